This is an optimization exercise on Yosys and OpenROAD, whose aim is small area, a short achievable clock period and few clock cycles per item, not a production implementation.
The RTL was checked by simulation tests, not by an equivalence proof against the original design.
Order is by start time. A run may have started before the one above it ended, and the first run may already hold edits.
Some runs may be left out. An edit can pass the tests and still lose a function that they never use.
Power and IR drop assume default switching activity.

==> design/flow/design.v <==
package dcache_pkg;
	localparam int N_SETS = 8;
	localparam int IDX_W  = 3;
	localparam int TAG_W  = 26;
	typedef logic [31:0] word_t;
	typedef logic [TAG_W-1:0] tag_t;
	typedef logic [IDX_W-1:0] idx_t;
endpackage
`timescale 1ns/1ps
module dcache (
	input logic CLK,
	input logic nRST,
	input logic dmemREN,
	input logic dmemWEN,
	input dcache_pkg::word_t dmemaddr,
	input dcache_pkg::word_t dmemstore,
	input logic halt,
	output logic dhit,
	output dcache_pkg::word_t dmemload,
	output logic flushed,
	input logic dwait,
	input dcache_pkg::word_t dload,
	output logic dREN,
	output logic dWEN,
	output dcache_pkg::word_t daddr,
	output dcache_pkg::word_t dstore
);
	localparam int NS = dcache_pkg::N_SETS;
	logic [NS-1:0][25:0] tag0, tag1;
	logic [NS-1:0][31:0] dat00, dat01, dat10, dat11;   
	logic [NS-1:0] dirty0, dirty1, valid0, valid1;
	logic [NS-1:0] lru;   
	logic st_wb1;     
	logic st_fill0;   
	logic st_fill1;   
	logic st_flush;   
	logic st_done;    
	logic fword;      
	logic idle;
	logic req;
	logic [2:0] idx;
	logic off;
	logic [25:0] atag;
	logic [NS-1:0] dec;
	assign req = dmemREN | dmemWEN;
	assign idx = dmemaddr[5:3];
	assign off = dmemaddr[2];
	assign atag = dmemaddr[31:6];
	assign idle = ~(st_wb1 | st_fill0 | st_fill1 | st_flush | st_done);
	always_comb begin
		for (int s = 0; s < NS; s++) dec[s] = (idx == s);
	end
	logic [NS-1:0] g0, g1;
	logic any0, any1, fway;
	logic [2:0] fidx;
	always_comb begin
		logic seen;
		seen = 1'b0;
		for (int s = 0; s < NS; s++) begin
			g0[s] = dirty0[s] & ~seen;
			seen = seen | dirty0[s];
		end
		for (int s = 0; s < NS; s++) begin
			g1[s] = dirty1[s] & ~seen;
			seen = seen | dirty1[s];
		end
		fidx = '0;
		for (int s = 0; s < NS; s++) if (g0[s] | g1[s]) fidx = 3'(s);
	end
	assign any0 = |dirty0;
	assign any1 = |dirty1;
	assign fway = ~any0;
	logic [NS-1:0] rsel0, rsel1;
	assign rsel0 = st_flush ? g0 : dec;
	assign rsel1 = st_flush ? g1 : dec;
	logic [25:0] t0, t1;
	logic [31:0] y00, y01, y10, y11;
	always_comb begin
		t0 = '0; t1 = '0;
		y00 = '0; y01 = '0; y10 = '0; y11 = '0;
		for (int s = 0; s < NS; s++) begin
			t0 = t0 | (tag0[s] & {26{rsel0[s]}});
			t1 = t1 | (tag1[s] & {26{rsel1[s]}});
			y00 = y00 | (dat00[s] & {32{rsel0[s]}});
			y01 = y01 | (dat01[s] & {32{rsel0[s]}});
			y10 = y10 | (dat10[s] & {32{rsel1[s]}});
			y11 = y11 | (dat11[s] & {32{rsel1[s]}});
		end
	end
	logic m0, m1, hit, vway, vdirty;
	assign m0 = |(valid0 & dec) & (t0 == atag);
	assign m1 = |(valid1 & dec) & (t1 == atag);
	assign hit = m0 | m1;
	assign vway = |(lru & dec);
	assign vdirty = vway ? |(dirty1 & dec) : |(dirty0 & dec);
	logic miss;       
	logic hit_done;   
	logic fill_done;
	assign miss = idle & req & ~hit;
	assign hit_done = idle & req & hit;
	assign fill_done = st_fill1 & ~dwait;
	logic wb_now, tway, tword, use_tag;
	assign wb_now = (miss & vdirty) | st_wb1;
	assign dWEN = wb_now | (st_flush & (any0 | any1));
	assign dREN = (miss & ~vdirty) | st_fill0 | st_fill1;
	assign tway = st_flush ? fway : vway;
	assign use_tag = wb_now | st_flush;
	assign tword = st_wb1 | st_fill1 | (st_flush & fword);
	assign daddr = {use_tag ? (tway ? t1 : t0) : atag,
			st_flush ? fidx : idx, tword, 2'b00};
	logic rway, rword, bypass;
	assign rway = st_flush ? fway : (m1 | (~m0 & vway));
	assign rword = st_flush ? fword : ((idle & off & hit) | st_wb1);
	assign bypass = st_fill1 & off;   
	always_comb begin
		if (bypass) dstore = dload;
		else case ({rway, rword})
			2'b00: dstore = y00;
			2'b01: dstore = y01;
			2'b10: dstore = y10;
			default: dstore = y11;
		endcase
	end
	assign dmemload = dstore;
	assign dhit = hit_done | fill_done;
	assign flushed = st_done;
	logic fill_we, fill_w, use_store, set_way;
	logic [31:0] wdata;
	assign fill_we = ~dwait & ((miss & ~vdirty) | st_fill0 | st_fill1);
	assign fill_w = st_fill1;
	assign use_store = dmemWEN & (hit | (off == fill_w));
	assign wdata = use_store ? dmemstore : dload;
	logic store_hit;
	assign store_hit = hit_done & dmemWEN;
	logic [NS-1:0] we00, we01, we10, we11;
	always_comb begin
		for (int s = 0; s < NS; s++) begin
			we00[s] = dec[s] & ((store_hit & m0 & ~off) | (fill_we & ~vway & ~fill_w));
			we01[s] = dec[s] & ((store_hit & m0 & off) | (fill_we & ~vway & fill_w));
			we10[s] = dec[s] & ((store_hit & m1 & ~off) | (fill_we & vway & ~fill_w));
			we11[s] = dec[s] & ((store_hit & m1 & off) | (fill_we & vway & fill_w));
		end
	end
	always_ff @(posedge CLK) begin
		for (int s = 0; s < NS; s++) begin
			if (we00[s]) dat00[s] <= wdata;
			if (we01[s]) dat01[s] <= wdata;
			if (we10[s]) dat10[s] <= wdata;
			if (we11[s]) dat11[s] <= wdata;
			if (fill_done & dec[s] & ~vway) tag0[s] <= atag;
			if (fill_done & dec[s] & vway) tag1[s] <= atag;
		end
	end
	always_ff @(posedge CLK, negedge nRST) begin
		if (!nRST) begin
			valid0 <= '0;
			valid1 <= '0;
			dirty0 <= '0;
			dirty1 <= '0;
			lru <= '0;
		end else begin
			for (int s = 0; s < NS; s++) begin
				if (dec[s]) begin
					if (hit_done) begin
						lru[s] <= m0;   
						if (dmemWEN & m0) dirty0[s] <= 1'b1;
						if (dmemWEN & m1) dirty1[s] <= 1'b1;
					end
					if (fill_done) begin
						lru[s] <= ~vway;
						if (~vway) begin
							valid0[s] <= 1'b1;
							dirty0[s] <= dmemWEN;
						end else begin
							valid1[s] <= 1'b1;
							dirty1[s] <= dmemWEN;
						end
					end
				end
				if (st_flush & fword & ~dwait) begin
					if (g0[s]) dirty0[s] <= 1'b0;
					if (g1[s]) dirty1[s] <= 1'b0;
				end
			end
		end
	end
	always_ff @(posedge CLK, negedge nRST) begin
		if (!nRST) begin
			st_wb1 <= 1'b0;
			st_fill0 <= 1'b0;
			st_fill1 <= 1'b0;
			st_flush <= 1'b0;
			st_done <= 1'b0;
			fword <= 1'b0;
		end else begin
			if (idle) begin
				if (halt) begin
					st_flush <= 1'b1;
				end else if (miss & ~dwait) begin
					st_wb1 <= vdirty;
					st_fill1 <= ~vdirty;
				end
			end
			if (st_wb1 & ~dwait) begin
				st_wb1 <= 1'b0;
				st_fill0 <= 1'b1;
			end
			if (st_fill0 & ~dwait) begin
				st_fill0 <= 1'b0;
				st_fill1 <= 1'b1;
			end
			if (fill_done) st_fill1 <= 1'b0;
			if (st_flush) begin
				if (~(any0 | any1)) begin
					st_flush <= 1'b0;
					st_done <= 1'b1;
				end else if (~dwait) begin
					fword <= ~fword;
				end
			end
		end
	end
endmodule
==> design/flow/run.sh <==
#!/bin/bash
# synth_recipe.tcl (not shown) runs the flow's synth.tcl, then flattens the netlist and writes it again
# the make line also repeats each setting of config.mk as NAME=value (left out here)
make -C /OpenROAD-flow-scripts/flow DESIGN_CONFIG=/design/flow/config.mk WORK_HOME=/design/flow/orfs CLKGATE_MAP_FILE= SYNTH_SCRIPT=/design/flow/synth_recipe.tcl finish
==> design/flow/config.mk <==
export PLATFORM = sky130hd
export DESIGN_NAME = dcache
export DESIGN_NICKNAME = dcache
export VERILOG_FILES = /design/flow/design.v
export SDC_FILE = /design/flow/constraint.sdc
export NUM_CORES = 4
export LEC_CHECK = 0
export CAP_MARGIN = 20
export CELL_PAD_IN_SITES_DETAIL_PLACEMENT = 1
export CELL_PAD_IN_SITES_GLOBAL_PLACEMENT = 2
export CORE_MARGIN = 2
export CORE_UTILIZATION = 30
export PLACE_DENSITY = 0.45
export SETUP_SLACK_MARGIN = 0.3
export SLEW_MARGIN = 20
==> design/flow/constraint.sdc <==
create_clock -name core_clock -period 8.0 [get_ports {CLK}]
set_input_delay 1.6000 -clock core_clock [delete_from_list [all_inputs] [get_ports {CLK}]]
set_output_delay 1.6000 -clock core_clock [all_outputs]
set_load 0.01 [all_outputs]
==> results.txt, run 1 <==
H-tree levels=4; Simple-Gate Fraction of Synth Area=7.64%; Worst IR Drop VDD=0.183 mV; cell depth of the worst flop-to-flop path=24; CP Max Fanout=18; total power=17.9 mW; clk slew on worst S/H paths=0.05 ns; max frequency=130 MHz; Placement Rows=164; met2 wire length=134000 um; gr usage total=24.6%; Clk Latency, worst-skew pair=0.83 ns; largest family of logic cells by synthesized area=compound AO/OA/AOI/OAI gates; drt pass-1 iters=9; Area after DPL=0.0698 mm2; Avg WL per Cell=34.6 um; RSZ-0062 raised after global routing=yes; startpoint types=primary input; Clock Path Buffers=3; Synth cell types=95; Critical Path, Cell by Cell=buf_12 -> buf_16 -> nor4b_4 -> or2_4 -> buf_4 -> buf_12 -> a222oi_1 -> a31oi_1 -> nor4b_2 -> buf_4 -> nand4_1 -> buf_4 -> or4_1 -> buf_6 -> a41oi_4 -> buf_12 -> buf_12 -> buf_6 -> nand2_1 -> o21ai_0 -> clkdlybuf4s15_1; clk sinks=1486; Crit. End Element=primary output; outcome=no timing/DRC/antenna violations; Die Span X=451 um; pin count of the biggest net entering global routing=65; Pleak=26.1 nW; layout cell share with drive strength beyond 1=28.2%; DR vias=41600; met1 wire length=103000 um; slowest cell delay on critical path=0.57 ns; CP Buf/Inv Count=11; Compound-Gate Fraction of Synth Area=13.8%; DR iter-0 viols=3860; Post-Syn Area=0.0601 mm2; Initial Util=30.1%; most frequent CP cell=buf_12; Synthesis Warnings=1; Tcrit/Tclk final=95.9%; final net count=4728; register area share after synthesis=73.9%; vias per inst=5.60; total die area=0.204 mm2; area of the multi-input gates=0.0155 mm2; CP delay by family, top=buffers and inverters; hpwl dp=162000 um; Worst Hold Path EP=valid0[4]$_DFFE_PN0P_; Post-synth top flop=edfxtp_1; Post-DRT Antenna Nets=0; core box area=0.199 mm2; Hold Startpoint=valid0[4]$_DFFE_PN0P_; XOR/XNOR Fraction of Synth Area=0.102%; Post-Syn Instances=3830; relative slew slack=24.0%; total gr overflow=0; Non-Filler Instances=7425; antenna violations before repair=6; min Tclk post-route=7.67 ns; setup violators final=0; Placer Congestion=0.812; Hold Path Depth=1; ys async rst share=3.10%; critical path type=primary input to primary output; multiplexer share of the synthesized area=1.83%; top sig layer=met5; die extent in y=451 um; number of flops mapped to enable cells by yosys=1440; drt drc=0; fillcell total=19800; fin util=39.3%; I/O pin cnt=202; critical path arrival=6.07 ns; Num CTS Buffers=173; Slew Limit Fails=0; pin slew with the least headroom to its limit=1.14 ns; Area Overhead vs Synth=30.2%; clock skew=0.0355 ns; Adder-Cell Fraction of Synth Area=0.0208%; final hold vios=0; first-pass GRT wire length=353000 um; Sequential cell area=0.0444 mm2; Slowest-stage cell, CP=or4_1; vias in the first global route=43900; Hold WC Path Type=register to register; Post-Place Cells=6965; final wirelength=257000 um; Max Cap Viol=0; WL met3=9660 um; #FFs+latches synth=1486; CTS tree=done; setup slack, reg-to-reg=1.98 ns; clock root cell=clkbuf_16; # port buffers=197; setup_tns=0 ns; r2r startpoint=dirty0[0]$_DFF_PN0_; WP data required=6.40 ns; Reg-to-Reg End=dat11[126]$_DFFE_PP_; post-route cell area=0.0782 mm2; syn_area_per_cell=15.7 um2; PwrDens=229 mW/mm2
[through the flow]
| step | hold slack, ns | worst slack (ns) |
|---|---|---|
| finish | 0.469 | 0.330 |
| global route | 0.480 | 0.230 |
| CTS | 0.467 | 0.200 |
| detailed placement | 0.454 | -0.817 |
| global placement | 0.445 | -0.756 |
| floorplan | 0.433 | 0.738 |
[placed cells by master (no fill, tap or decap), types with 22 or more instances in the layout]
cell type	n
nor3_1	41
nand3_2	23
clkbuf_16	182
a22oi_1	261
nand3_1	132
nand4_1	98
and3_1	26
nor2_1	48
clkbuf_2	27
dfrtp_1	45
o211ai_1	74
buf_6	40
nand2_1	178
a32oi_1	32
a21oi_1	67
a222oi_1	220
nor2_4	42
o21ai_0	104
buf_4	591
buf_2	23
clkdlybuf4s50_1	102
a22o_1	25
o32ai_1	23
bufinv_16	22
inv_1	37
mux2_2	35
edfxtp_1	1440
mux2i_1	47
clkinv_1	41
clkbuf_1	38
buf_12	93
and4_1	46
[state kept, by name, summed over array words and instances, names as in the netlist]
register and cells:
dat11 256, tag0 208, lru 8, st_done 1, tag1 208, st_fill0 1, fword 1, dirty0 8
st_wb1 1, dat01 256, valid1 8, st_fill1 1, st_flush 1, dat10 256, valid0 8, dat00 256
dirty1 8
[kinds of logic (layout without fill, tap and decap cells)]
kind of cell | after synthesis | after routing
other | 1 | 5
xor gates and xnor gates | 7 | 7
and+or+nand+nor | 825 | 825
buffers and inverters | 356 | 1287
muxes | 100 | 100
adders and majority gates | 1 | 1
AOI/OAI and AO/OA | 1054 | 1058
DFF | 1486 | 1486
[report_power, final]
part | internal [mW] | leakage, nW | switching, mW | total (mW)
logic | 0.486 | 9.72 | 0.829 | 1.31
registers | 8.58 | 13.6 | 0.000488 | 8.58
clock network | 4.79 | 2.78 | 3.24 | 8.04
[cell usage after synthesis (all sizes together) (32+ instances only)]
cell | n | area, um2
nor2 | 93 | 349
o21ai | 114 | 582
o211ai | 74 | 556
a32oi | 34 | 298
a222oi | 220 | 2200
a22oi | 269 | 2020
nand4 | 99 | 634
nor4 | 32 | 234
dfrtp | 46 | 1150
mux2 | 50 | 563
nand3 | 156 | 781
a21oi | 77 | 385
and4 | 48 | 420
mux2i | 47 | 470
clkbuf | 201 | 754
inv | 38 | 143
nor3 | 47 | 240
nand2 | 184 | 691
buf | 117 | 706
edfxtp | 1440 | 43200
[worst max path at each step]
stage / to / cells after the start / slack [ns] / start
finish: daddr[6] / 21 / 0.33 / dmemaddr[4]
detailed placement: dmemload[14] / 17 / -0.82 / dmemaddr[5]
CTS: dstore[15] / 22 / 0.20 / dmemaddr[4]
floorplan: dstore[10] / 18 / 0.74 / dmemaddr[3]
global route: dstore[30] / 25 / 0.23 / dmemaddr[4]
global placement: dmemload[19] / 18 / -0.76 / dmemaddr[5]
[cell type report]
cell class / instances / share of cell area, %
inverters: 38 / 0.182
diodes: 3 / 0.00960
flip-flops and latches: 1486 / 56.8
clock inverters: 99 / 1.45
repair buffers: 933 / 11.6
well taps: 2656 / 4.25
multi-input cells: 1993 / 19.9
clock buffers: 217 / 5.90
[what timing repair did]
action,CTS,global route
resized for setup,358,169
pin swaps,76,66
endpoints found under the setup margin,93,93
cloned,17,5
hold buffers,0,0
setup buffers,73,42
[routing by layer]
| layer | global-route usage (%) | up-vias |
|---|---|---|
| met3 | 2.67 | 365 |
| met4 | 8.96 | 4 |
| met5 | 0 | - |
| met2 | 44.7 | 1183 |
| li1 | - | 17800 |
| met1 | 30.1 | 22300 |
Testbench counts, summed over its fixed seeds: cycles 72,223, requests 24,000.
==> inputs of run 2 (changes only) <==
==> design/flow/design.v (replaced) <==
package dcache_pkg;
	localparam int N_SETS = 8;
	localparam int IDX_W  = 3;
	localparam int TAG_W  = 26;
	typedef logic [31:0] word_t;
	typedef logic [TAG_W-1:0] tag_t;
	typedef logic [IDX_W-1:0] idx_t;
endpackage
`timescale 1ns/1ps
module dcache (
	input logic CLK,
	input logic nRST,
	input logic dmemREN,
	input logic dmemWEN,
	input dcache_pkg::word_t dmemaddr,
	input dcache_pkg::word_t dmemstore,
	input logic halt,
	output logic dhit,
	output dcache_pkg::word_t dmemload,
	output logic flushed,
	input logic dwait,
	input dcache_pkg::word_t dload,
	output logic dREN,
	output logic dWEN,
	output dcache_pkg::word_t daddr,
	output dcache_pkg::word_t dstore
);
	localparam int NS = dcache_pkg::N_SETS;
	logic [NS-1:0][25:0] tag0, tag1;
	logic [NS-1:0][31:0] dat00, dat01, dat10, dat11;   
	logic [NS-1:0] dirty0, dirty1, valid0, valid1;
	logic [NS-1:0] lru;   
	logic st_wb1;     
	logic st_fill0;   
	logic st_fill1;   
	logic st_flush;   
	logic st_done;    
	logic fword;      
	logic bg;         
	logic idle;
	logic [25:0] ptag;
	logic [2:0] pidx;
	logic pway, poff, pstore;
	logic req, store;
	logic [2:0] idx;
	logic off;
	logic [25:0] atag;
	logic [NS-1:0] dec, pdec;
	assign req = dmemREN | dmemWEN;
	assign store = dmemWEN;
	assign idx = dmemaddr[5:3];
	assign off = dmemaddr[2];
	assign atag = dmemaddr[31:6];
	assign idle = ~(st_wb1 | st_fill0 | st_fill1 | st_flush | st_done);
	always_comb begin
		for (int s = 0; s < NS; s++) begin
			dec[s] = (idx == s);
			pdec[s] = (pidx == s);
		end
	end
	logic [NS-1:0] g0, g1;
	logic anyd, fway;
	logic [2:0] fidx;
	always_comb begin
		logic seen;
		seen = 1'b0;
		for (int s = 0; s < NS; s++) begin
			g0[s] = dirty0[s] & ~seen;
			seen = seen | dirty0[s];
		end
		for (int s = 0; s < NS; s++) begin
			g1[s] = dirty1[s] & ~seen;
			seen = seen | dirty1[s];
		end
		fidx = '0;
		for (int s = 0; s < NS; s++) if (g0[s] | g1[s]) fidx = 3'(s);
	end
	assign anyd = |{dirty0, dirty1};
	assign fway = ~(|dirty0);
	logic [NS-1:0] rsel0, rsel1;
	assign rsel0 = st_flush ? g0 : dec;
	assign rsel1 = st_flush ? g1 : dec;
	logic [25:0] t0, t1;
	logic [31:0] y00, y01, y10, y11;
	always_comb begin
		t0 = '0; t1 = '0;
		y00 = '0; y01 = '0; y10 = '0; y11 = '0;
		for (int s = 0; s < NS; s++) begin
			t0 = t0 | (tag0[s] & {26{rsel0[s]}});
			t1 = t1 | (tag1[s] & {26{rsel1[s]}});
			y00 = y00 | (dat00[s] & {32{rsel0[s]}});
			y01 = y01 | (dat01[s] & {32{rsel0[s]}});
			y10 = y10 | (dat10[s] & {32{rsel1[s]}});
			y11 = y11 | (dat11[s] & {32{rsel1[s]}});
		end
	end
	logic m0, m1, hit, vway, vdirty;
	logic [NS-1:0] eq0, eq1;
	always_comb begin
		for (int s = 0; s < NS; s++) begin
			eq0[s] = valid0[s] & (tag0[s] == atag);
			eq1[s] = valid1[s] & (tag1[s] == atag);
		end
	end
	assign m0 = |(eq0 & dec);
	assign m1 = |(eq1 & dec);
	assign hit = m0 | m1;
	assign vway = |(lru & dec);
	assign vdirty = vway ? |(dirty1 & dec) : |(dirty0 & dec);
	logic miss, fill0_now, fill1_now, st_conflict, hit_done;
	assign miss = idle & req & ~hit;
	assign fill0_now = ~dwait & ((miss & ~vdirty) | st_fill0);
	assign fill1_now = ~dwait & st_fill1;
	assign st_conflict = store & bg & (off ? fill1_now : fill0_now);
	logic pconf, hit_ok;
	assign pconf = bg & (idx == pidx);
	assign hit_ok = pconf ? (pway ? m0 : m1) : hit;
	assign hit_done = (idle | bg) & req & hit_ok & ~st_conflict;
	logic c_store, c_load0, c_load1, miss_done;
	assign c_store = (miss & store & ~vdirty) | (st_wb1 & ~dwait & store);
	assign c_load0 = (fill0_now & ~bg & ~store & ~off) & (idle | st_fill0);
	assign c_load1 = fill1_now & ~bg;
	assign miss_done = c_store | c_load0 | c_load1;
	assign dhit = hit_done | miss_done;
	assign flushed = st_done;
	logic tway, tword;
	assign dWEN = (miss & vdirty) | st_wb1 | (st_flush & anyd);
	assign dREN = (miss & ~vdirty) | st_fill0 | st_fill1;
	assign tway = st_flush ? fway : vway;
	assign tword = st_flush ? fword : st_wb1;
	always_comb begin
		if (st_fill0 | st_fill1) daddr = {ptag, pidx, st_fill1, 2'b00};
		else if (st_flush) daddr = {tway ? t1 : t0, fidx, fword, 2'b00};
		else daddr = {(st_wb1 | vdirty) ? (tway ? t1 : t0) : atag, idx, st_wb1, 2'b00};
	end
	always_comb begin
		case ({tway, tword})
			2'b00: dstore = y00;
			2'b01: dstore = y01;
			2'b10: dstore = y10;
			default: dstore = y11;
		endcase
	end
	logic [31:0] y0, y1;
	assign y0 = off ? y01 : y00;
	assign y1 = off ? y11 : y10;
	assign dmemload = m1 ? y1 : (m0 ? y0 : dload);
	logic fw0, fw1, fway_w;
	logic [NS-1:0] fdec;
	assign fdec = idle ? dec : pdec;
	assign fway_w = idle ? vway : pway;
	assign fw0 = fill0_now & ~(idle ? (store & ~off) : (pstore & ~poff));
	assign fw1 = fill1_now & ~(pstore & poff);
	logic sw0, sw1;   
	assign sw0 = (hit_done & store & m0) | (c_store & ~vway);
	assign sw1 = (hit_done & store & m1) | (c_store & vway);
	logic [31:0] wd0, wd1;   
	assign wd0 = fw0 ? dload : dmemstore;
	assign wd1 = fw1 ? dload : dmemstore;
	always_ff @(posedge CLK) begin
		for (int s = 0; s < NS; s++) begin
			if ((fw0 & ~fway_w & fdec[s]) | (sw0 & ~off & dec[s])) dat00[s] <= wd0;
			if ((fw1 & ~fway_w & fdec[s]) | (sw0 & off & dec[s])) dat01[s] <= wd1;
			if ((fw0 & fway_w & fdec[s]) | (sw1 & ~off & dec[s])) dat10[s] <= wd0;
			if ((fw1 & fway_w & fdec[s]) | (sw1 & off & dec[s])) dat11[s] <= wd1;
			if (miss_done & dec[s] & ~vway) tag0[s] <= atag;
			if (miss_done & dec[s] & vway) tag1[s] <= atag;
		end
		if (idle) begin
			ptag <= atag;
			pidx <= idx;
			pway <= vway;
			poff <= off;
			pstore <= store;
		end
	end
	always_ff @(posedge CLK, negedge nRST) begin
		if (!nRST) begin
			valid0 <= '0;
			valid1 <= '0;
			dirty0 <= '0;
			dirty1 <= '0;
			lru <= '0;
		end else begin
			for (int s = 0; s < NS; s++) begin
				if (dec[s]) begin
					if (hit_done) begin
						lru[s] <= m0;   
						if (store & m0) dirty0[s] <= 1'b1;
						if (store & m1) dirty1[s] <= 1'b1;
					end
					if (miss_done) begin
						lru[s] <= ~vway;
						if (~vway) begin
							valid0[s] <= 1'b1;
							dirty0[s] <= store;
						end else begin
							valid1[s] <= 1'b1;
							dirty1[s] <= store;
						end
					end
				end
				if (st_flush & fword & ~dwait) begin
					if (g0[s]) dirty0[s] <= 1'b0;
					if (g1[s]) dirty1[s] <= 1'b0;
				end
			end
		end
	end
	always_ff @(posedge CLK, negedge nRST) begin
		if (!nRST) begin
			st_wb1 <= 1'b0;
			st_fill0 <= 1'b0;
			st_fill1 <= 1'b0;
			st_flush <= 1'b0;
			st_done <= 1'b0;
			fword <= 1'b0;
			bg <= 1'b0;
		end else begin
			if (miss_done & ~c_load1) bg <= 1'b1;
			if (idle) begin
				if (halt) begin
					st_flush <= 1'b1;
				end else if (miss) begin
					if (~dwait) begin
						st_wb1 <= vdirty;
						st_fill1 <= ~vdirty;
					end else if (c_store) begin
						st_fill0 <= 1'b1;   
					end
				end
			end
			if (st_wb1 & ~dwait) begin
				st_wb1 <= 1'b0;
				st_fill0 <= 1'b1;
			end
			if (st_fill0 & ~dwait) begin
				st_fill0 <= 1'b0;
				st_fill1 <= 1'b1;
			end
			if (fill1_now) begin
				st_fill1 <= 1'b0;
				bg <= 1'b0;
			end
			if (st_flush) begin
				if (~anyd) begin
					st_flush <= 1'b0;
					st_done <= 1'b1;
				end else if (~dwait) begin
					fword <= ~fword;
				end
			end
		end
	end
endmodule
--- a/design/flow/config.mk
+++ b/design/flow/config.mk
@@ -9,7 +9,10 @@
 export CELL_PAD_IN_SITES_DETAIL_PLACEMENT = 1
 export CELL_PAD_IN_SITES_GLOBAL_PLACEMENT = 2
 export CORE_MARGIN = 2
-export CORE_UTILIZATION = 30
-export PLACE_DENSITY = 0.45
-export SETUP_SLACK_MARGIN = 0.3
+export CORE_UTILIZATION = 50
+export CTS_BUF_LIST = sky130_fd_sc_hd__clkbuf_4 sky130_fd_sc_hd__clkbuf_8 sky130_fd_sc_hd__clkbuf_16
+export CTS_CLUSTER_DIAMETER = 50
+export CTS_CLUSTER_SIZE = 20
+export PLACE_DENSITY = 0.6
+export SETUP_SLACK_MARGIN = 1.8
 export SLEW_MARGIN = 20
==> run 2 against run 1 <==
Effect of this change:
- register-to-register slack better by 1.2 ns
- utilization is 21 points higher
- count of clock-buffer cells in the layout is 51 lower
- combinational power grew to 3.9 times the previous value
- critical path type is now register to primary output
- largest power group unchanged
==> results.txt, run 2 <==
clock root cell=clkbuf_16; CP Max Fanout=10; RSZ-0062 raised after global routing=yes; clock skew=0.0412 ns; worst slack at placement=0.210 ns; setup violators final=0; DR iter-0 viols=8098; Num CTS Buffers=155; vias in the first global route=48500; final net count=5083; WP data required=6.40 ns; Die Span X=369 um; Avg WL per Cell=39.0 um; critical path arrival=4.75 ns; PwrDens=276 mW/mm2; clk sinks=1519; total die area=0.136 mm2; min Tclk post-route=6.35 ns; Clock Path Buffers=3; core box area=0.133 mm2; most frequent cells in the layout=edfxtp_1 (1471), a22oi_1 (489), xnor2_1 (411), nand4_1 (254), buf_4 (225); outcome=no timing/DRC/antenna violations; Pleak=25.4 nW; Slew Limit Fails=0; leading area contributor after synthesis=edfxtp_1; pin count of the biggest net entering global routing=75; Placement Rows=134; clk slew on worst S/H paths=0.07 ns; setup slack, reg-to-reg=3.16 ns; Post-Place Cells=6454; #FFs+latches synth=1519; # port buffers=197; Placer Congestion=0.923; Hold WC Path Type=register to register; I/O pin cnt=202; setup_tns=0 ns; vias per inst=7.11; Post-Syn Area=0.0667 mm2; first-pass GRT wire length=372000 um; final wirelength=268000 um; gr usage total=38.6%; Post-DRT Antenna Nets=0; Post-synth top cells=edfxtp_1 (1471), a22oi_1 (492), xnor2_1 (420); Initial Util=50.2%; Max Cap Viol=0; drt pass-1 iters=7; max frequency=158 MHz; startpoint types=register; number of flops mapped to enable cells by yosys=1471; register area share after synthesis=68.0%; synth top area cells=edfxtp_1 (66%), a22oi_1 (5.5%), xnor2_1 (5.5%), a222oi_1 (2.4%), nand4_1 (2.4%); H-tree levels=4; Post-synth top flop=edfxtp_1; total gr overflow=0; Synthesis Warnings=1; pin slew with the least headroom to its limit=1.13 ns; Crit. End Element=primary output; die extent in y=369 um; CTS tree=done; DR vias=49000; hpwl dp=162000 um; Synth cell types=86; Worst IR Drop VDD=0.229 mV; Non-Filler Instances=6885; Post-Syn Instances=4617; Clk Latency, worst-skew pair=0.81 ns; critical path type=register to primary output; count leader, synth=edfxtp_1; final setup margin=1.65 ns; Area Overhead vs Synth=20.8%; relative slew slack=24.1%; most common cell after layout, fill and taps aside=edfxtp_1; fin util=60.6%; drt drc=0; antenna violations before repair=7; layout cell share with drive strength beyond 1=19.4%; syn_area_per_cell=14.5 um2; Synth top area share=66.2%; final hold vios=0; Tcrit/Tclk final=79.4%; ys async rst share=3.09%
## run 2: cell count changes after synthesis, moves of 31 or more
cell	change
xnor2_1	+415
mux2i_1	+84
o21ai_0	+32
a221oi_1	+37
mux2_2	+33
nor2_1	-51
o211ai_1	+74
a32oi_1	-34
and4_1	-44
a21oi_1	+38
nand4_1	+156
a22oi_1	+223
edfxtp_1	+31
a222oi_1	-60
## run 2: cell families after synthesis
family / Yosys count / synth area share (%)
buf+inv: 394 / 2.69
xor+xnor: 420 / 5.51
compound gates: 1241 / 13.9
other cells: 1 / 0.00562
simple gates: 840 / 6.68
flops: 1519 / 68.0
mux: 202 / 3.19
## run 2: critical path, stage by stage, from the launching register on
cell and delay (ns):
dfrtp_1 0.90, inv_1 0.56, a41o_4 0.40, buf_12 0.16
a222oi_1 0.71, nand3_1 0.38, a21oi_4 0.38, o21ai_2 0.09
o21ai_2 0.08, o211ai_1 0.09, buf_2 0.17
## run 2: final timing paths
check	start	to	cells after the start
worst min register to register	valid0[0]$_DFFE_PN0P_	valid0[0]$_DFFE_PN0P_	1
worst min-delay path	valid0[0]$_DFFE_PN0P_	valid0[0]$_DFFE_PN0P_	1
worst max register to register	tag0[179]$_DFFE_PP_	dat01[142]$_DFFE_PP_	12
max in group asynchronous	nRST	dirty1[2]$_DFF_PN0_	2
min in group asynchronous	nRST	st_wb1$_DFFE_PN0P_	2
worst max-delay path	dirty0[4]$_DFF_PN0_	daddr[8]	10
## run 2: final cells by class
cell class / count / area, um2
Fill cell: 12200 / 52400
Sequential cell: 1519 / 45400
Multi-Input combinational cell: 2716 / 21200
Timing Repair Buffer: 554 / 6130
Clock buffer: 166 / 4080
Tap cell: 1768 / 2210
Clock inverter: 121 / 1400
Inverter: 35 / 131
Antenna cell: 6 / 15.0
## run 2: report_power, final
group,internal [mW],switching [mW]
clock network,4.29,3.53
logic,1.72,3.43
registers,9.05,0.212
total,15.1,7.17
## run 2: metal layers
metal / GRT usage, % / wire, um / vias to the layer above
met4: 13.6 / 10100 / 4
met3: 9.37 / 31700 / 518
met2: 56.4 / 116000 / 3183
met1: 56.2 / 110000 / 25600
met5: 0 / 23 / -
li1: - / - / 19700
## run 2: stage by stage
| stage | cell area, um2 | power [mW] | hold WS (ns) |
|---|---|---|---|
| 2_1_floorplan | 66800 | 11.6 | 0.450 |
| 3_5_place_dp | 72100 | 13.9 | 0.510 |
| 3_3_place_gp | 72100 | 13.8 | 0.509 |
| 5_1_grt | 80600 | 22.8 | 0.555 |
| 4_1_cts | 79700 | 22.0 | 0.528 |
| 6_report | 80600 | 22.2 | 0.519 |
## run 2: timing repair
item,4_1_cts,5_1_grt
setup buffers,79,28
gates resized for setup,364,164
hold buffers,0,0
setup endpoints to repair,399,78
pin swaps,98,73
cloned,22,8
Testbench counts for the RTL of run 2, summed over its fixed seeds: cycles 66,487, requests 24,000.
==> inputs of run 3 (changes only) <==
--- a/design/flow/design.v
+++ b/design/flow/design.v
@@ -38,7 +38,6 @@
 	logic fword;      
 	logic bg;         
 	logic idle;
-	logic [25:0] ptag;
 	logic [2:0] pidx;
 	logic pway, poff, pstore;
 	logic req, store;
@@ -80,14 +79,10 @@
 	logic [NS-1:0] rsel0, rsel1;
 	assign rsel0 = st_flush ? g0 : dec;
 	assign rsel1 = st_flush ? g1 : dec;
-	logic [25:0] t0, t1;
 	logic [31:0] y00, y01, y10, y11;
 	always_comb begin
-		t0 = '0; t1 = '0;
 		y00 = '0; y01 = '0; y10 = '0; y11 = '0;
 		for (int s = 0; s < NS; s++) begin
-			t0 = t0 | (tag0[s] & {26{rsel0[s]}});
-			t1 = t1 | (tag1[s] & {26{rsel1[s]}});
 			y00 = y00 | (dat00[s] & {32{rsel0[s]}});
 			y01 = y01 | (dat01[s] & {32{rsel0[s]}});
 			y10 = y10 | (dat10[s] & {32{rsel1[s]}});
@@ -128,11 +123,31 @@
 	assign dREN = (miss & ~vdirty) | st_fill0 | st_fill1;
 	assign tway = st_flush ? fway : vway;
 	assign tword = st_flush ? fword : st_wb1;
-	always_comb begin
-		if (st_fill0 | st_fill1) daddr = {ptag, pidx, st_fill1, 2'b00};
-		else if (st_flush) daddr = {tway ? t1 : t0, fidx, fword, 2'b00};
-		else daddr = {(st_wb1 | vdirty) ? (tway ? t1 : t0) : atag, idx, st_wb1, 2'b00};
-	end
+	logic fill_bg, tag_arr;
+	logic [NS-1:0] vsel0, vsel1;
+	logic [25:0] dtag;
+	assign fill_bg = bg & (st_fill0 | st_fill1);
+	assign tag_arr = st_flush | st_wb1 | fill_bg | (idle & vdirty);
+	always_comb begin
+		for (int s = 0; s < NS; s++) begin
+			if (st_flush) begin
+				vsel0[s] = g0[s];
+				vsel1[s] = g1[s];
+			end else if (fill_bg) begin
+				vsel0[s] = pdec[s] & ~pway;
+				vsel1[s] = pdec[s] & pway;
+			end else begin
+				vsel0[s] = dec[s] & ~lru[s] & (st_wb1 | (idle & dirty0[s]));
+				vsel1[s] = dec[s] & lru[s] & (st_wb1 | (idle & dirty1[s]));
+			end
+		end
+		dtag = atag & {26{~tag_arr}};
+		for (int s = 0; s < NS; s++) begin
+			dtag = dtag | (tag0[s] & {26{vsel0[s]}}) | (tag1[s] & {26{vsel1[s]}});
+		end
+	end
+	assign daddr = {dtag, st_flush ? fidx : ((st_fill0 | st_fill1) ? pidx : idx),
+			st_wb1 | st_fill1 | (st_flush & fword), 2'b00};
 	always_comb begin
 		case ({tway, tword})
 			2'b00: dstore = y00;
@@ -167,7 +182,6 @@
 			if (miss_done & dec[s] & vway) tag1[s] <= atag;
 		end
 		if (idle) begin
-			ptag <= atag;
 			pidx <= idx;
 			pway <= vway;
 			poff <= off;
==> design/flow/flow/run.sh (new file) <==
#!/bin/bash
# The standard layout, with plain buffers (buf_4) as the port buffers instead of
# the delay cell that buffer_ports picks by itself. Every port is still buffered.
set -euo pipefail
export BUFFER_PORTS_ARGS="-buffer_cell sky130_fd_sc_hd__buf_4"
bash standard.sh > standard_flow.log 2>&1
==> design/flow/standard.sh (new file) <==
#!/bin/bash
# synth_recipe.tcl (not shown) runs the flow's synth.tcl, then flattens the netlist and writes it again
# the make line also repeats each setting of config.mk as NAME=value (left out here)
make -C /OpenROAD-flow-scripts/flow DESIGN_CONFIG=/design/flow/config.mk WORK_HOME=/design/flow/orfs CLKGATE_MAP_FILE= SYNTH_SCRIPT=/design/flow/synth_recipe.tcl "${@:-finish}"
--- a/design/flow/config.mk
+++ b/design/flow/config.mk
@@ -10,9 +10,10 @@
 export CELL_PAD_IN_SITES_GLOBAL_PLACEMENT = 2
 export CORE_MARGIN = 2
 export CORE_UTILIZATION = 50
-export CTS_BUF_LIST = sky130_fd_sc_hd__clkbuf_4 sky130_fd_sc_hd__clkbuf_8 sky130_fd_sc_hd__clkbuf_16
-export CTS_CLUSTER_DIAMETER = 50
+export CTS_BUF_LIST = sky130_fd_sc_hd__clkbuf_8
+export CTS_CLUSTER_DIAMETER = 40
 export CTS_CLUSTER_SIZE = 20
 export PLACE_DENSITY = 0.6
-export SETUP_SLACK_MARGIN = 1.8
+export SETUP_SLACK_MARGIN = 2.0
 export SLEW_MARGIN = 20
+export TNS_END_PERCENT = 20
removed: design/flow/run.sh
==> run 3 against run 2 <==
Effect of this change:
- critical path depth increased by 1
- register-to-register slack got worse by 0.12 ns
- die area down 1.9%
- sequential power shrank 2%
- final cell count down 0.57%
- count of clock-buffer cells in the layout increased by 37
- first-iteration DRC count shrank 11%
- design area decreased by 4.2%
- clock skew rose by 0.016 ns
- via count shrank 2.6%
- critical path type is now primary input to primary output
- largest power group unchanged
- highest routed layer unchanged
==> results.txt, run 3 <==
outcome=no timing/DRC/antenna violations; critical path arrival=4.56 ns; CP delay by family, top=compound AO/OA/AOI/OAI gates; Worst Hold Path EP=fword$_DFFE_PN0P_; total die area=0.134 mm2; critical path type=primary input to primary output; Placer Congestion=0.975; pin slew with the least headroom to its limit=1.17 ns; final wirelength=266000 um; Pleak=24.7 nW; setup slack, reg-to-reg=3.04 ns; register area share after synthesis=68.1%; most frequent CP cell=buf_6; Area Overhead vs Synth=17.9%; leading area contributor after synthesis=edfxtp_1; DR iter-0 viols=7212; PwrDens=267 mW/mm2; Post-Syn Area=0.0655 mm2; vias per inst=6.97; Avg WL per Cell=38.9 um; total gr overflow=0; clock root cell=clkbuf_8; first-pass GRT wire length=369000 um; CP Buf/Inv Count=4; cell depth of the worst flop-to-flop path=11; Post-Syn Instances=4544; ys async rst share=3.15%; CP Max Fanout=26; Hold Path Depth=1; max frequency=162 MHz; final net count=5026; most frequent cells in the layout=edfxtp_1 (1445), buf_4 (376), nand4_1 (372), xnor2_1 (370), a22oi_1 (276); min Tclk post-route=6.16 ns; drt pass-1 iters=10; Num CTS Buffers=197; Critical Path, Cell by Cell=buf_12 -> nand3b_1 -> buf_6 -> nor4_1 -> nor3_2 -> a21oi_4 -> buf_6 -> a222oi_1 -> nand4_1 -> a211o_1 -> buf_4; setup violators final=0; DR vias=47700; H-tree levels=4; relative slew slack=21.9%; Hold Startpoint=fword$_DFFE_PN0P_; Hold WC Path Type=register to register; Post-synth top cells=edfxtp_1 (1445), xnor2_1 (420), nand4_1 (372); clk sinks=1493; RSZ-0062 raised after global routing=yes; syn_area_per_cell=14.4 um2; final hold vios=0; clock skew=0.0570 ns; WP data required=6.40 ns; r2r startpoint=tag1[82]$_DFFE_PP_; clk slew on worst S/H paths=0.08 ns; Post-DRT Antenna Nets=0; Synthesis Warnings=1; synth top area cells=edfxtp_1 (66%), xnor2_1 (5.6%), nand4_1 (3.6%), a22oi_1 (3.3%), a222oi_1 (2.2%); Worst IR Drop VDD=0.198 mV; Max Cap Viol=0; slowest cell delay on critical path=0.71 ns; gr usage total=39.2%; die extent in y=366 um; Slew Limit Fails=0; hold slack final=0.485 ns; Placement Rows=132; CTS tree=done; layout cell share with drive strength beyond 1=23.3%; pin count of the biggest net entering global routing=65; vias in the first global route=46700; Synth cell types=89; Synth top area share=66.3%; most common cell after layout, fill and taps aside=edfxtp_1; setup_tns=0 ns; Initial Util=50.4%; Post-synth top flop=edfxtp_1; core box area=0.130 mm2; number of flops mapped to enable cells by yosys=1445; # port buffers=197; CP startpoint=dmemaddr[4]; Crit. End Element=primary output; Slowest-stage cell, CP=a222oi_1; startpoint types=primary input; Clock Path Buffers=3; Clk Latency, worst-skew pair=0.99 ns; count leader, synth=edfxtp_1; hpwl dp=167000 um; Tcrit/Tclk final=77.0%; antenna violations before repair=13; drt drc=0; Reg-to-Reg End=dat10[36]$_DFFE_PP_; Die Span X=366 um; #FFs+latches synth=1493; fillcell total=12200; I/O pin cnt=202
-- run 3: changes by cell type in the layout (fill, tap and decap cells not counted), sizes merged, moves of 83 or more --
cell | before | now
o211ai | 148 | 0
a22oi | 492 | 285
nand3 | 174 | 53
nand4 | 255 | 373
a22o | 1 | 128
buf | 380 | 483
nor2 | 42 | 217
o21ai | 143 | 60
mux2i | 131 | 36
-- run 3: area by class of cell --
class                           instances  area, um2  share of cell area, %
Timing Repair Buffer                  488       4710                   6.10
Inverter                               28        110                  0.143
Antenna cell                            7       17.5                 0.0227
Sequential cell                      1493      44600                   57.8
Multi-Input combinational cell       2716      21000                   27.2
Clock inverter                        169       1780                   2.31
Clock buffer                          203       2790                   3.62
Tap cell                             1742       2180                   2.82
-- run 3: kinds of logic after synthesis --
kind of cell	share of synthesized area [%]
flip-flops	68.1
AND/OR/NAND/NOR	9.23
AO/OA/AOI/OAI	12.0
XOR/XNOR	5.63
buffers and inverters	2.56
multiplexers	2.43
other	0.00573
-- run 3: worst max-delay path by stage --
stage                                     to  slack [ns]  depth (start not counted)
after floorplan           dat00[0]$_DFFE_PP_        1.46                         11
after detailed placement         dmemload[0]        0.99                         10
final                              daddr[26]        1.84                         11
after global placement          dmemload[26]        0.99                         10
after global routing            dmemload[25]        1.90                         11
after CTS                        dmemload[6]        1.91                         11
-- run 3: per-layer routing --
metal | vias up | share of wire, % | track usage [%]
li1 | 19200 | - | -
met2 | 3066 | 45 | 59.9
met5 | - | 0.043 | 0
met4 | 18 | 4.7 | 16.1
met1 | 24900 | 39 | 54.2
met3 | 572 | 11 | 9.18
-- run 3: per-stage QoR --
stage	power (mW)	std cells	cell area, um2	util, %	worst slack (ns)
after detailed placement	13.6	6344	70100	54.0	0.991
after CTS	20.5	6808	76500	58.9	1.91
after global routing	21.1	6841	77200	59.5	1.90
after global placement	13.6	6343	70100	54.0	0.994
final	20.6	6846	77200	59.5	1.84
after floorplan	11.5	4545	65500	-	1.46
-- run 3: what timing repair did --
item                                    CTS  global route
hold buffers                              0             0
gates cloned                             11             1
resized for setup                       150            63
endpoints found under the setup margin   93            76
pin swaps                                42            25
setup buffers                            81            30
-- run 3: report_power, final --
| group | leakage (nW) | switching (mW) | total, mW | internal [mW] |
|---|---|---|---|---|
| Sequential | 13.6 | 0.154 | 9.10 | 8.95 |
| Clock | 2.33 | 3.46 | 6.58 | 3.12 |
| Combinational | 8.75 | 3.23 | 4.94 | 1.71 |
Testbench counts for the RTL of run 3, summed over its fixed seeds: cycles 66,487, requests 24,000.
==> inputs of run 4 (changes only) <==
--- a/design/flow/design.v
+++ b/design/flow/design.v
@@ -39,7 +39,8 @@
 	logic bg;         
 	logic idle;
 	logic [2:0] pidx;
-	logic pway, poff, pstore;
+	logic pway;
+	logic [1:0] have;   
 	logic req, store;
 	logic [2:0] idx;
 	logic off;
@@ -109,7 +110,7 @@
 	assign st_conflict = store & bg & (off ? fill1_now : fill0_now);
 	logic pconf, hit_ok;
 	assign pconf = bg & (idx == pidx);
-	assign hit_ok = pconf ? (pway ? m0 : m1) : hit;
+	assign hit_ok = hit & ~(pconf & (pway ? m1 : m0) & ~store & ~have[off]);
 	assign hit_done = (idle | bg) & req & hit_ok & ~st_conflict;
 	logic c_store, c_load0, c_load1, miss_done;
 	assign c_store = (miss & store & ~vdirty) | (st_wb1 & ~dwait & store);
@@ -164,8 +165,8 @@
 	logic [NS-1:0] fdec;
 	assign fdec = idle ? dec : pdec;
 	assign fway_w = idle ? vway : pway;
-	assign fw0 = fill0_now & ~(idle ? (store & ~off) : (pstore & ~poff));
-	assign fw1 = fill1_now & ~(pstore & poff);
+	assign fw0 = fill0_now & ~(idle ? (store & ~off) : have[0]);
+	assign fw1 = fill1_now & ~have[1];
 	logic sw0, sw1;   
 	assign sw0 = (hit_done & store & m0) | (c_store & ~vway);
 	assign sw1 = (hit_done & store & m1) | (c_store & vway);
@@ -184,8 +185,11 @@
 		if (idle) begin
 			pidx <= idx;
 			pway <= vway;
-			poff <= off;
-			pstore <= store;
+			have <= {c_store & off, (c_store & ~off) | fill0_now};
+		end else begin
+			if (fill0_now) have[0] <= 1'b1;
+			if (fill1_now) have[1] <= 1'b1;
+			if (c_store | (hit_done & store & pconf & (pway ? m1 : m0))) have[off] <= 1'b1;
 		end
 	end
 	always_ff @(posedge CLK, negedge nRST) begin
--- a/design/flow/config.mk
+++ b/design/flow/config.mk
@@ -14,6 +14,6 @@
 export CTS_CLUSTER_DIAMETER = 40
 export CTS_CLUSTER_SIZE = 20
 export PLACE_DENSITY = 0.6
-export SETUP_SLACK_MARGIN = 2.0
+export SETUP_SLACK_MARGIN = 2.5
 export SLEW_MARGIN = 20
 export TNS_END_PERCENT = 20
==> run 4 against run 3 <==
Effect of this change:
- final cell count increased by 2.0%
- register-to-register slack hardly changed
- worst setup slack about the same
- critical path depth up 2
- power grew 26%
- design area increased by 4.6%
- count of clock-buffer cells in the layout down 5
- sequential power up 2%
==> results.txt, run 4 <==
Avg WL per Cell=38.3 um; vias per inst=6.84; Post-synth top cells=edfxtp_1 (1443), nand2_1 (449), xnor2_1 (420); most frequent cells in the layout=edfxtp_1 (1443), nand2_1 (429), buf_4 (418), xnor2_1 (385), a22oi_1 (238); Placement Rows=132; final wirelength=267000 um; clock skew=0.0605 ns; final hold vios=0; Slowest-stage cell, CP=or4_4; Clk Latency, worst-skew pair=0.97 ns; I/O pin cnt=202; Worst IR Drop VDD=0.236 mV; fin util=62.2%; Hold WC Path Type=register to register; gr usage total=39.2%; Slew Limit Fails=0; drt drc=0; critical path arrival=4.56 ns; register area share after synthesis=67.9%; Synth top area share=66.0%; first-pass GRT wire length=371000 um; slowest cell delay on critical path=0.56 ns; setup violators final=0; DR iter-0 viols=6839; Hold Startpoint=fword$_DFFE_PN0P_; Hold Path Depth=1; min Tclk post-route=6.16 ns; most common cell after layout, fill and taps aside=edfxtp_1; Pleak=26.4 nW; leading area contributor after synthesis=edfxtp_1; clk slew on worst S/H paths=0.08 ns; r2r startpoint=tag1[184]$_DFFE_PP_; Post-Syn Instances=4594; Placer Congestion=0.905; Post-Syn Area=0.0656 mm2; total gr overflow=0; synth top area cells=edfxtp_1 (66%), xnor2_1 (5.6%), a22oi_1 (2.8%), nand2_1 (2.6%), a221oi_1 (2.5%); total die area=0.134 mm2; antenna violations before repair=8; pin slew with the least headroom to its limit=1.15 ns; Initial Util=50.6%; cell depth of the worst flop-to-flop path=12; Die Span X=366 um; max frequency=162 MHz; #FFs+latches synth=1493; setup slack, reg-to-reg=3.03 ns; relative slew slack=23.1%; Max Cap Viol=0; PwrDens=322 mW/mm2; Area Overhead vs Synth=23.0%; DR vias=47800; CP Buf/Inv Count=5; H-tree levels=4; Post-DRT Antenna Nets=0; Post-synth top flop=edfxtp_1; ys async rst share=3.15%; setup_tns=0 ns; syn_area_per_cell=14.3 um2; die extent in y=366 um; # port buffers=197; Synthesis Warnings=1; pin count of the biggest net entering global routing=65; CP delay by family, top=simple AND/OR/NAND/NOR gates; WP data required=6.40 ns; fillcell total=11900; Reg-to-Reg End=dat10[73]$_DFFE_PP_; count leader, synth=edfxtp_1; Crit. End Element=primary output; final net count=5181; Num CTS Buffers=191; total power=26.0 mW; Worst Hold Path EP=fword$_DFFE_PN0P_; core box area=0.130 mm2; CTS hold repair buffers=0; number of flops mapped to enable cells by yosys=1443; outcome=no timing/DRC/antenna violations; RSZ-0062 raised after global routing=yes; CP Max Fanout=7; CP startpoint=dirty0[1]$_DFF_PN0_; hpwl dp=151000 um; layout cell share with drive strength beyond 1=27.5%; critical path type=register to primary output; Clock Path Buffers=3; startpoint types=register; clock root cell=clkbuf_8; CTS tree=done; vias in the first global route=47500; drt pass-1 iters=6; Critical Path, Cell by Cell=or4_4 -> or4_4 -> buf_6 -> nor4_4 -> and3_4 -> buf_6 -> buf_12 -> buf_16 -> nand2_4 -> and3_4 -> mux2_2 -> o21ai_4 -> buf_4; Tcrit/Tclk final=77.0%; clk sinks=1493; Synth cell types=86
==> run 4: changes by cell type after synthesis, sizes merged, moves of 37 or more <==
cell and change:
nand2 +234, nand4 -199, a221oi +180, nor2 -131, and3 +123, a222oi -116
a21oi -70, a22o -69, a221o +63, a22oi -38, o211ai +37
==> run 4: where the power goes <==
part | leakage, nW | total, mW | switching [mW] | internal, mW
sequential | 13.6 | 9.27 | 0.255 | 9.01
clock | 2.25 | 6.51 | 3.28 | 3.24
combinational | 10.6 | 10.2 | 6.07 | 4.16
==> run 4: worst max-delay path by stage <==
stage	end	slack, ns	depth (start not counted)
after global placement	dhit	1.11	10
final	dstore[17]	1.84	13
after CTS	dmemload[29]	1.88	12
after floorplan	dat10[0]$_DFFE_PP_	1.43	8
after global routing	dmemload[21]	1.84	14
after detailed placement	dmemload[29]	1.04	9
==> run 4: logic make-up after synthesis <==
kind of cell | Yosys count | share of synthesized area [%]
DFF | 1493 | 67.9
and+or+nand+nor | 1179 | 9.41
AOI/OAI and AO/OA | 976 | 11.6
xor gates and xnor gates | 421 | 5.62
buffers and inverters | 345 | 2.35
muxes | 179 | 3.08
other | 1 | 0.00571
==> run 4: stage by stage <==
step / instances / hold WS (ns) / cell area (um2) / setup slack [ns]
final: 6985 / 0.473 / 80700 / 1.84
after global routing: 6980 / 0.489 / 80700 / 1.84
after CTS: 6965 / 0.478 / 80300 / 1.88
after detailed placement: 6390 / 0.458 / 70300 / 1.04
after global placement: 6388 / 0.446 / 70200 / 1.11
after floorplan: 4595 / 0.433 / 65700 / 1.43
==> run 4: final cells by class <==
class                           instances  area [um2]  area share [%]
Timing Repair Buffer                  608        6840            8.47
Antenna cell                            6        15.0          0.0186
Inverter                               15        72.6          0.0899
Sequential cell                      1493       44600            55.2
Tap cell                             1742        2180            2.70
Multi-Input combinational cell       2770       22600            28.0
Clock buffer                          198        2730            3.38
Clock inverter                        153        1690            2.09
==> run 4: repair_timing <==
action | CTS | global route
cloned | 47 | 1
pin swaps | 141 | 15
endpoints found under the setup margin | 463 | 93
setup buffers | 177 | 13
gates resized for setup | 569 | 72
==> run 4: routing by layer <==
metal | routed length, um | up-vias | track usage, % | part of all wire [%]
li1 | - | 19200 | - | -
met1 | 102000 | 24700 | 52.3 | 38
met2 | 121000 | 3134 | 60.3 | 45
met3 | 27400 | 735 | 8.24 | 10
met4 | 16900 | 2 | 21.3 | 6.3
met5 | 13 | - | 0 | 0.0049
Testbench counts for the RTL of run 4, summed over its fixed seeds: cycles 66,078, requests 24,000.
==> inputs of run 5 (changes only) <==
==> design/flow/design.v (replaced) <==
package dcache_pkg;
	localparam int N_SETS = 8;
	localparam int IDX_W  = 3;
	localparam int TAG_W  = 26;
	typedef logic [31:0] word_t;
	typedef logic [TAG_W-1:0] tag_t;
	typedef logic [IDX_W-1:0] idx_t;
endpackage
`timescale 1ns/1ps
module dcache (
	input logic CLK,
	input logic nRST,
	input logic dmemREN,
	input logic dmemWEN,
	input dcache_pkg::word_t dmemaddr,
	input dcache_pkg::word_t dmemstore,
	input logic halt,
	output logic dhit,
	output dcache_pkg::word_t dmemload,
	output logic flushed,
	input logic dwait,
	input dcache_pkg::word_t dload,
	output logic dREN,
	output logic dWEN,
	output dcache_pkg::word_t daddr,
	output dcache_pkg::word_t dstore
);
	localparam int NS = dcache_pkg::N_SETS;
	logic [NS-1:0][25:0] tag0, tag1;
	logic [NS-1:0][31:0] dat00, dat01, dat10, dat11;   
	logic [NS-1:0] dirty0, dirty1, valid0, valid1;
	logic [NS-1:0] lru;   
	logic st_wb0, st_wb1;     
	logic st_fill0, st_fill1;   
	logic st_flp;     
	logic st_fl;      
	logic st_done;    
	logic fword;
	logic bg;         
	logic idle;
	logic dhit_q, cm_q;   
	logic dren_q, dwen_q, flushed_q;
	logic [29:0] daddr_q;
	logic [31:0] dstore_q, dmemload_q;
	logic [NS-1:0] decq;
	logic offq, storeq, m0q, m1q, hpq;
	logic [2:0] pidx;
	logic pway;
	logic [1:0] have;   
	logic req, store;
	logic [2:0] idx;
	logic off;
	logic [25:0] atag;
	logic [NS-1:0] dec, pdec;
	assign req = dmemREN | dmemWEN;
	assign store = dmemWEN;
	assign idx = dmemaddr[5:3];
	assign off = dmemaddr[2];
	assign atag = dmemaddr[31:6];
	assign idle = ~(st_wb0 | st_wb1 | st_fill0 | st_fill1 | st_flp | st_fl | st_done);
	always_comb begin
		for (int s = 0; s < NS; s++) begin
			dec[s] = (idx == s);
			pdec[s] = (pidx == s);
		end
	end
	logic [NS-1:0] g0, g1;
	logic anyd, fway, flushing;
	logic [2:0] fidx;
	always_comb begin
		logic seen;
		seen = 1'b0;
		for (int s = 0; s < NS; s++) begin
			g0[s] = dirty0[s] & ~seen;
			seen = seen | dirty0[s];
		end
		for (int s = 0; s < NS; s++) begin
			g1[s] = dirty1[s] & ~seen;
			seen = seen | dirty1[s];
		end
		fidx = '0;
		for (int s = 0; s < NS; s++) if (g0[s] | g1[s]) fidx = 3'(s);
	end
	assign anyd = |{dirty0, dirty1};
	assign fway = ~(|dirty0);
	assign flushing = st_flp | st_fl;
	logic [NS-1:0] rsel0, rsel1;
	assign rsel0 = flushing ? g0 : dec;
	assign rsel1 = flushing ? g1 : dec;
	logic [31:0] y00, y01, y10, y11;
	always_comb begin
		y00 = '0; y01 = '0; y10 = '0; y11 = '0;
		for (int s = 0; s < NS; s++) begin
			y00 = y00 | (dat00[s] & {32{rsel0[s]}});
			y01 = y01 | (dat01[s] & {32{rsel0[s]}});
			y10 = y10 | (dat10[s] & {32{rsel1[s]}});
			y11 = y11 | (dat11[s] & {32{rsel1[s]}});
		end
	end
	logic [NS-1:0] eq0, eq1;
	logic m0, m1, hit, vway, vdirty;
	always_comb begin
		for (int s = 0; s < NS; s++) begin
			eq0[s] = valid0[s] & (tag0[s] == atag);
			eq1[s] = valid1[s] & (tag1[s] == atag);
		end
	end
	assign m0 = |(eq0 & dec);
	assign m1 = |(eq1 & dec);
	assign hit = m0 | m1;
	assign vway = |(lru & dec);
	assign vdirty = vway ? |(dirty1 & dec) : |(dirty0 & dec);
	logic [NS-1:0] tsel0, tsel1;
	logic [25:0] vtag;
	always_comb begin
		for (int s = 0; s < NS; s++) begin
			tsel0[s] = flushing ? g0[s] : (dec[s] & ~lru[s]);
			tsel1[s] = flushing ? g1[s] : (dec[s] & lru[s]);
		end
		vtag = '0;
		for (int s = 0; s < NS; s++) begin
			vtag = vtag | (tag0[s] & {26{tsel0[s]}}) | (tag1[s] & {26{tsel1[s]}});
		end
	end
	logic look, hp, st_conf, hit_ok, go_hit, free, go_miss;
	logic wb0_done, wb1_done, fill0_done, fill1_done, fl_done;
	assign wb0_done = st_wb0 & ~dwait;
	assign wb1_done = st_wb1 & ~dwait;
	assign fill0_done = st_fill0 & ~dwait;
	assign fill1_done = st_fill1 & ~dwait;
	assign fl_done = st_fl & ~dwait;
	assign look = req & ~dhit_q;
	assign hp = bg & (idx == pidx) & (pway ? m1 : m0);
	assign hit_ok = hit & ~(hp & ~store & ~have[off]);
	assign st_conf = store & bg & ~have[off] &
			(off ? ((st_fill1 & dwait) | fill0_done) : (st_fill0 & dwait));
	assign go_hit = look & (idle | bg) & hit_ok & ~st_conf;
	assign free = idle | (bg & fill1_done);
	assign go_miss = look & free & ~hit;
	logic inst;
	assign inst = (dhit_q & cm_q) | (wb1_done & storeq) |
			(fill0_done & ~bg & ~storeq & ~offq) | (fill1_done & ~bg);
	assign dhit = dhit_q | (wb1_done & storeq) | (fill0_done & ~bg & ~storeq & ~offq) |
			(fill1_done & ~bg);
	assign dmemload = ((st_fill0 | st_fill1) & ~bg) ? dload : dmemload_q;
	assign dREN = dren_q;
	assign dWEN = dwen_q;
	assign daddr = {daddr_q, 2'b00};
	assign dstore = dstore_q;
	assign flushed = flushed_q;
	logic sthit, stmiss, fw0, fw1;
	assign sthit = dhit_q & ~cm_q & storeq;
	assign stmiss = inst & storeq;
	assign fw0 = fill0_done & ~have[0] & ~(stmiss & ~offq);
	assign fw1 = fill1_done & ~have[1] & ~(stmiss & offq);
	logic [31:0] wd0, wd1;   
	assign wd0 = fw0 ? dload : dmemstore;
	assign wd1 = fw1 ? dload : dmemstore;
	always_ff @(posedge CLK) begin
		for (int s = 0; s < NS; s++) begin
			if ((fw0 & ~pway & pdec[s]) | (((sthit & m0q & decq[s]) | (stmiss & ~pway & pdec[s])) & ~offq))
				dat00[s] <= wd0;
			if ((fw1 & ~pway & pdec[s]) | (((sthit & m0q & decq[s]) | (stmiss & ~pway & pdec[s])) & offq))
				dat01[s] <= wd1;
			if ((fw0 & pway & pdec[s]) | (((sthit & m1q & decq[s]) | (stmiss & pway & pdec[s])) & ~offq))
				dat10[s] <= wd0;
			if ((fw1 & pway & pdec[s]) | (((sthit & m1q & decq[s]) | (stmiss & pway & pdec[s])) & offq))
				dat11[s] <= wd1;
			if (inst & pdec[s] & ~pway) tag0[s] <= atag;
			if (inst & pdec[s] & pway) tag1[s] <= atag;
		end
		decq <= dec;
		offq <= off;
		storeq <= store;
		m0q <= m0;
		m1q <= m1;
		hpq <= hp;
		dmemload_q <= m1 ? (off ? y11 : y10) : (off ? y01 : y00);
		if (go_miss) begin
			pidx <= idx;
			pway <= vway;
			have <= 2'b00;
		end else begin
			if (fill0_done) have[0] <= 1'b1;
			if (fill1_done) have[1] <= 1'b1;
			if (stmiss | (sthit & hpq)) have[offq] <= 1'b1;
		end
		if (go_miss) begin
			daddr_q <= {vdirty ? vtag : atag, idx, 1'b0};
			dstore_q <= vway ? y10 : y00;
		end else if (st_flp) begin
			daddr_q <= {vtag, fidx, 1'b0};
			dstore_q <= fway ? y10 : y00;
		end else if (wb0_done) begin
			daddr_q[0] <= 1'b1;
			dstore_q <= pway ? y11 : y01;
		end else if (fl_done & ~fword) begin
			daddr_q[0] <= 1'b1;
			dstore_q <= fway ? y11 : y01;
		end else if (wb1_done) begin
			daddr_q <= {atag, idx, 1'b0};
		end else if (fill0_done) begin
			daddr_q[0] <= 1'b1;
		end
	end
	always_ff @(posedge CLK, negedge nRST) begin
		if (!nRST) begin
			valid0 <= '0;
			valid1 <= '0;
			dirty0 <= '0;
			dirty1 <= '0;
			lru <= '0;
		end else begin
			for (int s = 0; s < NS; s++) begin
				if (dhit_q & ~cm_q & decq[s]) begin
					lru[s] <= m0q;   
					if (storeq & m0q) dirty0[s] <= 1'b1;
					if (storeq & m1q) dirty1[s] <= 1'b1;
				end
				if (inst & pdec[s]) begin
					lru[s] <= ~pway;
					if (~pway) begin
						valid0[s] <= 1'b1;
						dirty0[s] <= storeq;
					end else begin
						valid1[s] <= 1'b1;
						dirty1[s] <= storeq;
					end
				end
				if (fl_done & fword) begin
					if (g0[s]) dirty0[s] <= 1'b0;
					if (g1[s]) dirty1[s] <= 1'b0;
				end
			end
		end
	end
	always_ff @(posedge CLK, negedge nRST) begin
		if (!nRST) begin
			st_wb0 <= 1'b0;
			st_wb1 <= 1'b0;
			st_fill0 <= 1'b0;
			st_fill1 <= 1'b0;
			st_flp <= 1'b0;
			st_fl <= 1'b0;
			st_done <= 1'b0;
			fword <= 1'b0;
			bg <= 1'b0;
			dhit_q <= 1'b0;
			cm_q <= 1'b0;
			dren_q <= 1'b0;
			dwen_q <= 1'b0;
			flushed_q <= 1'b0;
		end else begin
			dhit_q <= go_hit;
			cm_q <= 1'b0;
			if (inst) bg <= 1'b1;
			if (wb0_done) begin
				st_wb0 <= 1'b0;
				st_wb1 <= 1'b1;
			end
			if (wb1_done) begin
				st_wb1 <= 1'b0;
				st_fill0 <= 1'b1;
				dwen_q <= 1'b0;
				dren_q <= 1'b1;
			end
			if (fill0_done) begin
				st_fill0 <= 1'b0;
				st_fill1 <= 1'b1;
			end
			if (fill1_done) begin
				st_fill1 <= 1'b0;
				dren_q <= 1'b0;
				bg <= 1'b0;
			end
			if (idle & halt & ~req) st_flp <= 1'b1;
			if (st_flp) begin
				st_flp <= 1'b0;
				if (anyd) begin
					st_fl <= 1'b1;
					fword <= 1'b0;
					dwen_q <= 1'b1;
				end else begin
					st_done <= 1'b1;
					flushed_q <= 1'b1;
				end
			end
			if (fl_done) begin
				fword <= 1'b1;
				if (fword) begin
					st_fl <= 1'b0;
					st_flp <= 1'b1;
					dwen_q <= 1'b0;
				end
			end
			if (go_miss) begin
				bg <= 1'b0;
				if (vdirty) begin
					st_wb0 <= 1'b1;
					dwen_q <= 1'b1;
				end else begin
					st_fill0 <= 1'b1;
					dren_q <= 1'b1;
					if (store) begin
						dhit_q <= 1'b1;
						cm_q <= 1'b1;
					end
				end
			end
		end
	end
endmodule
--- a/design/flow/config.mk
+++ b/design/flow/config.mk
@@ -14,6 +14,6 @@
 export CTS_CLUSTER_DIAMETER = 40
 export CTS_CLUSTER_SIZE = 20
 export PLACE_DENSITY = 0.6
-export SETUP_SLACK_MARGIN = 2.5
+export SETUP_SLACK_MARGIN = 4.2
 export SLEW_MARGIN = 20
 export TNS_END_PERCENT = 20
==> run 5 against run 4 <==
Effect of this change:
- design area decreased by 2.2%
- area after synthesis increased by 3.0%
- clock skew decreased by 0.025 ns
- die area increased by 2.9%
- largest cell class unchanged
- highest routed layer unchanged
==> results.txt, run 5 <==
post-route cell area=0.0790 mm2; sequential group share of total power=40.1%; setup_tns=0 ns; max frequency=244 MHz; ys async rst share=3.30%; Slowest-stage cell, CP=dfrtp_2; core box area=0.134 mm2; drt drc=0; Post-synth top cells=edfxtp_1 (1505), nand2_1 (493), xnor2_1 (328); Placement Rows=134; first-pass GRT wire length=356000 um; CTS tree=done; Num CTS Buffers=212; Post-Syn Instances=4534; Area Overhead vs Synth=16.9%; CP Max Fanout=16; CTS hold repair buffers=0; CP Buf/Inv Count=2; layout cell share with drive strength beyond 1=21.4%; min Tclk post-route=4.09 ns; Slew Limit Fails=0; internal power consumption=16.6 mW; gr usage total=37.1%; Placer Congestion=0.938; pin count of the biggest net entering global routing=65; vias per inst=6.77; Die Span X=372 um; H-tree levels=4; Synth cell types=79; Clk Latency, worst-skew pair=0.98 ns; clk slew on worst S/H paths=0.07 ns; RSZ-0062 raised after global routing=yes; critical path arrival=2.49 ns; Post-Syn Area=0.0676 mm2; drt pass-1 iters=12; Sw Pwr=9.40 mW; Worst IR Drop VDD=0.214 mV; Avg WL per Cell=37.9 um; pin slew with the least headroom to its limit=1.11 ns; Post-DRT Antenna Nets=0; most frequent cells in the layout=edfxtp_1 (1505), nand2_1 (472), xnor2_1 (314), buf_4 (287), a222oi_1 (250); total power=26.0 mW; Crit. End Element=primary output; count leader, synth=edfxtp_1; outcome=no timing/DRC/antenna violations; leading area contributor after synthesis=edfxtp_1; Synthesis Warnings=1; slowest cell delay on critical path=0.44 ns; Clock Path Buffers=3; CP delay by family, top=flip-flops; clk sinks=1606; Initial Util=50.5%; Critical Path, Cell by Cell=nor2_4 -> or2_4 -> buf_12 -> mux2_2 -> buf_4; Synth top area share=66.9%; #FFs+latches synth=1606; die extent in y=372 um; Gate power share=32.8%; Pleak=26.2 nW; total die area=0.138 mm2; clock root cell=clkbuf_8; final hold vios=0; critical path type=register to primary output; hpwl dp=155000 um; final wirelength=258000 um; Post-synth top flop=edfxtp_1; antenna violations before repair=8; Tcrit/Tclk final=51.1%; relative slew slack=25.7%; DR vias=46200; total gr overflow=0; WP data required=6.40 ns; Clock power frac=27.1%; # port buffers=197; most common cell after layout, fill and taps aside=edfxtp_1; Max Cap Viol=0; vias in the first global route=45700; syn_area_per_cell=14.9 um2; register area share after synthesis=70.3%; Sw Share=36.1%; synth top area cells=edfxtp_1 (67%), xnor2_1 (4.3%), a222oi_1 (3.7%), nand2_1 (2.7%), a22oi_1 (2.2%); Area after DPL=0.0715 mm2; final net count=4963; DR iter-0 viols=7057; startpoint types=register; clock skew=0.0360 ns; setup violators final=0; I/O pin cnt=202; Hold WC Path Type=register to register; number of flops mapped to enable cells by yosys=1505; PwrDens=329 mW/mm2
[run 5: final cells by class]
cell class / count / area, um2
Antenna cell: 3 / 7.51
Clock buffer: 219 / 3010
Clock inverter: 180 / 1860
Fill cell: 12400 / 54800
Inverter: 122 / 487
Multi-Input combinational cell: 2504 / 19500
Sequential cell: 1606 / 47500
Tap cell: 1768 / 2210
Timing Repair Buffer: 414 / 4390
Timing Repair inverter: 1 / 5.00
[run 5: per-layer routing]
layer	vias to the layer above	share of wire (%)	track usage, %
li1	18700	-	-
met1	24100	39	51.0
met2	2810	47	57.9
met3	490	10	7.57
met4	6	4.3	15.0
met5	-	0.018	0
[run 5: path summary, 6_finish.rpt]
path | startpoint | endpoint | slack (ns) | cells after the start
max | st_fill1$_DFFE_PN0P_ | dmemload[2] | 3.91 | 5
min | valid1[3]$_DFFE_PN0P_ | valid1[3]$_DFFE_PN0P_ | 0.47 | 1
min reg2reg | valid1[3]$_DFFE_PN0P_ | valid1[3]$_DFFE_PN0P_ | 0.47 | 1
max in group asynchronous | nRST | st_flp$_DFF_PN0_ | 6.33 | 2
max reg2reg | st_fl$_DFF_PN0_ | dstore_q[30]$_DFFE_PP_ | 4.16 | 10
min in group asynchronous | nRST | valid1[3]$_DFFE_PN0P_ | 0.56 | 1
[run 5: cells by family after synthesis]
| family | Yosys count | synth area share (%) |
|---|---|---|
| simple gates | 1026 | 7.46 |
| flops | 1606 | 70.3 |
| other cells | 1 | 0.00555 |
| mux | 103 | 2.39 |
| xor+xnor | 417 | 5.40 |
| compound gates | 953 | 11.4 |
| buf+inv | 428 | 3.07 |
[run 5: power by group through the flow]
stage / Clock, mW / Combinational, mW / Sequential (mW)
floorplan: 0 / 4.54 / 10.4
global placement: 0 / 7.67 / 10.6
detailed placement: 0 / 7.78 / 10.6
CTS: 7.12 / 8.28 / 10.4
global route: 7.43 / 8.97 / 10.4
finish: 7.06 / 8.53 / 10.4
[run 5: worst register-to-register path, stage by stage (launching register included)]
cell      delay, ns
dfrtp_1        0.57
or2_4          0.33
buf_4          0.34
nand3_1        0.30
nand2_8        0.45
buf_6          0.49
a222oi_1       0.19
and3_1         0.26
mux2_2         0.28
o21ai_1        0.12
o22a_1         0.32
[run 5: through the flow]
stage	cells	setup WS (ns)	util, %	hold WS, ns
finish	6817	3.91	59.0	0.469
global route	6815	3.87	59.0	0.485
CTS	6776	3.87	58.3	0.474
detailed placement	6310	1.82	53.4	0.456
global placement	6310	1.84	53.4	0.451
floorplan	4535	3.66	-	0.434
[run 5: timing repair]
item,4_1_cts,5_1_grt
gates resized for setup,190,124
gates cloned,8,5
pin swaps,34,29
endpoints found under the setup margin,2250,2019
setup buffers,59,32
hold endpoints to repair,0,0
Testbench counts for the RTL of run 5, summed over its fixed seeds: cycles 84,822, requests 24,000.
==> inputs of run 6 (changes only) <==
--- a/design/flow/design.v
+++ b/design/flow/design.v
@@ -137,35 +137,44 @@
 	assign go_hit = look & (idle | bg) & hit_ok & ~st_conf;
 	assign free = idle | (bg & fill1_done);
 	assign go_miss = look & free & ~hit;
-	logic inst;
-	assign inst = (dhit_q & cm_q) | (wb1_done & storeq) |
-			(fill0_done & ~bg & ~storeq & ~offq) | (fill1_done & ~bg);
-	assign dhit = dhit_q | (wb1_done & storeq) | (fill0_done & ~bg & ~storeq & ~offq) |
-			(fill1_done & ~bg);
-	assign dmemload = ((st_fill0 | st_fill1) & ~bg) ? dload : dmemload_q;
+	logic inst, cdone;
+	assign cdone = (st_wb1 & storeq) | (st_fill0 & ~bg & ~storeq & ~offq) | (st_fill1 & ~bg);
+	assign inst = (dhit_q & cm_q) | (cdone & ~dwait);
+	assign dhit = dhit_q | (cdone & ~dwait);
+	assign dmemload = dhit_q ? dmemload_q : dload;
 	assign dREN = dren_q;
 	assign dWEN = dwen_q;
 	assign daddr = {daddr_q, 2'b00};
 	assign dstore = dstore_q;
 	assign flushed = flushed_q;
-	logic sthit, stmiss, fw0, fw1;
+	logic sthit, stnow, stwait, fp0, fp1;
 	assign sthit = dhit_q & ~cm_q & storeq;
-	assign stmiss = inst & storeq;
-	assign fw0 = fill0_done & ~have[0] & ~(stmiss & ~offq);
-	assign fw1 = fill1_done & ~have[1] & ~(stmiss & offq);
+	assign stnow = dhit_q & cm_q & storeq;   
+	assign stwait = st_wb1 & storeq;         
+	assign fp0 = st_fill0 & ~have[0] & ~(stnow & ~offq);
+	assign fp1 = st_fill1 & ~have[1];
 	logic [31:0] wd0, wd1;   
-	assign wd0 = fw0 ? dload : dmemstore;
-	assign wd1 = fw1 ? dload : dmemstore;
+	assign wd0 = fp0 ? dload : dmemstore;
+	assign wd1 = fp1 ? dload : dmemstore;
+	logic [NS-1:0] en00, en01, en10, en11;
+	always_comb begin
+		for (int s = 0; s < NS; s++) begin
+			en00[s] = (~offq & ((sthit & m0q & decq[s]) | (stnow & ~pway & pdec[s]))) |
+				(~dwait & ~pway & pdec[s] & (fp0 | (stwait & ~offq)));
+			en01[s] = (offq & ((sthit & m0q & decq[s]) | (stnow & ~pway & pdec[s]))) |
+				(~dwait & ~pway & pdec[s] & (fp1 | (stwait & offq)));
+			en10[s] = (~offq & ((sthit & m1q & decq[s]) | (stnow & pway & pdec[s]))) |
+				(~dwait & pway & pdec[s] & (fp0 | (stwait & ~offq)));
+			en11[s] = (offq & ((sthit & m1q & decq[s]) | (stnow & pway & pdec[s]))) |
+				(~dwait & pway & pdec[s] & (fp1 | (stwait & offq)));
+		end
+	end
 	always_ff @(posedge CLK) begin
 		for (int s = 0; s < NS; s++) begin
-			if ((fw0 & ~pway & pdec[s]) | (((sthit & m0q & decq[s]) | (stmiss & ~pway & pdec[s])) & ~offq))
-				dat00[s] <= wd0;
-			if ((fw1 & ~pway & pdec[s]) | (((sthit & m0q & decq[s]) | (stmiss & ~pway & pdec[s])) & offq))
-				dat01[s] <= wd1;
-			if ((fw0 & pway & pdec[s]) | (((sthit & m1q & decq[s]) | (stmiss & pway & pdec[s])) & ~offq))
-				dat10[s] <= wd0;
-			if ((fw1 & pway & pdec[s]) | (((sthit & m1q & decq[s]) | (stmiss & pway & pdec[s])) & offq))
-				dat11[s] <= wd1;
+			if (en00[s]) dat00[s] <= wd0;
+			if (en01[s]) dat01[s] <= wd1;
+			if (en10[s]) dat10[s] <= wd0;
+			if (en11[s]) dat11[s] <= wd1;
 			if (inst & pdec[s] & ~pway) tag0[s] <= atag;
 			if (inst & pdec[s] & pway) tag1[s] <= atag;
 		end
@@ -183,7 +192,7 @@
 		end else begin
 			if (fill0_done) have[0] <= 1'b1;
 			if (fill1_done) have[1] <= 1'b1;
-			if (stmiss | (sthit & hpq)) have[offq] <= 1'b1;
+			if (stnow | (stwait & ~dwait) | (sthit & hpq)) have[offq] <= 1'b1;
 		end
 		if (go_miss) begin
 			daddr_q <= {vdirty ? vtag : atag, idx, 1'b0};
==> run 6 against run 5 <==
Effect of this change:
- still clean
- fmax up 4.6%
- area after synthesis is 1.4% higher
- die area is 1.4% higher
- power down 0.28%
- largest cell class unchanged
- sequential share of layout area up 0.45 points
- highest routed layer unchanged
==> results.txt, run 6 <==
DR iter-0 viols=6706; setup violators final=0; Compound-Gate Fraction of Synth Area=10.6%; number of flops mapped to enable cells by yosys=1505; Hold Startpoint=valid1[2]$_DFFE_PN0P_; hpwl dp=153000 um; Num CTS Buffers=214; Hold WC Path Type=register to register; Post-synth top flop=edfxtp_1; Slowest-stage cell, CP=or2_4; setup_tns=0 ns; #FFs+latches synth=1606; Adder-Cell Fraction of Synth Area=0%; # port buffers=197; Hold Path Depth=1; relative slew slack=22.3%; slowest cell delay on critical path=0.26 ns; WP data required=6.40 ns; Tcrit/Tclk final=48.9%; leading area contributor after synthesis=edfxtp_1; vias per inst=6.85; Synth cell types=83; critical path type=primary input to primary output; most frequent CP cell=buf_6; Post-Syn Area=0.0685 mm2; drt drc=0; Post-synth top cells=edfxtp_1 (1505), xnor2_1 (418), nand2_1 (366); total die area=0.140 mm2; vias in the first global route=47400; Crit. End Element=primary output; clock root cell=clkbuf_8; largest family of logic cells by synthesized area=compound AO/OA/AOI/OAI gates; Simple-Gate Fraction of Synth Area=9.14%; gr usage total=36.7%; Placer Congestion=0.943; max frequency=256 MHz; H-tree levels=4; Pleak=24.7 nW; setup slack, reg-to-reg=4.14 ns; Slew Limit Fails=0; Clock Path Buffers=3; final net count=5062; min Tclk post-route=3.91 ns; pin slew with the least headroom to its limit=1.16 ns; Post-DRT Antenna Nets=0; Worst Hold Path EP=valid1[2]$_DFFE_PN0P_; r2r startpoint=storeq$_DFF_P_; first-pass GRT wire length=363000 um; Clk Latency, worst-skew pair=0.97 ns; critical path arrival=2.31 ns; CTS hold repair buffers=0; I/O pin cnt=202; CP delay by family, top=buffers and inverters; CP Max Fanout=14; Critical Path, Cell by Cell=buf_12 -> a21oi_2 -> buf_6 -> or2_4 -> buf_6; Initial Util=50.5%; Synth top area share=65.9%; core box area=0.136 mm2; final hold vios=0; synth top area cells=edfxtp_1 (66%), xnor2_1 (5.3%), a22oi_1 (3.1%), a222oi_1 (2.1%), nand2_1 (2.0%); antenna violations before repair=11; ys async rst share=3.30%; startpoint types=primary input; Synthesis Warnings=1; clk sinks=1606; Avg WL per Cell=37.6 um; final wirelength=261000 um; Worst IR Drop VDD=0.292 mV; clk slew on worst S/H paths=0.07 ns; register area share after synthesis=69.3%; DR vias=47500; clock skew=0.0438 ns; Reg-to-Reg End=dat11[43]$_DFFE_PP_; Max Cap Viol=0; multiplexer share of the synthesized area=3.33%; RSZ-0062 raised after global routing=yes; outcome=no timing/DRC/antenna violations; layout cell share with drive strength beyond 1=20.9%; Placement Rows=135; Die Span X=374 um; CTS tree=done; CP Buf/Inv Count=3; syn_area_per_cell=14.6 um2; total gr overflow=0; fillcell total=12900; die extent in y=374 um; most frequent cells in the layout=edfxtp_1 (1505), xnor2_1 (416), nand2_1 (361), buf_4 (293), a22oi_1 (279); PwrDens=331 mW/mm2; fin util=57.7%; count leader, synth=edfxtp_1; Post-Syn Instances=4702; drt pass-1 iters=9; pin count of the biggest net entering global routing=65; XOR/XNOR Fraction of Synth Area=5.35%; most common cell after layout, fill and taps aside=edfxtp_1; cell depth of the worst flop-to-flop path=8; Area Overhead vs Synth=14.4%
## run 6: cell families (layout without fill, tap and decap cells)
| family | count (synthesis) | count (layout) |
|---|---|---|
| compound gates | 952 | 959 |
| simple gates | 1217 | 1219 |
| other cells | 1 | 6 |
| flops | 1606 | 1606 |
| xor+xnor | 419 | 419 |
| mux | 171 | 171 |
| buf+inv | 336 | 776 |
## run 6: report_power, final
part / total [mW] / switching [mW] / internal [mW]
logic: 8.30 / 5.57 / 2.74
registers: 10.6 / 0.487 / 10.1
clock network: 7.06 / 3.59 / 3.48
total: 25.9 / 9.64 / 16.3
## run 6: worst reg2reg max path, delay by kind of cell (launching register included)
| kind | cells | cell delay [ns] |
|---|---|---|
| compound gates | 2 | 1.29 |
| buf+inv | 4 | 0.99 |
| flops | 1 | 0.37 |
| simple gates | 2 | 0.84 |
## run 6: layer usage
metal	part of all wire, %	GRT usage (%)	up-vias
li1	-	-	19300
met1	40	51.0	24900
met2	46	57.3	2882
met3	9.9	6.55	509
met4	4.4	15.4	2
met5	0.0050	0	-
## run 6: metrics by stage
step | cell area (um2) | hold slack (ns) | power, mW | setup WS, ns | instances
4_1_cts | 78200 | 0.474 | 25.8 | 4.03 | 6926
5_1_grt | 78400 | 0.493 | 26.7 | 4.04 | 6935
2_1_floorplan | 69000 | 0.439 | 14.7 | 3.87 | 4703
3_3_place_gp | 72400 | 0.451 | 18.2 | 2.50 | 6477
3_5_place_dp | 72400 | 0.457 | 18.3 | 2.39 | 6478
6_report | 78400 | 0.471 | 25.9 | 4.09 | 6937
## run 6: cell type report
type / count / area [um2] / area share, %
Clock inverter: 186 / 1860 / 2.37
Timing Repair Buffer: 353 / 3100 / 3.96
Sequential cell: 1606 / 47500 / 60.6
Antenna cell: 4 / 10.0 / 0.0128
Clock buffer: 222 / 3060 / 3.90
Tap cell: 1781 / 2230 / 2.84
Multi-Input combinational cell: 2770 / 20600 / 26.3
Inverter: 15 / 61.3 / 0.0782
## run 6: worst max path at each step
stage                     cells after the start  slack [ns]                      to              from
final                                         5        4.09                    dhit             dwait
after global routing                          7        4.04                    dhit    storeq$_DFF_P_
after CTS                                     7        4.03                    dhit    storeq$_DFF_P_
after detailed placement                     11        2.39  dstore_q[19]$_DFFE_PP_       dmemaddr[6]
after global placement                       10        2.50   daddr_q[19]$_DFFE_PP_      dmemaddr[30]
after floorplan                               7        3.87    dat11[224]$_DFFE_PP_  dhit_q$_DFF_PN0_
## run 6: what timing repair did
action | 4_1_cts | 5_1_grt
setup buffers | 29 | 3
cloned | 11 | 2
endpoints found under the setup margin | 860 | 242
resized for setup | 97 | 40
pin swaps | 12 | 6
Testbench counts for the RTL of run 6, summed over its fixed seeds: cycles 84,822, requests 24,000.
==> inputs of run 7 (changes only) <==
--- a/design/flow/design.v
+++ b/design/flow/design.v
@@ -39,6 +39,7 @@
 	logic bg;         
 	logic idle;
 	logic dhit_q, cm_q;   
+	logic act_q;          
 	logic dren_q, dwen_q, flushed_q;
 	logic [29:0] daddr_q;
 	logic [31:0] dstore_q, dmemload_q;
@@ -140,15 +141,15 @@
 	logic inst, cdone;
 	assign cdone = (st_wb1 & storeq) | (st_fill0 & ~bg & ~storeq & ~offq) | (st_fill1 & ~bg);
 	assign inst = (dhit_q & cm_q) | (cdone & ~dwait);
-	assign dhit = dhit_q | (cdone & ~dwait);
-	assign dmemload = dhit_q ? dmemload_q : dload;
+	assign dhit = dhit_q;
+	assign dmemload = dmemload_q;
 	assign dREN = dren_q;
 	assign dWEN = dwen_q;
 	assign daddr = {daddr_q, 2'b00};
 	assign dstore = dstore_q;
 	assign flushed = flushed_q;
 	logic sthit, stnow, stwait, fp0, fp1;
-	assign sthit = dhit_q & ~cm_q & storeq;
+	assign sthit = act_q & storeq;
 	assign stnow = dhit_q & cm_q & storeq;   
 	assign stwait = st_wb1 & storeq;         
 	assign fp0 = st_fill0 & ~have[0] & ~(stnow & ~offq);
@@ -184,8 +185,9 @@
 		m0q <= m0;
 		m1q <= m1;
 		hpq <= hp;
-		dmemload_q <= m1 ? (off ? y11 : y10) : (off ? y01 : y00);
-		if (go_miss) begin
+		if (cdone & ~dwait) dmemload_q <= dload;
+		else dmemload_q <= m1 ? (off ? y11 : y10) : (off ? y01 : y00);
+		if (look & free) begin
 			pidx <= idx;
 			pway <= vway;
 			have <= 2'b00;
@@ -194,7 +196,7 @@
 			if (fill1_done) have[1] <= 1'b1;
 			if (stnow | (stwait & ~dwait) | (sthit & hpq)) have[offq] <= 1'b1;
 		end
-		if (go_miss) begin
+		if (look & free) begin
 			daddr_q <= {vdirty ? vtag : atag, idx, 1'b0};
 			dstore_q <= vway ? y10 : y00;
 		end else if (st_flp) begin
@@ -221,7 +223,7 @@
 			lru <= '0;
 		end else begin
 			for (int s = 0; s < NS; s++) begin
-				if (dhit_q & ~cm_q & decq[s]) begin
+				if (act_q & decq[s]) begin
 					lru[s] <= m0q;   
 					if (storeq & m0q) dirty0[s] <= 1'b1;
 					if (storeq & m1q) dirty1[s] <= 1'b1;
@@ -256,11 +258,13 @@
 			bg <= 1'b0;
 			dhit_q <= 1'b0;
 			cm_q <= 1'b0;
+			act_q <= 1'b0;
 			dren_q <= 1'b0;
 			dwen_q <= 1'b0;
 			flushed_q <= 1'b0;
 		end else begin
-			dhit_q <= go_hit;
+			dhit_q <= go_hit | (cdone & ~dwait);
+			act_q <= go_hit;
 			cm_q <= 1'b0;
 			if (inst) bg <= 1'b1;
 			if (wb0_done) begin
--- a/design/flow/config.mk
+++ b/design/flow/config.mk
@@ -14,6 +14,6 @@
 export CTS_CLUSTER_DIAMETER = 40
 export CTS_CLUSTER_SIZE = 20
 export PLACE_DENSITY = 0.6
-export SETUP_SLACK_MARGIN = 4.2
+export SETUP_SLACK_MARGIN = 4.8
 export SLEW_MARGIN = 20
-export TNS_END_PERCENT = 20
+export TNS_END_PERCENT = 5
==> run 7 against run 6 <==
Effect of this change:
- still clean
- critical path depth is 3 higher
- routed wire length rose by 2.4%
- non-clock buffer count grew 101
- clock power up 5.8%
- final cell count fell by 1.2%
- via count decreased by 0.17%
- global-route usage increased by 2.0 points
==> results.txt, run 7 <==
first-pass GRT wire length=366000 um; Die Span X=371 um; worst slack at placement=2.33 ns; final setup margin=4.38 ns; min Tclk post-route=3.62 ns; total gr overflow=0; most common cell after layout, fill and taps aside=edfxtp_1; startpoint types=primary input; Sequential cell area=0.0475 mm2; hpwl dp=154000 um; core box area=0.133 mm2; gr usage total=38.7%; setup violators final=0; Synth top area share=67.1%; count leader, synth=edfxtp_1; Clock Path Buffers=3; # port buffers=197; total die area=0.138 mm2; Area Overhead vs Synth=18.3%; vias in the first global route=46100; clock skew=0.0659 ns; final hold vios=0; #FFs+latches synth=1607; Post-Syn Area=0.0673 mm2; clock root cell=clkbuf_8; Post-Syn Instances=4479; number of flops mapped to enable cells by yosys=1505; synth top area cells=edfxtp_1 (67%), xnor2_1 (5.3%), a22oi_1 (2.7%), a222oi_1 (2.5%), dfrtp_1 (2.0%); relative slew slack=11.6%; pin count of the biggest net entering global routing=64; antenna violations before repair=14; Num CTS Buffers=219; Synthesis Warnings=1; most frequent cells in the layout=edfxtp_1 (1505), xnor2_1 (389), buf_4 (333), nand2_1 (331), a22oi_1 (242); H-tree levels=4; Clk Latency, worst-skew pair=1.00 ns; register area share after synthesis=70.6%; Critical Path, Cell by Cell=buf_16 -> nand3b_1 -> nor3_2 -> or2_4 -> a222oi_1 -> nand4_1 -> a211oi_2 -> a31oi_2; leading area contributor after synthesis=edfxtp_1; Slowest-stage cell, CP=a222oi_1; final wirelength=267000 um; Synth cell types=91; area of the multi-input gates=0.0198 mm2; syn_area_per_cell=15.0 um2; CP startpoint=dmemaddr[4]; Hold WC Path Type=primary input to async pin; max frequency=277 MHz; Placement Rows=134; Crit. End Element=register; drt pass-1 iters=7; Placer Congestion=0.972; Slew Limit Fails=0; die extent in y=371 um; DR iter-0 viols=7656; vias per inst=6.92; Initial Util=50.4%; CP delay by family, top=compound AO/OA/AOI/OAI gates; Max Cap Viol=0; WP data required=8.71 ns; critical path type=primary input to register; DR vias=47500; outcome=no timing/DRC/antenna violations; CTS tree=done; Pleak=26.0 nW; Post-DRT Antenna Nets=0; final net count=4993; pin slew with the least headroom to its limit=1.33 ns; slowest cell delay on critical path=1.06 ns; CP Max Fanout=13; I/O pin cnt=202; Tcrit/Tclk final=45.2%; Post-synth top cells=edfxtp_1 (1505), xnor2_1 (406), nand2_1 (336); Worst IR Drop VDD=0.228 mV; Post-synth top flop=edfxtp_1; Avg WL per Cell=39.0 um; clk sinks=1607; ys async rst share=3.36%; layout cell share with drive strength beyond 1=23.5%; setup_tns=0 ns; PwrDens=340 mW/mm2; RSZ-0062 raised after global routing=yes; CP Buf/Inv Count=1; clk slew on worst S/H paths=0.07 ns; r2r startpoint=st_fl$_DFF_PN0_; fillcell total=12300; critical path arrival=4.33 ns; drt drc=0
## run 7: final timing paths
| kind | end | slack, ns | cells after the start |
|---|---|---|---|
| setup / recovery | daddr_q[20]$_DFFE_PP_ | 4.38 | 8 |
| hold / removal | valid0[7]$_DFFE_PN0P_ | 0.41 | 1 |
| setup reg to reg | daddr_q[20]$_DFFE_PP_ | 4.46 | 9 |
| hold reg to reg | valid0[3]$_DFFE_PN0P_ | 0.47 | 1 |
| max in group asynchronous | dirty0[3]$_DFF_PN0_ | 6.32 | 2 |
| min in group core_clock | valid0[3]$_DFFE_PN0P_ | 0.47 | 1 |
## run 7: kinds of logic after synthesis
family,synth area share [%]
other,0.00557
xor gates and xnor gates,5.58
AOI/OAI and AO/OA,11.7
muxes,2.14
buffers and inverters,2.32
and+or+nand+nor,7.64
DFF,70.6
## run 7: layout make-up
| class | instances | share of cell area [%] |
|---|---|---|
| Clock inverter | 183 | 2.60 |
| Clock buffer | 229 | 3.96 |
| Inverter | 22 | 0.137 |
| Multi-Input combinational cell | 2587 | 24.9 |
| Sequential cell | 1607 | 59.7 |
| Timing Repair Buffer | 454 | 5.95 |
| Antenna cell | 6 | 0.0189 |
| Tap cell | 1768 | 2.78 |
## run 7: power by group
| group | internal, mW | switching, mW |
|---|---|---|
| clock network | 3.75 | 3.72 |
| logic | 2.96 | 5.85 |
| registers | 10.3 | 0.470 |
| total | 17.0 | 10.0 |
## run 7: metal layers
layer  part of all wire, %  GRT usage (%)
met1                    41           56.9
met2                    43           55.6
met3                    13           10.8
met4                   3.3           12.3
met5                 0.013              0
## run 7: timing repair
action                                  in CTS  in global routing
gates resized for setup                    217                 75
hold buffers                                 0                  0
endpoints found under the setup margin    1353               1161
pin swaps                                   64                  9
setup buffers                              106                  6
gates cloned                                23                  1
## run 7: through the flow
stage / std cells / cell area [um2] / hold slack [ns] / total power [mW] / utilization (%)
after floorplan: 4480 / 67600 / 0.434 / 15.0 / -
final: 6856 / 79600 / 0.410 / 27.1 / 59.7
after CTS: 6839 / 79100 / 0.347 / 26.8 / 59.3
after global routing: 6853 / 79600 / 0.363 / 27.8 / 59.7
after global placement: 6297 / 71200 / 0.451 / 18.3 / 53.4
after detailed placement: 6298 / 71300 / 0.453 / 18.5 / 53.4
## run 7: worst register-to-register path: cells and delay by family, from the launching register on
kind                   cells  cell delay (ns)
flip-flops                 1             0.38
multiplexers               1             0.39
buffers and inverters      2             0.30
AO/OA/AOI/OAI              4             1.87
AND/OR/NAND/NOR            2             0.38
Testbench counts for the RTL of run 7, summed over its fixed seeds: cycles 90,386, requests 24,000.
==> inputs of run 8 (changes only) <==
--- a/design/flow/config.mk
+++ b/design/flow/config.mk
@@ -5,7 +5,7 @@
 export SDC_FILE = /design/flow/constraint.sdc
 export NUM_CORES = 4
 export LEC_CHECK = 0
-export CAP_MARGIN = 20
+export CAP_MARGIN = 30
 export CELL_PAD_IN_SITES_DETAIL_PLACEMENT = 1
 export CELL_PAD_IN_SITES_GLOBAL_PLACEMENT = 2
 export CORE_MARGIN = 2
@@ -15,5 +15,5 @@
 export CTS_CLUSTER_SIZE = 20
 export PLACE_DENSITY = 0.6
 export SETUP_SLACK_MARGIN = 4.8
-export SLEW_MARGIN = 20
+export SLEW_MARGIN = 40
 export TNS_END_PERCENT = 5
==> run 8 against run 7 <==
Effect of this change:
- hold slack improved by 0.026 ns
- global-route usage decreased by 0.69 points
- routed wire length decreased by 0.18%
- sequential share of layout area decreased by 0.49 points
- via count decreased by 0.44%
- power decreased by 0.77%
- critical path type unchanged
- largest cell class unchanged
- largest power group unchanged
- highest routed layer unchanged
==> results.txt, run 8 <==
outcome=no timing/DRC/antenna violations; total gr overflow=0; Avg WL per Cell=38.8 um; synth top area cells=edfxtp_1 (67%), xnor2_1 (5.3%), a22oi_1 (2.7%), a222oi_1 (2.5%), dfrtp_1 (2.0%); Crit. End Element=register; CTS tree=done; Critical Path, Cell by Cell=buf_16 -> nor3b_4 -> buf_6 -> buf_4 -> nand3_1 -> o31ai_4 -> buf_4 -> a222oi_1 -> nand3_1 -> a221oi_1 -> a31oi_1; CP Buf/Inv Count=4; Sequential cell area=0.0475 mm2; leading area contributor after synthesis=edfxtp_1; WP depth=11; final hold vios=0; clock root cell=clkbuf_8; area of the multi-input gates=0.0201 mm2; DR iter-0 viols=7698; critical path arrival=4.25 ns; final setup margin=4.40 ns; Post-synth top cells=edfxtp_1 (1505), xnor2_1 (406), nand2_1 (336); startpoint types=primary input; most frequent cells in the layout=edfxtp_1 (1505), xnor2_1 (373), buf_4 (334), nand2_1 (330), a22oi_1 (241); fillcell total=12200; worst slack at placement=2.34 ns; Area after DPL=0.0716 mm2; Placement Rows=134; I/O pin cnt=202; WP data required=8.66 ns; r2r startpoint=dirty0[1]$_DFF_PN0_; critical path type=primary input to register; Worst IR Drop VDD=0.221 mV; setup_tns=0 ns; # port buffers=197; vias per inst=6.87; Reg-to-Reg End=daddr_q[4]$_DFFE_PP_; syn_area_per_cell=15.0 um2; Initial Util=50.4%; setup slack, reg-to-reg=4.50 ns; Clk Latency, worst-skew pair=0.98 ns; Max Cap Viol=0; min Tclk post-route=3.60 ns; cell depth of the worst flop-to-flop path=10; vias in the first global route=45700; relative slew slack=33.4%; CTS hold repair buffers=0; drt pass-1 iters=9; Synth cell types=91; hold slack final=0.436 ns; Area Overhead vs Synth=19.3%; Synthesis Warnings=1; Worst Setup EP=daddr_q[4]$_DFFE_PP_; Tcrit/Tclk final=45.0%; #FFs+latches synth=1607; Die Span X=371 um; CP startpoint=dmemaddr[3]; first-pass GRT wire length=362000 um; ys async rst share=3.36%; drt drc=0; core box area=0.133 mm2; final net count=5017; gr usage total=38.0%; post-route cell area=0.0803 mm2; hpwl dp=156000 um; count leader, synth=edfxtp_1; setup violators final=0; clk sinks=1607; Post-Syn Instances=4479; Clock Path Buffers=3; Slew Limit Fails=0; Post-DRT Antenna Nets=0; CP Max Fanout=26; clk slew on worst S/H paths=0.07 ns; Num CTS Buffers=219; Post-Syn Area=0.0673 mm2; Slowest-stage cell, CP=a222oi_1; RSZ-0062 raised after global routing=yes; die extent in y=371 um; PwrDens=334 mW/mm2; antenna violations before repair=13; Synth top area share=67.1%; Hold WC Path Type=primary input to async pin; pin count of the biggest net entering global routing=64; max frequency=278 MHz; clock skew=0.0476 ns; layout cell share with drive strength beyond 1=24.3%; Pleak=26.3 nW; H-tree levels=4; total power=26.8 mW; pin slew with the least headroom to its limit=0.998 ns; number of flops mapped to enable cells by yosys=1505; Post-synth top flop=edfxtp_1; total die area=0.138 mm2; Placer Congestion=0.972; slowest cell delay on critical path=0.78 ns; most common cell after layout, fill and taps aside=edfxtp_1; DR vias=47300; final wirelength=267000 um; register area share after synthesis=70.6%; CP delay by family, top=compound AO/OA/AOI/OAI gates
run 8: cell counts after synthesis:
No cell type changed its count.
run 8: cell families (layout without fill, tap and decap cells):
| group | Yosys count | after routing | share of synthesized area, % |
|---|---|---|---|
| buf+inv | 294 | 920 | 2.32 |
| simple gates | 1028 | 1029 | 7.64 |
| xor+xnor | 419 | 419 | 5.58 |
| flops | 1607 | 1607 | 70.6 |
| compound gates | 1001 | 1003 | 11.7 |
| mux | 129 | 130 | 2.14 |
| other cells | 1 | 7 | 0.00557 |
run 8: worst min path at each step:
stage               cells after the start             startpoint  slack (ns)                     to
finish                                  1                   nRST        0.44  valid0[7]$_DFFE_PN0P_
CTS                                     1                   nRST        0.36  valid0[7]$_DFFE_PN0P_
global placement                        1  valid0[2]$_DFFE_PN0P_        0.45  valid0[2]$_DFFE_PN0P_
global route                            1                   nRST        0.38  valid0[7]$_DFFE_PN0P_
detailed placement                      1  valid0[2]$_DFFE_PN0P_        0.45  valid0[2]$_DFFE_PN0P_
floorplan                               1  valid0[4]$_DFFE_PN0P_        0.43  valid0[4]$_DFFE_PN0P_
run 8: cell type report:
class                   count  share of cell area (%)
repair buffers            482                    6.44
well taps                1768                    2.76
inverters                  22                   0.142
clock buffers             224                    3.84
multi-input cells        2583                    25.1
flip-flops and latches   1607                    59.2
diodes                      5                  0.0156
clock inverters           192                    2.53
run 8: worst reg2reg max path: stages, from the launching register on:
cell	delay, ns
dfrtp_1	0.59
or4_4	0.26
nor3_4	0.06
buf_4	0.19
nand2_4	0.17
o31ai_4	0.07
buf_4	0.26
a222oi_1	0.78
nand3_1	0.20
a221oi_1	0.40
a31oi_1	0.22
run 8: repair_timing:
item | in CTS | in global routing
gates resized for setup | 193 | 185
setup endpoints to repair | 1113 | 1068
setup buffers | 81 | 30
cloned | 16 | 7
pin swaps | 44 | 36
run 8: power by group:
group	internal (mW)	total, mW	leakage (nW)	switching (mW)
logic	2.96	8.77	9.09	5.80
clock network	3.59	7.32	2.56	3.73
registers	10.3	10.8	14.6	0.470
total	16.8	26.8	26.3	10.0
run 8: per-stage QoR:
step	instances	utilization, %
3_3_place_gp	6297	53.4
4_1_cts	6835	59.0
3_5_place_dp	6322	53.7
5_1_grt	6882	60.1
6_report	6883	60.1
2_1_floorplan	4480	-
run 8: routing by layer:
metal,share of wire [%],GRT usage (%),vias up
li1,-,-,19000
met1,41,56.6,24700
met2,43,54.8,3147
met3,13,10.7,395
met4,2.5,9.96,2
met5,0.0049,0,-
==> inputs of run 9 (changes only) <==
--- a/design/flow/design.v
+++ b/design/flow/design.v
@@ -39,7 +39,6 @@
 	logic bg;         
 	logic idle;
 	logic dhit_q, cm_q;   
-	logic act_q;          
 	logic dren_q, dwen_q, flushed_q;
 	logic [29:0] daddr_q;
 	logic [31:0] dstore_q, dmemload_q;
@@ -141,15 +140,15 @@
 	logic inst, cdone;
 	assign cdone = (st_wb1 & storeq) | (st_fill0 & ~bg & ~storeq & ~offq) | (st_fill1 & ~bg);
 	assign inst = (dhit_q & cm_q) | (cdone & ~dwait);
-	assign dhit = dhit_q;
-	assign dmemload = dmemload_q;
+	assign dhit = dhit_q | (cdone & ~dwait);
+	assign dmemload = dhit_q ? dmemload_q : dload;
 	assign dREN = dren_q;
 	assign dWEN = dwen_q;
 	assign daddr = {daddr_q, 2'b00};
 	assign dstore = dstore_q;
 	assign flushed = flushed_q;
 	logic sthit, stnow, stwait, fp0, fp1;
-	assign sthit = act_q & storeq;
+	assign sthit = dhit_q & ~cm_q & storeq;
 	assign stnow = dhit_q & cm_q & storeq;   
 	assign stwait = st_wb1 & storeq;         
 	assign fp0 = st_fill0 & ~have[0] & ~(stnow & ~offq);
@@ -185,9 +184,8 @@
 		m0q <= m0;
 		m1q <= m1;
 		hpq <= hp;
-		if (cdone & ~dwait) dmemload_q <= dload;
-		else dmemload_q <= m1 ? (off ? y11 : y10) : (off ? y01 : y00);
-		if (look & free) begin
+		dmemload_q <= m1 ? (off ? y11 : y10) : (off ? y01 : y00);
+		if (go_miss) begin
 			pidx <= idx;
 			pway <= vway;
 			have <= 2'b00;
@@ -196,7 +194,7 @@
 			if (fill1_done) have[1] <= 1'b1;
 			if (stnow | (stwait & ~dwait) | (sthit & hpq)) have[offq] <= 1'b1;
 		end
-		if (look & free) begin
+		if (go_miss) begin
 			daddr_q <= {vdirty ? vtag : atag, idx, 1'b0};
 			dstore_q <= vway ? y10 : y00;
 		end else if (st_flp) begin
@@ -223,7 +221,7 @@
 			lru <= '0;
 		end else begin
 			for (int s = 0; s < NS; s++) begin
-				if (act_q & decq[s]) begin
+				if (dhit_q & ~cm_q & decq[s]) begin
 					lru[s] <= m0q;   
 					if (storeq & m0q) dirty0[s] <= 1'b1;
 					if (storeq & m1q) dirty1[s] <= 1'b1;
@@ -258,13 +256,11 @@
 			bg <= 1'b0;
 			dhit_q <= 1'b0;
 			cm_q <= 1'b0;
-			act_q <= 1'b0;
 			dren_q <= 1'b0;
 			dwen_q <= 1'b0;
 			flushed_q <= 1'b0;
 		end else begin
-			dhit_q <= go_hit | (cdone & ~dwait);
-			act_q <= go_hit;
+			dhit_q <= go_hit;
 			cm_q <= 1'b0;
 			if (inst) bg <= 1'b1;
 			if (wb0_done) begin
==> design/flow/run.sh (new file) <==
#!/bin/bash
# synth_recipe.tcl (not shown) runs the flow's synth.tcl, then flattens the netlist and writes it again
# the make line also repeats each setting of config.mk as NAME=value (left out here)
make -C /OpenROAD-flow-scripts/flow DESIGN_CONFIG=/design/flow/config.mk WORK_HOME=/design/flow/orfs CLKGATE_MAP_FILE= SYNTH_SCRIPT=/design/flow/synth_recipe.tcl finish
--- a/design/flow/config.mk
+++ b/design/flow/config.mk
@@ -5,7 +5,7 @@
 export SDC_FILE = /design/flow/constraint.sdc
 export NUM_CORES = 4
 export LEC_CHECK = 0
-export CAP_MARGIN = 30
+export CAP_MARGIN = 20
 export CELL_PAD_IN_SITES_DETAIL_PLACEMENT = 1
 export CELL_PAD_IN_SITES_GLOBAL_PLACEMENT = 2
 export CORE_MARGIN = 2
@@ -14,6 +14,6 @@
 export CTS_CLUSTER_DIAMETER = 40
 export CTS_CLUSTER_SIZE = 20
 export PLACE_DENSITY = 0.6
-export SETUP_SLACK_MARGIN = 4.8
-export SLEW_MARGIN = 40
+export SETUP_SLACK_MARGIN = 4.2
+export SLEW_MARGIN = 30
 export TNS_END_PERCENT = 5
removed: design/flow/flow/run.sh
removed: design/flow/standard.sh
==> run 9 against run 8 <==
Effect of this change:
- via count increased by 0.51%
- sequential share of layout area increased by 0.68 points
- non-clock buffer count decreased by 106
- synthesized cell count increased by 5.0%
- still clean
==> results.txt, run 9 <==
outcome=no timing/DRC/antenna violations; synth top area cells=edfxtp_1 (66%), xnor2_1 (5.3%), a22oi_1 (3.1%), a222oi_1 (2.1%), nand2_1 (2.0%); Tcrit/Tclk final=50.9%; core box area=0.136 mm2; Sequential cell area=0.0475 mm2; clock skew=0.0591 ns; Synth top area share=65.9%; most common cell after layout, fill and taps aside=edfxtp_1; clk slew on worst S/H paths=0.07 ns; Pleak=25.0 nW; Crit. End Element=primary output; max frequency=245 MHz; vias per inst=6.82; DR iter-0 viols=6713; pin count of the biggest net entering global routing=65; drt drc=0; antenna violations before repair=10; register area share after synthesis=69.3%; die extent in y=374 um; Clock Path Buffers=3; vias in the first global route=47700; Worst Hold Path EP=valid0[1]$_DFFE_PN0P_; clock root cell=clkbuf_8; critical path arrival=2.48 ns; Post-DRT Antenna Nets=0; #FFs+latches synth=1606; total gr overflow=0; Hold Path Depth=1; Area after DPL=0.0729 mm2; number of flops mapped to enable cells by yosys=1505; Max Cap Viol=0; Synthesis Warnings=1; Post-synth top cells=edfxtp_1 (1505), xnor2_1 (418), nand2_1 (366); Reg-to-Reg End=dstore_q[24]$_DFFE_PP_; critical path type=primary input to primary output; Post-Syn Instances=4702; setup_tns=0 ns; Slew Limit Fails=0; CP Max Fanout=3; syn_area_per_cell=14.6 um2; Post-synth top flop=edfxtp_1; slowest cell delay on critical path=0.45 ns; r2r startpoint=dirty1[0]$_DFF_PN0_; most frequent cells in the layout=edfxtp_1 (1505), xnor2_1 (403), nand2_1 (361), a22oi_1 (278), clkbuf_8 (225); Critical Path, Cell by Cell=clkdlybuf4s50_1 -> mux2_2 -> buf_2; Synth cell types=83; Die Span X=374 um; final net count=5087; Post-Syn Area=0.0685 mm2; Num CTS Buffers=217; area of the multi-input gates=0.0207 mm2; Slowest-stage cell, CP=clkdlybuf4s50_1; Initial Util=50.5%; setup violators final=0; PwrDens=330 mW/mm2; setup slack, reg-to-reg=4.10 ns; relative slew slack=27.5%; Hold WC Path Type=register to register; CTS tree=done; Placement Rows=135; # port buffers=197; clk sinks=1606; H-tree levels=4; CTS hold repair buffers=0; DR vias=47500; I/O pin cnt=202; total die area=0.140 mm2; first-pass GRT wire length=362000 um; Placer Congestion=0.941; hpwl dp=154000 um; gr usage total=36.6%; hold slack final=0.473 ns; Worst IR Drop VDD=0.207 mV; startpoint types=primary input; cell depth of the worst flop-to-flop path=9; Hold Startpoint=valid0[1]$_DFFE_PN0P_; pin slew with the least headroom to its limit=1.08 ns; final hold vios=0; Avg WL per Cell=37.2 um; total power=26.2 mW; post-route cell area=0.0793 mm2; ys async rst share=3.30%; drt pass-1 iters=9; fillcell total=12700; final wirelength=259000 um; count leader, synth=edfxtp_1; RSZ-0062 raised after global routing=yes; min Tclk post-route=4.08 ns; leading area contributor after synthesis=edfxtp_1; WP data required=6.40 ns; layout cell share with drive strength beyond 1=18.7%; Area Overhead vs Synth=15.7%; Clk Latency, worst-skew pair=0.96 ns
[run 9: cell types whose count changed in the layout (fill, tap and decap cells not counted), sizes merged, moves of 32 or more]
cell / delta
a21oi: -59
a22o: -84
and4: +62
buf: -235
clkdlybuf4s50: +113
mux2: +36
nand3: +52
o21ai: +80
o31a: +32
[run 9: cell families (layout without fill, tap and decap cells)]
kind of cell / Yosys count / count (layout) / share of synthesized area [%]
AOI/OAI and AO/OA: 952 / 959 / 10.6
xor gates and xnor gates: 419 / 419 / 5.35
buffers and inverters: 336 / 801 / 2.29
DFF: 1606 / 1606 / 69.3
muxes: 171 / 171 / 3.33
other: 1 / 6 / 0.00547
and+or+nand+nor: 1217 / 1218 / 9.14
[run 9: per-stage QoR]
| stage | instances | setup slack [ns] | utilization [%] |
|---|---|---|---|
| after floorplan | 4703 | 3.86 | - |
| after global placement | 6485 | 1.67 | 53.6 |
| after detailed placement | 6491 | 1.63 | 53.7 |
| after CTS | 6945 | 3.88 | 58.2 |
| after global routing | 6959 | 3.92 | 58.4 |
| final | 6961 | 3.92 | 58.4 |
[run 9: routing by layer]
metal	up-vias	routed length, um	track usage, %	part of all wire, %
met2	2791	118000	56.7	46
met3	570	26000	7.36	10
met4	6	12300	15.7	4.8
li1	19400	-	-	-
met5	-	42	0	0.016
met1	24800	103000	50.4	40
[run 9: how the worst max path moves through the flow]
stage | start | endpoint | slack (ns)
floorplan | dhit_q$_DFF_PN0_ | dat11[128]$_DFFE_PP_ | 3.86
global placement | dmemaddr[5] | dstore_q[26]$_DFFE_PP_ | 1.67
detailed placement | dmemaddr[5] | dstore_q[23]$_DFFE_PP_ | 1.63
CTS | dload[19] | dmemload[19] | 3.88
global route | dload[29] | dmemload[29] | 3.92
finish | dload[0] | dmemload[0] | 3.92
[run 9: critical path: cells and delay by family]
kind / cells / cell delay [ns]
multiplexers: 1 / 0.27
buffers and inverters: 2 / 0.60
[run 9: power breakdown]
part | leakage [nW] | internal, mW | switching, mW | total (mW)
Clock | 2.61 | 3.79 | 3.59 | 7.38
Combinational | 7.75 | 2.80 | 5.46 | 8.25
Sequential | 14.6 | 10.1 | 0.471 | 10.6
Total | 25.0 | 16.7 | 9.52 | 26.2
[run 9: repair_timing]
item / in CTS / in global routing
setup buffers: 34 / 9
cloned: 10 / 2
gates resized for setup: 272 / 40
pin swaps: 15 / 4
setup endpoints to repair: 812 / 384
[run 9: area by class of cell]
class / count / area share [%]
multi-input cells: 2769 / 26.1
clock inverters: 185 / 2.62
diodes: 4 / 0.0126
clock buffers: 225 / 3.90
flip-flops and latches: 1606 / 59.9
repair buffers: 376 / 4.63
inverters: 15 / 0.0804
well taps: 1781 / 2.81
Testbench counts for the RTL of run 9, summed over its fixed seeds: cycles 84,822, requests 24,000.
==> inputs of run 10 (changes only) <==
==> design/flow/flow/run.sh (new file) <==
#!/bin/bash
# The standard layout, with plain buffers (buf_4) as the port buffers instead of
# the delay cell that buffer_ports picks by itself. Every port is still buffered.
set -euo pipefail
export BUFFER_PORTS_ARGS="-buffer_cell sky130_fd_sc_hd__buf_4"
bash standard.sh > standard_flow.log 2>&1
==> design/flow/standard.sh (new file) <==
#!/bin/bash
# synth_recipe.tcl (not shown) runs the flow's synth.tcl, then flattens the netlist and writes it again
# the make line also repeats each setting of config.mk as NAME=value (left out here)
make -C /OpenROAD-flow-scripts/flow DESIGN_CONFIG=/design/flow/config.mk WORK_HOME=/design/flow/orfs CLKGATE_MAP_FILE= SYNTH_SCRIPT=/design/flow/synth_recipe.tcl "${@:-finish}"
removed: design/flow/run.sh
==> run 10 against run 9 <==
Effect of this change:
- still clean
- final cell count down 0.79%
- design area down 1.7%
- via count about the same
- count of clock-buffer cells in the layout down 16
- die area unchanged
- clock power down 8.8%
- sequential power about the same
- utilization down 1.0 points
- power down 2.4%
- routed wire length down 0.12%
- largest power group unchanged
==> results.txt, run 10 <==
Gate power share=32.3%; Slowest-stage cell, CP=mux4_2; final hold vios=0; total gr overflow=0; most frequent CP cell=nand4_1; ys async rst share=3.30%; pin count of the biggest net entering global routing=65; core box area=0.136 mm2; relative slew slack=25.6%; DR iter-0 viols=7390; Sw Share=37.5%; Tcrit/Tclk final=50.1%; I/O pin cnt=202; slowest cell delay on critical path=0.66 ns; vias in the first global route=46900; RSZ-0062 raised after global routing=yes; clock skew=0.0575 ns; Synth top area share=65.9%; #FFs+latches synth=1606; layout cell share with drive strength beyond 1=20.1%; CP delay by family, top=simple AND/OR/NAND/NOR gates; Post-Syn Instances=4702; Worst Hold Path EP=valid1[3]$_DFFE_PN0P_; WP depth=8; clk sinks=1606; H-tree levels=4; Worst IR Drop VDD=0.276 mV; hpwl dp=150000 um; critical path type=primary input to register; Area Overhead vs Synth=13.7%; largest family of logic cells by synthesized area=compound AO/OA/AOI/OAI gates; Hold Path Depth=1; drt pass-1 iters=6; Hold Startpoint=valid1[3]$_DFFE_PN0P_; count leader, synth=edfxtp_1; setup slack, reg-to-reg=4.13 ns; Reg-to-Reg End=dstore_q[8]$_DFFE_PP_; synth top area cells=edfxtp_1 (66%), xnor2_1 (5.3%), a22oi_1 (3.1%), a222oi_1 (2.1%), nand2_1 (2.0%); Simple-Gate Fraction of Synth Area=9.14%; cell depth of the worst flop-to-flop path=7; startpoint types=primary input; Placement Rows=135; leading area contributor after synthesis=edfxtp_1; CP Buf/Inv Count=2; Post-Place Cells=6474; Critical Path, Cell by Cell=buf_6 -> xnor2_1 -> nand4_1 -> nor4_1 -> a22oi_1 -> nand4_1 -> buf_4 -> mux4_2; Hold WC Path Type=register to register; pin slew with the least headroom to its limit=1.12 ns; final net count=5035; max frequency=249 MHz; gr usage total=36.6%; final wirelength=259000 um; setup_tns=0 ns; most frequent cells in the layout=edfxtp_1 (1505), xnor2_1 (417), nand2_1 (361), buf_4 (281), a22oi_1 (280); # port buffers=197; vias per inst=6.87; Die Span X=374 um; Post-DRT Antenna Nets=0; Pleak=24.6 nW; most common cell after layout, fill and taps aside=edfxtp_1; internal power consumption=16.0 mW; r2r startpoint=dirty1[2]$_DFF_PN0_; CP Max Fanout=33; drt drc=0; register area share after synthesis=69.3%; Post-synth top flop=edfxtp_1; WP data required=8.82 ns; Slew Limit Fails=0; Crit. End Element=register; critical path arrival=4.83 ns; setup violators final=0; first-pass GRT wire length=361000 um; clock root cell=clkbuf_8; Clock power frac=26.3%; Compound-Gate Fraction of Synth Area=10.6%; CTS tree=done; Post-synth top cells=edfxtp_1 (1505), xnor2_1 (418), nand2_1 (366); Num CTS Buffers=203; die extent in y=374 um; DR vias=47500; clk slew on worst S/H paths=0.08 ns; PwrDens=328 mW/mm2; Non-Filler Instances=6906; Synthesis Warnings=1; Synth cell types=83; outcome=no timing/DRC/antenna violations; CTS hold repair buffers=0; XOR/XNOR Fraction of Synth Area=5.35%; syn_area_per_cell=14.6 um2; antenna violations before repair=8; multiplexer share of the synthesized area=3.33%; Max Cap Viol=0; Clk Latency, worst-skew pair=0.97 ns; min Tclk post-route=4.01 ns; sequential group share of total power=41.4%; Adder-Cell Fraction of Synth Area=0%; Sw Pwr=9.58 mW; Avg WL per Cell=37.5 um; Placer Congestion=0.915; Clock Path Buffers=3; number of flops mapped to enable cells by yosys=1505; Post-Syn Area=0.0685 mm2; total die area=0.140 mm2; Initial Util=50.5%
## run 10: final cells by class
type | instances | area (um2)
Antenna cell | 9 | 22.5
Inverter | 15 | 63.8
Multi-Input combinational cell | 2771 | 20600
Sequential cell | 1606 | 47500
Fill cell | 12900 | 57900
Timing Repair Buffer | 336 | 2960
Clock buffer | 209 | 2880
Tap cell | 1781 | 2230
Clock inverter | 179 | 1720
## run 10: cells by family (layout without fill, tap and decap cells)
logic type / after synthesis / in the layout
compound gates: 952 / 960
flops: 1606 / 1606
other cells: 1 / 11
simple gates: 1217 / 1219
mux: 171 / 171
buf+inv: 336 / 739
xor+xnor: 419 / 419
## run 10: layer usage
metal	global-route usage, %	routed length (um)	part of all wire, %	vias to the layer above
met4	14.9	11100	4.3	4
met3	6.75	25000	9.7	544
met5	0	14	0.0054	-
met2	56.5	119000	46	2853
li1	-	-	-	19200
met1	51.3	104000	40	24800
## run 10: power by group through the flow
stage	logic [mW]	registers (mW)	clock network [mW]
2_1_floorplan	4.13	10.5	0
5_1_grt	8.60	10.6	7.11
3_5_place_dp	7.54	10.7	0
4_1_cts	8.03	10.6	6.79
3_3_place_gp	7.38	10.7	0
6_report	8.26	10.6	6.73
## run 10: how the worst max path moves through the flow
stage,start,endpoint
floorplan,dhit_q$_DFF_PN0_,dat11[128]$_DFFE_PP_
global placement,dmemaddr[12],dstore_q[25]$_DFFE_PP_
detailed placement,dmemaddr[12],dstore_q[25]$_DFFE_PP_
CTS,dhit_q$_DFF_PN0_,dmemload[15]
global route,dhit_q$_DFF_PN0_,dmemload[28]
finish,dmemaddr[15],dmemload_q[10]$_DFF_P_
## run 10: stage by stage
stage	total power [mW]	hold slack (ns)	worst slack [ns]	area (um2)	util [%]
3_5_place_dp	18.3	0.454	2.09	72400	53.3
4_1_cts	25.4	0.433	4.05	77700	57.2
3_3_place_gp	18.1	0.455	2.11	72400	53.3
2_1_floorplan	14.7	0.439	3.86	69000	-
5_1_grt	26.3	0.456	4.04	77900	57.4
6_report	25.6	0.476	3.99	77900	57.4
## run 10: repair_timing
action	in CTS	in global routing
cloned	12	0
pin swaps	12	2
setup buffers	20	3
endpoints found under the setup margin	620	270
gates resized for setup	72	37
## run 10: worst reg2reg max path: stages, from the launching register on
cell      delay [ns]
dfrtp_1         0.66
nor4b_4         0.96
a32o_4          0.81
buf_6           0.42
a22oi_1         0.24
and4_1          0.25
a211oi_1        0.19
o31a_1          0.20
==> inputs of run 11 (changes only) <==
--- a/design/flow/design.v
+++ b/design/flow/design.v
@@ -185,7 +185,7 @@
 		m1q <= m1;
 		hpq <= hp;
 		dmemload_q <= m1 ? (off ? y11 : y10) : (off ? y01 : y00);
-		if (go_miss) begin
+		if (look & free) begin
 			pidx <= idx;
 			pway <= vway;
 			have <= 2'b00;
@@ -194,7 +194,7 @@
 			if (fill1_done) have[1] <= 1'b1;
 			if (stnow | (stwait & ~dwait) | (sthit & hpq)) have[offq] <= 1'b1;
 		end
-		if (go_miss) begin
+		if (look & free) begin
 			daddr_q <= {vdirty ? vtag : atag, idx, 1'b0};
 			dstore_q <= vway ? y10 : y00;
 		end else if (st_flp) begin
==> run 11 against run 10 <==
Effect of this change:
- still clean
- area after synthesis fell by 0.61%
- register-to-register slack about the same
- count of clock-buffer cells in the layout is 18 higher
- synthesized cell count fell by 3.1%
- sequential share of layout area is 0.75 points lower
- utilization is 0.92 points higher
- flip-flop and latch count unchanged
- final cell count fell by 1.2%
- combinational power is 6.9% lower
- critical path type unchanged
- largest power group unchanged
- highest routed layer unchanged
==> results.txt, run 11 <==
Post-synth top flop=edfxtp_1; syn_area_per_cell=14.9 um2; Synth top area share=66.3%; Post-synth top cells=edfxtp_1 (1505), xnor2_1 (419), nand2_1 (289); CP Buf/Inv Count=3; pin slew with the least headroom to its limit=1.05 ns; ys async rst share=3.30%; Tcrit/Tclk final=49.5%; DR iter-0 viols=8279; WP data required=8.80 ns; Crit. End Element=register; Hold WC Path Type=register to register; Worst IR Drop VDD=0.225 mV; hpwl dp=164000 um; critical path type=primary input to register; # port buffers=197; Die Span X=373 um; total gr overflow=0; CTS hold repair buffers=0; Clock Path Buffers=3; layout cell share with drive strength beyond 1=22.6%; number of flops mapped to enable cells by yosys=1505; Max Cap Viol=0; Slew Limit Fails=0; die extent in y=373 um; Post-Syn Area=0.0681 mm2; Pleak=25.3 nW; core box area=0.135 mm2; #FFs+latches synth=1606; total power=25.6 mW; drt drc=0; antenna violations before repair=14; pin count of the biggest net entering global routing=91; Avg WL per Cell=39.9 um; total die area=0.139 mm2; Post-DRT Antenna Nets=0; vias per inst=7.08; slowest cell delay on critical path=0.61 ns; clk slew on worst S/H paths=0.07 ns; critical path arrival=4.77 ns; DR vias=48300; clock skew=0.0676 ns; setup violators final=0; Post-Syn Instances=4557; first-pass GRT wire length=373000 um; Placer Congestion=0.874; setup_tns=0 ns; RSZ-0062 raised after global routing=yes; most frequent cells in the layout=edfxtp_1 (1505), xnor2_1 (419), buf_4 (316), nand2_1 (288), a222oi_1 (259); I/O pin cnt=202; gr usage total=38.2%; final wirelength=272000 um; final hold vios=0; vias in the first global route=46900; Area Overhead vs Synth=15.8%; clk sinks=1606; outcome=no timing/DRC/antenna violations; Initial Util=50.4%; CP Max Fanout=33; relative slew slack=29.9%; Num CTS Buffers=220; CTS tree=done; CP delay by family, top=simple AND/OR/NAND/NOR gates; fillcell total=12500; Synth cell types=83; H-tree levels=4; drt pass-1 iters=11; final net count=4941; most common cell after layout, fill and taps aside=edfxtp_1; leading area contributor after synthesis=edfxtp_1; count leader, synth=edfxtp_1; register area share after synthesis=69.7%; synth top area cells=edfxtp_1 (66%), xnor2_1 (5.4%), a222oi_1 (3.8%), a22oi_1 (2.2%), dfrtp_1 (1.9%); max frequency=252 MHz; PwrDens=325 mW/mm2; Placement Rows=135; Clk Latency, worst-skew pair=0.98 ns; min Tclk post-route=3.96 ns; startpoint types=primary input; Synthesis Warnings=1; Critical Path, Cell by Cell=buf_4 -> xnor2_1 -> nand4_1 -> nor4_1 -> a22oi_1 -> nand4_1 -> buf_12 -> buf_12 -> mux4_2; clock root cell=clkbuf_8; Slowest-stage cell, CP=nor4_1
[run 11: cells by family (layout without fill, tap and decap cells)]
kind of cell / count (synthesis) / count (layout) / share of synthesized area, %
flops: 1606 / 1606 / 69.7
buf+inv: 378 / 845 / 2.42
simple gates: 927 / 933 / 7.00
mux: 160 / 161 / 3.11
other cells: 1 / 9 / 0.00550
compound gates: 1066 / 1069 / 12.4
xor+xnor: 419 / 419 / 5.39
[run 11: final timing paths]
path	cells past startpoint	startpoint	slack (ns)	to
max in group asynchronous	2	nRST	6.37	dirty0[0]$_DFF_PN0_
min reg2reg	1	valid1[0]$_DFFE_PN0P_	0.47	valid1[0]$_DFFE_PN0P_
max	9	dmemaddr[24]	4.04	dmemload_q[14]$_DFF_P_
min	1	valid1[0]$_DFFE_PN0P_	0.47	valid1[0]$_DFFE_PN0P_
max reg2reg	9	dirty0[1]$_DFF_PN0_	4.12	dstore_q[23]$_DFFE_PP_
min in group asynchronous	1	nRST	0.58	valid1[4]$_DFFE_PN0P_
[run 11: cell type report]
type | count | area (um2) | share of cell area [%]
Sequential cell | 1606 | 47500 | 60.2
Multi-Input combinational cell | 2584 | 20600 | 26.1
Timing Repair Buffer | 369 | 3280 | 4.16
Clock buffer | 227 | 3120 | 3.96
Tap cell | 1781 | 2230 | 2.82
Clock inverter | 191 | 1930 | 2.45
Inverter | 58 | 224 | 0.284
Antenna cell | 7 | 17.5 | 0.0222
[run 11: per-stage QoR]
| stage | hold WS (ns) | cells | area [um2] | utilization, % | worst slack (ns) |
|---|---|---|---|---|---|
| 6_report | 0.475 | 6823 | 78900 | 58.3 | 4.04 |
| 2_1_floorplan | 0.439 | 4558 | 68500 | - | 3.88 |
| 3_5_place_dp | 0.454 | 6352 | 72500 | 53.6 | 2.22 |
| 5_1_grt | 0.484 | 6820 | 78900 | 58.3 | 4.03 |
| 4_1_cts | 0.478 | 6800 | 78400 | 57.9 | 4.05 |
| 3_3_place_gp | 0.451 | 6346 | 72300 | 53.4 | 2.28 |
[run 11: routing by layer]
layer	part of all wire, %	vias up	routed length (um)	GRT usage (%)
li1	-	19100	-	-
met1	41	25400	110000	56.2
met2	43	3276	117000	55.4
met3	13	549	34700	9.71
met4	3.8	8	10400	12.8
met5	0.020	-	55	0
[run 11: timing repair]
item | 4_1_cts | 5_1_grt
setup endpoints to repair | 318 | 171
setup buffers | 22 | 9
pin swaps | 22 | 14
gates cloned | 8 | 5
gates resized for setup | 122 | 53
[run 11: worst register-to-register path: cells and delay by family, from the launching register on]
kind / cells / cell delay, ns
simple gates: 4 / 1.55
compound gates: 3 / 0.67
buf+inv: 2 / 0.93
flops: 1 / 0.53
[run 11: power by group]
| group | switching [mW] | leakage [nW] | total [mW] | internal, mW |
|---|---|---|---|---|
| registers | 0.544 | 14.6 | 10.7 | 10.2 |
| logic | 5.24 | 8.16 | 7.69 | 2.45 |
| clock network | 3.72 | 2.50 | 7.22 | 3.50 |
| total | 9.50 | 25.3 | 25.6 | 16.1 |
Testbench counts for the RTL of run 11, summed over its fixed seeds: cycles 84,822, requests 24,000.

[separate check: timing with driven ports]
Ports are ideal in the flow. The routed layouts listed here were re-timed in OpenROAD.
Step 1 sets driving cells, clkbuf_16 on the clock port and buf_2 on the other inputs (assumed; they add their load-dependent delay and slew).
Step 2 times the ports against the registers' clock, not the clock port: input delays grow and output delays shrink by t, the midpoint of the rising clock arrivals with the driver on.
Three values: ideal ports, drivers, drivers and shift; two values: the first two.
run	t (ns)	setup slack, ns	worst setup path after step 2	clock arrival spread, ns	worst slew at a driven data input, ns
run 1	0.899	0.330 / 0.278 / 0.278	input to output	0.035 / 0.035	0.13
run 2	0.879	1.651 / 1.457 / 1.457	input to output	0.041 / 0.042	0.21
run 3	1.039	1.840 / 1.776 / 1.477	input to register	0.057 / 0.057	0.12
run 4	1.021	1.839 / 1.764 / 1.570	input to register	0.067 / 0.066	0.24
run 5	1.042	3.910 / 3.827 / 3.023	input to register	0.043 / 0.043	0.23
run 6	1.032	4.088 / 4.024 / 3.111	input to register	0.044 / 0.044	0.06
run 7	1.058	4.384 / 4.245 / 3.187	input to register	0.066 / 0.066	0.24
run 8	1.033	4.404 / 4.207 / 3.174	input to register	0.049 / 0.050	0.31
run 9	1.016	3.924 / 3.884 / 3.020	input to register	0.059 / 0.059	0.09
run 10	1.021	3.991 / 3.982 / 3.020	input to register	0.058 / 0.058	0.08
run 11	1.024	4.037 / 3.959 / 3.060	input to register	0.071 / 0.072	0.15
After both steps setup and hold are still met in every run listed. The setup slack of run 8, which loses most, moves by -0.197 ns with the drivers and by -1.230 ns with both steps.
